What follows belongs to an exercise in optimizing a design on an open flow for small area, a short achievable clock period and few clock cycles per item; a production flow would make more cautious choices. The RTL was checked by simulation tests, not by an equivalence proof against the original design. The runs stand in the order in which they began. Some may have run side by side, so a run need not build on the results above it, and the first need not be the original design. Some runs may be left out. An edit can pass the tests and still lose a function that they never use. Power and IR drop assume default switching activity.

**design/flow/run.sh**
```bash
#!/bin/bash
# synth_recipe.tcl (not shown) runs the flow's synth.tcl, then flattens the netlist and writes it again
# the make line also repeats each setting of config.mk as NAME=value (left out here)
make -C /OpenROAD-flow-scripts/flow DESIGN_CONFIG=/design/flow/config.mk WORK_HOME=/design/flow/orfs CLKGATE_MAP_FILE= SYNTH_SCRIPT=/design/flow/synth_recipe.tcl finish
```
**design/flow/constraint.sdc**
```tcl
create_clock -name core_clock -period 10.0 [get_ports {i_clk}]
set_input_delay 2.0000 -clock core_clock [delete_from_list [all_inputs] [get_ports {i_clk}]]
set_output_delay 2.0000 -clock core_clock [all_outputs]
set_load 0.01 [all_outputs]
```
**design/flow/config.mk**
```make
export PLATFORM = sky130hd
export DESIGN_NAME = priority_wildcard_host_matcher
export DESIGN_NICKNAME = priority_wildcard_host_matcher
export VERILOG_FILES = /design/flow/design.v
export SDC_FILE = /design/flow/constraint.sdc
export NUM_CORES = 4
export LEC_CHECK = 0
export CAP_MARGIN = 20
export CORE_MARGIN = 2
export CORE_UTILIZATION = 40
export SLEW_MARGIN = 20
```
**design/flow/design.v**
```verilog
`timescale 1ns / 1ps
package pwhm_pkg;
    typedef struct packed {
        logic        [2:0]  operation;
        logic        [7:0]  char_byte;
        logic signed [31:0] priority_req;
    } t_in_beat;
    typedef struct packed {
        logic [2:0] status;
        logic [2:0] entry_index;
    } t_out_beat;
    localparam logic [2:0] OP_PAT    = 3'd0;
    localparam logic [2:0] OP_COMMIT = 3'd1;
    localparam logic [2:0] OP_HOST   = 3'd2;
    localparam logic [2:0] OP_END    = 3'd3;
    localparam logic [2:0] OP_SORT   = 3'd4;
    localparam logic [2:0] ST_ADDED    = 3'd0;
    localparam logic [2:0] ST_FULL     = 3'd1;
    localparam logic [2:0] ST_TOO_LONG = 3'd2;
    localparam logic [2:0] ST_MATCH    = 3'd3;
    localparam logic [2:0] ST_NO_MATCH = 3'd4;
    localparam logic [7:0] STAR_CH  = 8'h2A;
    localparam logic [7:0] QMARK_CH = 8'h3F;
    function automatic logic [7:0] f_lower(input logic [7:0] c);
        logic [7:0] r;
        r = c;
        if (c >= 8'h41 && c <= 8'h5A) begin
            r = c + 8'h20;
        end
        f_lower = r;
    endfunction
endpackage
`timescale 1ns / 1ps
module priority_wildcard_host_matcher #(
    parameter int ENTRIES     = 8,
    parameter int PATTERN_LEN = 63
) (
    input  logic                i_clk,
    input  logic                i_rst_n,
    input  logic                i_in_valid,
    output logic                o_in_ready,
    input  logic [42:0]         i_in_data,
    output logic                o_out_valid,
    input  logic                i_out_ready,
    output logic [5:0]          o_out_data
);
    pwhm_pkg::t_in_beat  w_in;
    assign w_in = pwhm_pkg::t_in_beat'(i_in_data);
    localparam int IW = (ENTRIES > 1) ? $clog2(ENTRIES) : 1;
    localparam int CW = $clog2(ENTRIES + 1);
    localparam int LW = $clog2(PATTERN_LEN + 1);
    localparam int L1 = PATTERN_LEN + 1;
    localparam int BW = PATTERN_LEN * 8;
    localparam int RW = LW + BW;
    localparam logic [2:0] S_IDLE = 3'd0;
    localparam logic [2:0] S_HOST = 3'd1;
    localparam logic [2:0] S_END  = 3'd2;
    localparam logic [2:0] S_SA   = 3'd3;
    localparam logic [2:0] S_SB   = 3'd4;
    localparam logic [2:0] S_SJ   = 3'd5;
    localparam logic [2:0] S_COPY = 3'd6;
    function automatic logic [L1-1:0] f_star(input logic [BW-1:0] b, input logic [LW-1:0] len);
        logic [L1-1:0] s;
        s = '0;
        for (int k = 0; k < PATTERN_LEN; k++) begin
            s[k] = (LW'(k) < len) && (b[k*8 +: 8] == pwhm_pkg::STAR_CH);
        end
        f_star = s;
    endfunction
    function automatic logic [L1-1:0] f_close(input logic [L1-1:0] r, input logic [L1-1:0] s);
        logic [L1-1:0] t;
        t = r & s;
        f_close = r | ((s + t) ^ s ^ t);
    endfunction
    function automatic logic [L1-1:0] f_adv(input logic [L1-1:0] r, input logic [BW-1:0] b,
                                            input logic [LW-1:0] len, input logic [7:0] c);
        logic [L1-1:0] nr;
        logic [7:0]    p;
        nr = '0;
        for (int k = 0; k < PATTERN_LEN; k++) begin
            p = b[k*8 +: 8];
            if (r[k] && (LW'(k) < len)) begin
                if (p == pwhm_pkg::STAR_CH) begin
                    nr[k] = 1'b1;
                end else if (p == pwhm_pkg::QMARK_CH || p == c) begin
                    nr[k+1] = 1'b1;
                end
            end
        end
        f_adv = nr;
    endfunction
    logic [RW-1:0]       r_pat_mem   [ENTRIES];
    logic [L1-1:0]       r_reach_mem [ENTRIES];
    logic signed [31:0]  r_prio_mem  [ENTRIES];
    logic [IW-1:0]       r_rank_mem  [ENTRIES];
    logic [IW-1:0]       r_nrank_mem [ENTRIES];
    logic [RW-1:0]       r_pat_q;
    logic [L1-1:0]       r_reach_q;
    logic signed [31:0]  r_prio_q;
    logic [IW-1:0]       r_rank_q;
    logic [IW-1:0]       r_nrank_q;
    logic [2:0]          r_state;
    logic [CW-1:0]       r_cnt;
    logic [LW-1:0]       r_blen;
    logic                r_ovf;
    logic                r_term;
    logic                r_hterm;
    logic [BW-1:0]       r_buf;
    logic [7:0]          r_ch;
    logic [CW-1:0]       r_addr;
    logic                r_pv;
    logic [IW-1:0]       r_pidx;
    logic [IW-1:0]       r_e;
    logic signed [31:0]  r_pe;
    logic [IW-1:0]       r_re;
    logic [IW-1:0]       r_rk;
    logic                r_found;
    logic [IW-1:0]       r_best;
    logic [IW-1:0]       r_best_rank;
    logic                r_ovalid;
    pwhm_pkg::t_out_beat r_out;
    logic                w_acc;
    logic                w_sweep;
    logic                w_issue;
    logic                w_done;
    logic [IW-1:0]       w_raddr;
    logic [IW-1:0]       w_waddr;
    logic                w_commit_ok;
    logic                w_pbyte_wr;
    logic [BW-1:0]       w_bytes;
    logic [LW-1:0]       w_len;
    logic [L1-1:0]       w_star;
    logic [L1-1:0]       w_adv;
    logic [L1-1:0]       w_init;
    logic [L1-1:0]       w_new_init;
    logic                w_hit;
    logic                w_better;
    logic                w_reach_we;
    logic [L1-1:0]       w_reach_wd;
    logic                w_rank_we;
    logic [IW-1:0]       w_rank_wd;
    logic                w_nrank_we;
    logic [7:0]          w_lch;
    logic                w_res_op;
    logic                w_oset;
    assign w_res_op   = (w_in.operation == pwhm_pkg::OP_COMMIT) ||
                        (w_in.operation == pwhm_pkg::OP_END);
    assign o_in_ready = (r_state == S_IDLE) && (!r_ovalid || i_out_ready || !w_res_op);
    assign w_acc      = i_in_valid && o_in_ready;
    assign w_lch      = pwhm_pkg::f_lower(w_in.char_byte);
    assign w_sweep = (r_state == S_HOST) || (r_state == S_END) ||
                     (r_state == S_SJ) || (r_state == S_COPY);
    assign w_issue = w_sweep && (r_addr < r_cnt);
    assign w_done  = w_sweep && !w_issue && !r_pv;
    assign w_raddr = (r_state == S_SA) ? r_e : r_addr[IW-1:0];
    assign w_waddr = (r_state == S_IDLE) ? r_cnt[IW-1:0] : r_pidx;
    assign w_oset = (w_acc && (w_in.operation == pwhm_pkg::OP_COMMIT)) ||
                    (w_acc && (w_in.operation == pwhm_pkg::OP_END) && (r_cnt == '0)) ||
                    ((r_state == S_END) && w_done);
    assign w_commit_ok = w_acc && (w_in.operation == pwhm_pkg::OP_COMMIT) &&
                         (r_cnt < CW'(ENTRIES)) && !r_ovf;
    assign w_pbyte_wr  = w_acc && (w_in.operation == pwhm_pkg::OP_PAT) && !r_term &&
                         (w_in.char_byte != 8'h00) && (r_blen < LW'(PATTERN_LEN));
    assign w_bytes    = r_pat_q[BW-1:0];
    assign w_len      = r_pat_q[BW +: LW];
    assign w_star     = f_star(w_bytes, w_len);
    assign w_adv      = f_close(f_adv(r_reach_q, w_bytes, w_len, r_ch), w_star);
    assign w_init     = f_close(L1'(1), w_star);
    assign w_new_init = f_close(L1'(1), f_star(r_buf, r_blen));
    assign w_hit      = r_reach_q[w_len];
    assign w_better   = w_hit && (!r_found || (r_rank_q < r_best_rank));
    assign w_reach_we = w_commit_ok || (r_pv && ((r_state == S_HOST) || (r_state == S_END)));
    assign w_reach_wd = w_commit_ok ? w_new_init : ((r_state == S_HOST) ? w_adv : w_init);
    assign w_rank_we  = w_commit_ok || (r_pv && (r_state == S_COPY));
    assign w_rank_wd  = w_commit_ok ? r_cnt[IW-1:0] : r_nrank_q;
    assign w_nrank_we = (r_state == S_SJ) && w_done;
    always_ff @(posedge i_clk) begin
        if (w_commit_ok) begin
            r_pat_mem[w_waddr]  <= {r_blen, r_buf};
            r_prio_mem[w_waddr] <= w_in.priority_req;
        end
        if (w_reach_we) begin
            r_reach_mem[w_waddr] <= w_reach_wd;
        end
        if (w_rank_we) begin
            r_rank_mem[w_waddr] <= w_rank_wd;
        end
        if (w_nrank_we) begin
            r_nrank_mem[r_e] <= r_rk;
        end
        r_pat_q   <= r_pat_mem[w_raddr];
        r_reach_q <= r_reach_mem[w_raddr];
        r_prio_q  <= r_prio_mem[w_raddr];
        r_rank_q  <= r_rank_mem[w_raddr];
        r_nrank_q <= r_nrank_mem[w_raddr];
    end
    always_ff @(posedge i_clk) begin
        for (int k = 0; k < PATTERN_LEN; k++) begin
            if (w_pbyte_wr && (r_blen == LW'(k))) begin
                r_buf[k*8 +: 8] <= w_lch;
            end
        end
    end
    always_ff @(posedge i_clk) begin
        r_pidx <= r_addr[IW-1:0];
        if (w_acc && w_in.operation == pwhm_pkg::OP_HOST) begin
            r_ch <= w_lch;
        end
        if (r_state == S_SB) begin
            r_pe <= r_prio_q;
            r_re <= r_rank_q;
        end
        if (r_state == S_SB) begin
            r_rk <= '0;
        end else if (r_state == S_SJ && r_pv &&
                     ((r_prio_q < r_pe) || ((r_prio_q == r_pe) && (r_rank_q < r_re)))) begin
            r_rk <= r_rk + 1'b1;
        end
        if (w_acc && w_in.operation == pwhm_pkg::OP_END) begin
            r_found <= 1'b0;
        end else if (r_state == S_END && r_pv && w_better) begin
            r_found     <= 1'b1;
            r_best      <= r_pidx;
            r_best_rank <= r_rank_q;
        end
    end
    always_ff @(posedge i_clk) begin
        if (!i_rst_n) begin
            r_state  <= S_IDLE;
            r_cnt    <= '0;
            r_blen   <= '0;
            r_ovf    <= 1'b0;
            r_term   <= 1'b0;
            r_hterm  <= 1'b0;
            r_addr   <= '0;
            r_pv     <= 1'b0;
            r_e      <= '0;
            r_ovalid <= 1'b0;
        end else begin
            r_pv <= w_issue;
            if (w_issue) begin
                r_addr <= r_addr + 1'b1;
            end
            if (w_oset) begin
                r_ovalid <= 1'b1;
            end else if (r_ovalid && i_out_ready) begin
                r_ovalid <= 1'b0;
            end
            unique case (r_state)
                S_IDLE: begin
                    r_addr <= '0;
                    if (w_acc) begin
                        case (w_in.operation)
                            pwhm_pkg::OP_PAT: begin
                                if (!r_term) begin
                                    if (w_in.char_byte == 8'h00) begin
                                        r_term <= 1'b1;
                                    end else if (r_blen >= LW'(PATTERN_LEN)) begin
                                        r_ovf <= 1'b1;
                                    end else begin
                                        r_blen <= r_blen + 1'b1;
                                    end
                                end
                            end
                            pwhm_pkg::OP_COMMIT: begin
                                r_blen   <= '0;
                                r_ovf    <= 1'b0;
                                r_term   <= 1'b0;
                                if (r_cnt >= CW'(ENTRIES)) begin
                                    r_out <= {pwhm_pkg::ST_FULL, 3'd0};
                                end else if (r_ovf) begin
                                    r_out <= {pwhm_pkg::ST_TOO_LONG, 3'd0};
                                end else begin
                                    r_out <= {pwhm_pkg::ST_ADDED, 3'(r_cnt)};
                                    r_cnt <= r_cnt + 1'b1;
                                end
                            end
                            pwhm_pkg::OP_HOST: begin
                                if (!r_hterm) begin
                                    if (w_in.char_byte == 8'h00) begin
                                        r_hterm <= 1'b1;
                                    end else if (r_cnt != '0) begin
                                        r_state <= S_HOST;
                                    end
                                end
                            end
                            pwhm_pkg::OP_END: begin
                                if (r_cnt == '0) begin
                                    r_hterm  <= 1'b0;
                                    r_out    <= {pwhm_pkg::ST_NO_MATCH, 3'd0};
                                end else begin
                                    r_state <= S_END;
                                end
                            end
                            pwhm_pkg::OP_SORT: begin
                                if (r_cnt != '0) begin
                                    r_e     <= '0;
                                    r_state <= S_SA;
                                end
                            end
                            default: begin
                            end
                        endcase
                    end
                end
                S_HOST: begin
                    if (w_done) begin
                        r_state <= S_IDLE;
                    end
                end
                S_END: begin
                    if (w_done) begin
                        r_state  <= S_IDLE;
                        r_hterm  <= 1'b0;
                        if (r_found) begin
                            r_out <= {pwhm_pkg::ST_MATCH, 3'(r_best)};
                        end else begin
                            r_out <= {pwhm_pkg::ST_NO_MATCH, 3'd0};
                        end
                    end
                end
                S_SA: begin
                    r_state <= S_SB;
                end
                S_SB: begin
                    r_addr  <= '0;
                    r_state <= S_SJ;
                end
                S_SJ: begin
                    if (w_done) begin
                        r_addr <= '0;
                        if (CW'(r_e) + 1'b1 == r_cnt) begin
                            r_state <= S_COPY;
                        end else begin
                            r_e     <= r_e + 1'b1;
                            r_state <= S_SA;
                        end
                    end
                end
                S_COPY: begin
                    if (w_done) begin
                        r_state <= S_IDLE;
                    end
                end
                default: begin
                    r_state <= S_IDLE;
                end
            endcase
        end
    end
    assign o_out_valid = r_ovalid;
    assign o_out_data  = r_out;
endmodule
```
==> flow_summary.yaml, run 1 <==
global_routing:
  first_global_vias: 145000
  grt_pass1_wl_um: 1010000
  grt_remaining_overflow: 0
  grt_start_max_net_pins: 182
  global_route.usage.total: 0.222
  initial_antenna_violation_count: 38
power_and_ir_drop:
  leakage_nw: 93.8
  post-layout-total-power_w: 0.0512
  irDropWorstVdd_uv: 228
  clock_power_share: 0.450
  p_comb_frac: 0.012
  intPower_w: 0.0407
  power.switching_fraction: 0.205
  net-switching-power_w: 0.0105
  proportion_of_power_drawn_by_flip_flops_and_latches: 0.539
  powerDensity_nw_per_um2: 189
drt:
  drt-initial-drc-count: 18300
  wl_per_cell_um: 25.0
  drtAntennaViolNets: 0
  postRouteWirelength_um: 697000
  firstDrtPassIters: 9
  detailed_route_vias_per_instance: 5.54
  detailroute.via_count: 154000
  drc: 0
worst_setup_path:
  cp.required_ns: 10.74
  endpoint_kind: "register"
  worstSetupStartpointType: "register"
  critPathMaxFanout: 12
  worstPathArrival_ns: 8.02
  setup.worst_path.class: "register to register"
clocking:
  ctsLongestPathBuffers: 4
  clock_tree.htree_level_count: 6
  clkLatencyLatePin_ns: 1.15
  post-cts-setup-buffer-count: 0
  cts_sinks: 6099
  numCtsBuffers: 610
  clk_pin_slew_ns: 0.06
  post_cts_resize_count: 0
  cts_root_buffer: "sky130_fd_sc_hd__clkbuf_16"
  clock_tree_from_tritoncts: "built"
  cts_hold_buffers: 0
synth:
  synthesis.area_um2: 240000
  synthesis.nets: 19500
  post-synth-top-count-cell: "sky130_fd_sc_hd__nand2_1"
  synth_async_sr_flop_share: 0
  number_of_synthesized_flops_with_an_enable_pin: 5455
  synthTopCellsByCount: "sky130_fd_sc_hd__nand2_1 (5789), sky130_fd_sc_hd__edfxtp_1 (5455), sky130_fd_sc_hd__nand3_1 (3217)"
  yosys_register_bits: 6099
  synth.area.top_cells: "sky130_fd_sc_hd__edfxtp_1 (68%), sky130_fd_sc_hd__nand2_1 (9.1%), sky130_fd_sc_hd__nand3_1 (6.7%)"
  synthCells: 19400
  yosysTopAreaCell: "sky130_fd_sc_hd__edfxtp_1"
  synth_top_area_frac: 0.684
  synth.avg_cell_area_um2: 12.4
  synthesis.yosys.warnings: 1
  synth.distinct_cells: 101
  ys_dominant_reg_cell: "sky130_fd_sc_hd__edfxtp_1"
  fraction_of_the_yosys_area_taken_by_sequential_cells: 0.738
timing:
  timing.fmax_mhz: 137
  timing.slew.headroom: 0.135
  timing.clock.skew_ns: 0.0784
  slew_viols_final: 0
  finalHoldViolCount: 0
  setup_viol: 0
  min_period_over_period: 0.728
  timing.hold.ws_ns: 0.425
  worstMarginPinSlew_ns: 1.28
  setup_tns_ns: 0
  period_minus_slack_ns: 7.28
  rsz_0062_raised_after_global_routing: "no"
floorplan:
  die_w_um: 778
  design.core.area_um2: 597000
  die_y_um: 778
  ios: 55
  initial_core_util: 0.401
  die_area_um2: 605000
  placementRows: 284
hold_path:
  holdCritPathClass: "register to register"
layout:
  fin_util: 0.453
  fin_cells: 27900
  area_delta_synth_final_pct: 13.0
  nets: 19400
  layout-drive-gt1-share: 0.0745
place:
  place.port_buffers: 54
  dpl.cell_count: 26700
  placer_congestion: 0.973
  place_hpwl_um: 384000
job:
  maxCapViolCount: 0
run_status:
  outcome: "no timing/DRC/antenna violations"
flip-flops by register name (all words and copies together) (netlist names), 4 cells and up:
signal	flops
r_reach_mem	512
r_prio_mem	256
r_blen	6
r_reach_q	64
r_addr	4
r_nrank_mem	24
r_pe	32
r_rank_mem	24
r_ch	8
r_pat_mem	4080
r_pat_q	510
r_cnt	4
r_out	6
r_buf	504
r_prio_q	32
stage by stage:
step | instance area, µm² | worst slack (ns)
after floorplan | 240000 | -1.22
after global placement | 250000 | 2.27
after detailed placement | 250000 | 2.20
after CTS | 271000 | 3.10
after global routing | 271000 | 2.76
final | 271000 | 2.72
power groups by stage:
stage          Combinational (W)  Clock (W)  Sequential [W]
2_1_floorplan           0.000276          0          0.0281
3_3_place_gp            0.000594          0          0.0281
3_5_place_dp            0.000595          0          0.0281
4_1_cts                 0.000599     0.0233          0.0276
5_1_grt                 0.000634     0.0243          0.0276
6_report                0.000602     0.0230          0.0276
layout by cell type (no fill, tap or decap), types with 157 or more instances in the layout:
master and count:
sky130_fd_sc_hd__nand2_1 5787, sky130_fd_sc_hd__edfxtp_1 5455, sky130_fd_sc_hd__nand3_1 3217, sky130_fd_sc_hd__o21ai_0 790, sky130_fd_sc_hd__dfxtp_1 636, sky130_fd_sc_hd__clkbuf_16 617, sky130_fd_sc_hd__nor2_1 287, sky130_fd_sc_hd__buf_4 270
sky130_fd_sc_hd__xor2_1 269, sky130_fd_sc_hd__xnor2_1 249, sky130_fd_sc_hd__clkbuf_1 157
path summary, 6_finish.rpt:
path | start | slack [ns] | to | cells after the start
worst min-delay path | r_prio_q[14] | 0.42 | r_pe[14] | 0
worst min register to register | r_prio_q[14] | 0.42 | r_pe[14] | 0
worst max register to register | r_blen[0] | 2.72 | r_reach_mem[2][56] | 15
worst max-delay path | r_blen[0] | 2.72 | r_reach_mem[2][56] | 15
routing by layer:
layer | routed length, µm | part of all wire | global-route usage | up-vias
met5 | 101 | 0.00014 | 0 | -
met1 | 290000 | 0.42 | 0.308 | 77000
li1 | - | - | - | 69400
met3 | 58200 | 0.083 | 0.0368 | 1250
met2 | 319000 | 0.46 | 0.353 | 6578
met4 | 29600 | 0.042 | 0.0847 | 14
cell families (layout without fill, tap and decap cells):
group	after synthesis	in the layout	share of synthesized area
AND/OR/NAND/NOR	10200	10200	0.188
buffers and inverters	1198	1659	0.0194
adder cells (fa/ha/maj)	51	51	0.00266
XOR/XNOR	518	518	0.0189
AO/OA/AOI/OAI	1251	1251	0.0304
multiplexers	30	30	0.00236
other	0	17	0
flip-flops	6099	6099	0.738
cell type report:
cell class,instances,area (µm²)
flip-flops and latches,6099,177000
repair buffers,412,4270
clock inverters,287,3230
inverters,110,413
multi-input cells,12100,59000
well taps,8008,10000
clock buffers,850,17100
fillers,52900,327000
diodes,17,42.5
worst max-delay path, cell delays in order (launching register included):
cell                        delay, ns
sky130_fd_sc_hd__dfxtp_1         0.61
sky130_fd_sc_hd__inv_1           0.33
sky130_fd_sc_hd__ha_1            0.29
sky130_fd_sc_hd__buf_4           0.22
sky130_fd_sc_hd__nand2_1         0.52
sky130_fd_sc_hd__o2111ai_1       0.42
sky130_fd_sc_hd__nor3_1          0.90
sky130_fd_sc_hd__and4b_1         0.36
sky130_fd_sc_hd__and4b_1         0.26
sky130_fd_sc_hd__o2111a_1        0.24
sky130_fd_sc_hd__and2_1          0.17
sky130_fd_sc_hd__nand3_1         0.11
sky130_fd_sc_hd__or3_1           0.56
sky130_fd_sc_hd__or3_1           0.49
sky130_fd_sc_hd__or2_1           0.43
sky130_fd_sc_hd__o311ai_1        0.95
Testbench counts, summed over its fixed seeds: cycles 171,555, items 16,039.
==> run 2, diff against run 1 <==
==> design/flow/design.v (replaced) <==
`timescale 1ns / 1ps
package pwhm_pkg;
    typedef struct packed {
        logic        [2:0]  operation;
        logic        [7:0]  char_byte;
        logic signed [31:0] priority_req;
    } t_in_beat;
    typedef struct packed {
        logic [2:0] status;
        logic [2:0] entry_index;
    } t_out_beat;
    localparam logic [2:0] OP_PAT    = 3'd0;
    localparam logic [2:0] OP_COMMIT = 3'd1;
    localparam logic [2:0] OP_HOST   = 3'd2;
    localparam logic [2:0] OP_END    = 3'd3;
    localparam logic [2:0] OP_SORT   = 3'd4;
    localparam logic [2:0] ST_ADDED    = 3'd0;
    localparam logic [2:0] ST_FULL     = 3'd1;
    localparam logic [2:0] ST_TOO_LONG = 3'd2;
    localparam logic [2:0] ST_MATCH    = 3'd3;
    localparam logic [2:0] ST_NO_MATCH = 3'd4;
    localparam logic [7:0] STAR_CH  = 8'h2A;
    localparam logic [7:0] QMARK_CH = 8'h3F;
    localparam logic [7:0] STAR_CODE  = 8'h58;
    localparam logic [7:0] QMARK_CODE = 8'h59;
    function automatic logic [7:0] f_lower(input logic [7:0] c);
        logic [7:0] r;
        r = c;
        if (c >= 8'h41 && c <= 8'h5A) begin
            r = c + 8'h20;
        end
        f_lower = r;
    endfunction
endpackage
`timescale 1ns / 1ps
module priority_wildcard_host_matcher #(
    parameter int ENTRIES     = 8,
    parameter int PATTERN_LEN = 63
) (
    input  logic                i_clk,
    input  logic                i_rst_n,
    input  logic                i_in_valid,
    output logic                o_in_ready,
    input  logic [42:0]         i_in_data,
    output logic                o_out_valid,
    input  logic                i_out_ready,
    output logic [5:0]          o_out_data
);
    pwhm_pkg::t_in_beat  w_in;
    assign w_in = pwhm_pkg::t_in_beat'(i_in_data);
    localparam int E   = ENTRIES;
    localparam int P   = PATTERN_LEN;
    localparam int IW  = (E > 1) ? $clog2(E) : 1;
    localparam int CW  = $clog2(E + 1);
    localparam int LW  = $clog2(P + 1);
    localparam int NQ  = 4;                  
    localparam int QW  = $clog2(NQ + 1);
    logic               r_v1;
    logic [2:0]         r_op1;
    logic [7:0]         r_ch1;
    logic signed [31:0] r_pr1;
    logic               r_rdy;
    logic [QW-1:0]      r_pend;              
    logic               w_acc;
    logic               w_acc_res;
    logic               w_pop;
    logic [QW-1:0]      w_pend_nx;
    assign o_in_ready = r_rdy;
    assign w_acc      = i_in_valid && r_rdy;
    assign w_acc_res  = w_acc && ((w_in.operation == pwhm_pkg::OP_COMMIT) ||
                                  (w_in.operation == pwhm_pkg::OP_END));
    assign w_pop      = o_out_valid && i_out_ready;
    assign w_pend_nx  = r_pend + QW'(w_acc_res) - QW'(w_pop);
    always_ff @(posedge i_clk) begin
        if (!i_rst_n) begin
            r_v1   <= 1'b0;
            r_rdy  <= 1'b1;
            r_pend <= '0;
        end else begin
            r_v1   <= w_acc;
            r_rdy  <= (w_pend_nx < QW'(NQ));
            r_pend <= w_pend_nx;
        end
        if (w_acc) begin
            r_op1 <= w_in.operation;
            r_ch1 <= pwhm_pkg::f_lower(w_in.char_byte);
            r_pr1 <= w_in.priority_req;
        end
    end
    logic w_pat, w_commit, w_host, w_end, w_sort;
    logic w_ch_zero;
    assign w_pat     = r_v1 && (r_op1 == pwhm_pkg::OP_PAT);
    assign w_commit  = r_v1 && (r_op1 == pwhm_pkg::OP_COMMIT);
    assign w_host    = r_v1 && (r_op1 == pwhm_pkg::OP_HOST);
    assign w_end     = r_v1 && (r_op1 == pwhm_pkg::OP_END);
    assign w_sort    = r_v1 && (r_op1 == pwhm_pkg::OP_SORT);
    assign w_ch_zero = (r_ch1 == 8'h00);
    logic [CW-1:0]  r_cnt;                   
    logic [E-1:0]   r_valid;                 
    logic [E-1:0]   r_slot;                  
    logic [LW-1:0]  r_blen;                  
    logic [LW-1:0]  r_slen;                  
    logic           r_ovf;
    logic           r_term;
    logic           r_pstar;                 
    logic           r_hterm;
    logic           w_is_star;
    logic           w_pat_take;              
    logic           w_pat_store;             
    logic           w_full;
    logic           w_add;
    logic           w_step;
    logic [7:0]     w_code;
    assign w_is_star   = (r_ch1 == pwhm_pkg::STAR_CH);
    assign w_pat_take  = w_pat && !r_term && !w_ch_zero && (r_blen < LW'(P));
    assign w_pat_store = w_pat_take && !(w_is_star && r_pstar);
    assign w_full      = (r_cnt >= CW'(E));
    assign w_add       = w_commit && !w_full && !r_ovf;
    assign w_step      = w_host && !r_hterm && !w_ch_zero;
    assign w_code      = w_is_star ? pwhm_pkg::STAR_CODE :
                         (r_ch1 == pwhm_pkg::QMARK_CH) ? pwhm_pkg::QMARK_CODE : r_ch1;
    always_ff @(posedge i_clk) begin
        if (!i_rst_n) begin
            r_cnt   <= '0;
            r_valid <= '0;
            r_slot  <= E'(1);
            r_blen  <= '0;
            r_slen  <= '0;
            r_ovf   <= 1'b0;
            r_term  <= 1'b0;
            r_pstar <= 1'b0;
            r_hterm <= 1'b0;
        end else begin
            if (w_pat && !r_term) begin
                if (w_ch_zero) begin
                    r_term <= 1'b1;
                end else if (r_blen >= LW'(P)) begin
                    r_ovf <= 1'b1;
                end
            end
            if (w_pat_take) begin
                r_blen <= r_blen + 1'b1;
            end
            if (w_pat_store) begin
                r_slen  <= r_slen + 1'b1;
                r_pstar <= w_is_star;
            end
            if (w_commit) begin
                r_blen  <= '0;
                r_slen  <= '0;
                r_ovf   <= 1'b0;
                r_term  <= 1'b0;
                r_pstar <= 1'b0;
            end
            if (w_add) begin
                r_cnt   <= r_cnt + 1'b1;
                r_valid <= r_valid | r_slot;
                r_slot  <= r_slot << 1;
            end
            if (w_host && w_ch_zero) begin
                r_hterm <= 1'b1;
            end
            if (w_end) begin
                r_hterm <= 1'b0;
            end
        end
    end
    logic [7:0]         r_pat   [E][P];      
    logic [LW-1:0]      r_len   [E];         
    logic [P:0]         r_reach [E];         
    logic signed [31:0] r_prio  [E];
    logic [E-1:0]       w_hit;
    for (genvar e = 0; e < E; e++) begin : g_ent
        logic [P-1:0] w_star;
        logic [P-1:0] w_adv;                 
        logic [P:0]   w_dec;                 
        logic [P:0]   w_init;
        logic [P:0]   w_next;
        logic [LW-1:0] w_l;
        logic         w_new;
        assign w_new = w_add && r_slot[e];
        assign w_l   = w_new ? r_slen : r_len[e];
        for (genvar k = 0; k < P; k++) begin : g_pos
            logic w_sq;
            assign w_sq       = (r_pat[e][k][7:1] == pwhm_pkg::STAR_CODE[7:1]);
            assign w_star[k]  = w_sq && !r_pat[e][k][0];
            assign w_adv[k]   = (w_sq && r_pat[e][k][0]) || (r_pat[e][k] == r_ch1);
        end
        for (genvar k = 0; k <= P; k++) begin : g_st
            assign w_dec[k] = (w_l == LW'(P - k));
            if (k == 0) begin : g_k0
                assign w_init[k] = w_dec[k];
                assign w_next[k] = r_reach[e][k] && w_star[k];
            end else if (k == 1) begin : g_k1
                assign w_init[k] = w_dec[k] || (w_dec[k-1] && w_star[k-1]);
                assign w_next[k] = (r_reach[e][k] && w_star[k]) ||
                                   (r_reach[e][k-1] && (w_adv[k-1] || w_star[k-1]));
            end else if (k < P) begin : g_kn
                assign w_init[k] = w_dec[k] || (w_dec[k-1] && w_star[k-1]);
                assign w_next[k] = (r_reach[e][k] && w_star[k]) ||
                                   (r_reach[e][k-1] && (w_adv[k-1] || w_star[k-1])) ||
                                   (w_star[k-1] && r_reach[e][k-2] && w_adv[k-2]);
            end else begin : g_kp
                assign w_init[k] = w_dec[k] || (w_dec[k-1] && w_star[k-1]);
                assign w_next[k] = (r_reach[e][k-1] && (w_adv[k-1] || w_star[k-1])) ||
                                   (w_star[k-1] && r_reach[e][k-2] && w_adv[k-2]);
            end
        end
        always_ff @(posedge i_clk) begin
            if (w_pat_store && r_slot[e]) begin
                for (int k = 0; k < P - 1; k++) begin
                    r_pat[e][k] <= r_pat[e][k+1];
                end
                r_pat[e][P-1] <= w_code;
            end
            if (w_new) begin
                r_len[e]  <= r_slen;
                r_prio[e] <= r_pr1;
            end
            if (w_step) begin
                r_reach[e] <= w_next;
            end else if (w_end || w_new) begin
                r_reach[e] <= w_init;
            end
        end
        assign w_hit[e] = r_valid[e] && r_reach[e][P];
    end
    logic [E-1:0] r_bef [E];
    logic [E-1:0] r_lt  [E];
    logic [E-1:0] r_eq  [E];
    for (genvar j = 0; j < E - 1; j++) begin : g_cmp
        logic w_clt, w_ceq;
        assign w_clt = (r_prio[j] < r_pr1);
        assign w_ceq = (r_prio[j] == r_pr1);
        for (genvar e = j + 1; e < E; e++) begin : g_pair
            always_ff @(posedge i_clk) begin
                if (w_add && r_slot[e]) begin
                    r_lt[j][e]  <= w_clt;
                    r_eq[j][e]  <= w_ceq;
                    r_bef[j][e] <= 1'b1;
                end else if (w_sort) begin
                    r_bef[j][e] <= r_lt[j][e] || (r_eq[j][e] && r_bef[j][e]);
                end
            end
        end
    end
    logic [E-1:0]  w_win;
    logic [IW-1:0] w_widx;
    logic          w_found;
    always_comb begin
        for (int e = 0; e < E; e++) begin
            w_win[e] = w_hit[e];
            for (int j = 0; j < E; j++) begin
                if (j < e) begin
                    if (w_hit[j] && r_bef[j][e]) w_win[e] = 1'b0;
                end else if (j > e) begin
                    if (w_hit[j] && !r_bef[e][j]) w_win[e] = 1'b0;
                end
            end
        end
        w_widx = '0;
        for (int e = 0; e < E; e++) begin
            if (w_win[e]) w_widx = w_widx | IW'(e);
        end
        w_found = |w_hit;
    end
    logic       w_push;
    logic [5:0] w_res;
    assign w_push = w_commit || w_end;
    always_comb begin
        if (w_end) begin
            w_res = w_found ? {pwhm_pkg::ST_MATCH, 3'(w_widx)} : {pwhm_pkg::ST_NO_MATCH, 3'd0};
        end else if (w_full) begin
            w_res = {pwhm_pkg::ST_FULL, 3'd0};
        end else if (r_ovf) begin
            w_res = {pwhm_pkg::ST_TOO_LONG, 3'd0};
        end else begin
            w_res = {pwhm_pkg::ST_ADDED, 3'(r_cnt)};
        end
    end
    logic [5:0]    r_q [NQ];
    logic [QW-1:0] r_qn;
    logic          r_qv;
    logic [QW-1:0] w_wpos;
    assign w_wpos = r_qn - QW'(w_pop);
    always_ff @(posedge i_clk) begin
        if (!i_rst_n) begin
            r_qn <= '0;
            r_qv <= 1'b0;
        end else begin
            r_qn <= r_qn + QW'(w_push) - QW'(w_pop);
            r_qv <= (r_qn + QW'(w_push) - QW'(w_pop)) != '0;
        end
        for (int i = 0; i < NQ; i++) begin
            if (w_push && (w_wpos == QW'(i))) begin
                r_q[i] <= w_res;
            end else if (w_pop) begin
                if (i < NQ - 1) r_q[i] <= r_q[i+1];
            end
        end
    end
    assign o_out_valid = r_qv;
    assign o_out_data  = r_q[0];
endmodule
==> flow_summary.yaml, run 2 <==
timing:
  setup_viol: 0
  finalHoldViolCount: 0
  timing.slew.headroom: 0.0928
  slew_viols_final: 0
  timing.clock.skew_ns: 0.0642
  setup_tns_ns: 0
  period_minus_slack_ns: 5.31
  min_period_over_period: 0.531
  timing.fmax_mhz: 188
  worstMarginPinSlew_ns: 1.34
  rsz_0062_raised_after_global_routing: "no"
floorplan:
  placementRows: 285
  die_y_um: 781
  die_area_um2: 610000
  design.core.area_um2: 602000
  ios: 55
  die_w_um: 781
  initial_core_util: 0.401
layout:
  layout-drive-gt1-share: 0.0636
  top_regs: "r_pat (4032), r_reach (512), r_prio (224)"
  area_delta_synth_final_pct: 11.2
  mostFrequentLayoutCell: "sky130_fd_sc_hd__edfxtp_1"
  nFillCells: 54100
  max_flop_register: "r_pat"
  nets: 19000
  largest_register_ff_count: 4032
  final_cell_mix: "sky130_fd_sc_hd__edfxtp_1 (4891), sky130_fd_sc_hd__xnor2_1 (2201), sky130_fd_sc_hd__xor2_1 (1845)"
clocking:
  clock_tree_from_tritoncts: "built"
  cts_root_buffer: "sky130_fd_sc_hd__clkbuf_16"
  cts_sinks: 5012
  cts_hold_buffers: 0
  clock_tree.htree_level_count: 6
  post-cts-setup-buffer-count: 0
  numCtsBuffers: 552
  ctsLongestPathBuffers: 4
  post_cts_resize_count: 0
  clkLatencyLatePin_ns: 1.09
  clk_pin_slew_ns: 0.06
synth:
  synthTopCellsByCount: "sky130_fd_sc_hd__edfxtp_1 (4891), sky130_fd_sc_hd__xnor2_1 (2201), sky130_fd_sc_hd__xor2_1 (1845)"
  synth.distinct_cells: 108
  post-synth-top-count-cell: "sky130_fd_sc_hd__edfxtp_1"
  yosysTopAreaCell: "sky130_fd_sc_hd__edfxtp_1"
  fraction_of_the_yosys_area_taken_by_sequential_cells: 0.618
  yosys_register_bits: 5012
  synth.avg_cell_area_um2: 13.0
  synthesis.nets: 18800
  synth.area.top_cells: "sky130_fd_sc_hd__edfxtp_1 (61%), sky130_fd_sc_hd__xnor2_1 (8.0%), sky130_fd_sc_hd__xor2_1 (6.7%)"
  ys_dominant_reg_cell: "sky130_fd_sc_hd__edfxtp_1"
  synthesis.yosys.warnings: 9
  synth_async_sr_flop_share: 0
  synthesis.area_um2: 242000
  number_of_synthesized_flops_with_an_enable_pin: 4891
  synthCells: 18500
  synth_top_area_frac: 0.608
worst_setup_path:
  crit_path_top_delay_cell: "sky130_fd_sc_hd__buf_4"
  worstSetupStartpoint: "r_ch1[1]"
  worst_r2r_startpoint: "r_ch1[1]"
  critPathMaxFanout: 41
  count_of_buffering_cells_on_the_critical_path_with_inverters_included: 5
  timing.critical_path.depth: 11
  cp_top_family: "buffers and inverters"
  cp.required_ns: 10.90
  timing.critical_path.mode_cell: "sky130_fd_sc_hd__buf_4"
  worstSetupStartpointType: "register"
  cp_cell_sequence: "buf_4 -> buf_4 -> buf_4 -> buf_4 -> buf_4 -> xor2_1 -> nor4_1 -> a22oi_1 -> nor3b_1 -> a211oi_1 -> o22ai_1"
  worstRegToRegCells: 11
  setup.worst_path.class: "register to register"
  endpoint_kind: "register"
  worstPathArrival_ns: 6.21
  cpPeakStageDelay_ns: 0.81
place:
  place_hpwl_um: 396000
  place.port_buffers: 54
  placer_congestion: 0.834
global_routing:
  initial_antenna_violation_count: 36
  grt_start_max_net_pins: 202
  global_route.usage.total: 0.199
  first_global_vias: 153000
  grt_pass1_wl_um: 952000
  grt_remaining_overflow: 0
drt:
  wl_per_cell_um: 23.3
  detailroute.via_count: 155000
  firstDrtPassIters: 6
  drtAntennaViolNets: 0
  detailed_route_vias_per_instance: 5.70
  drt-initial-drc-count: 15800
  postRouteWirelength_um: 634000
  drc: 0
power_and_ir_drop:
  post-layout-total-power_w: 0.0471
  leakage_nw: 83.1
  irDropWorstVdd_uv: 219
  powerDensity_nw_per_um2: 175
job:
  maxCapViolCount: 0
hold_path:
  hold_depth: 2
  holdCritPathClass: "register to register"
  min_delay_src: "r_lt[0][7]"
run_status:
  outcome: "no timing/DRC/antenna violations"
==> run 2: cell count changes in the layout (fill, tap and decap cells not counted), moves of 278 or more <==
| cell | before | now |
|---|---|---|
| sky130_fd_sc_hd__a21oi_1 | 140 | 734 |
| sky130_fd_sc_hd__dfxtp_1 | 636 | 117 |
| sky130_fd_sc_hd__edfxtp_1 | 5455 | 4891 |
| sky130_fd_sc_hd__inv_1 | 107 | 385 |
| sky130_fd_sc_hd__nand2_1 | 5787 | 927 |
| sky130_fd_sc_hd__nand3_1 | 3217 | 451 |
| sky130_fd_sc_hd__nand4_1 | 156 | 625 |
| sky130_fd_sc_hd__nor2_1 | 287 | 820 |
| sky130_fd_sc_hd__nor4_1 | 111 | 647 |
| sky130_fd_sc_hd__o22ai_1 | 9 | 369 |
| sky130_fd_sc_hd__xnor2_1 | 249 | 2201 |
| sky130_fd_sc_hd__xor2_1 | 269 | 1845 |
==> run 2: final timing paths <==
path / endpoint / slack, ns
max reg2reg: r_reach[2][29] / 4.69
min reg2reg: r_bef[0][7] / 0.45
min: r_bef[0][7] / 0.45
max: r_reach[2][29] / 4.69
==> run 2: report_power, final <==
| part | internal [W] | switching, W | leakage (nW) |
|---|---|---|---|
| Clock | 0.0111 | 0.00856 | 8.35 |
| Sequential | 0.0231 | 0.000239 | 42.2 |
| Combinational | 0.00149 | 0.00258 | 32.6 |
| Total | 0.0357 | 0.0114 | 83.1 |
==> run 2: worst register-to-register path: cells and delay by family (launching register included) <==
kind	cells	cell delay, ns
xor+xnor	1	0.17
simple gates	2	0.64
buf+inv	5	3.56
compound gates	3	0.37
flops	1	0.40
==> run 2: final cells by class <==
| cell class | count | area (µm²) | share of cell area |
|---|---|---|---|
| timing repair buffer | 328 | 3050 | 0.0114 |
| multi-input combinational | 12400 | 87500 | 0.326 |
| tap | 8036 | 10100 | 0.0374 |
| inverter | 393 | 1480 | 0.00552 |
| clock buffer | 700 | 14700 | 0.0549 |
| antenna | 21 | 52.6 | 0.000196 |
| sequential | 5012 | 149000 | 0.556 |
| clock inverter | 284 | 2340 | 0.00872 |
==> run 2: metrics by stage <==
| stage | utilization | hold WS [ns] | instance area [µm²] | setup WS [ns] | cells |
|---|---|---|---|---|---|
| 6_report | 0.446 | 0.450 | 269000 | 4.69 | 27200 |
| 5_1_grt | 0.446 | 0.470 | 269000 | 4.46 | 27100 |
| 4_1_cts | 0.446 | 0.451 | 268000 | 4.72 | 27100 |
| 3_5_place_dp | 0.418 | 0.439 | 251000 | 4.76 | 26200 |
| 3_3_place_gp | 0.418 | 0.433 | 251000 | 4.78 | 26200 |
| 2_1_floorplan | - | 0.429 | 242000 | -3.67 | 18500 |
==> run 2: kinds of logic (layout without fill, tap and decap cells) <==
family,Yosys count,in the layout,share of synthesized area
flops,5012,5012,0.618
simple gates,4962,4962,0.116
xor+xnor,4046,4046,0.147
compound gates,3048,3048,0.0809
buf+inv,1126,1705,0.0219
fa+ha+maj,237,237,0.0123
mux,100,100,0.00437
other cells,0,21,0
==> run 2: per-layer routing <==
layer	vias to the layer above	routed length, µm	GRT usage	share of wire
met4	14	21900	0.0667	0.035
met3	1098	41200	0.0276	0.065
met1	78200	278000	0.276	0.44
met2	5188	293000	0.322	0.46
met5	-	109	0	0.00017
li1	70400	-	-	-
Testbench counts for the RTL of run 2, summed over its fixed seeds: cycles 16,055, items 16,039.
==> run 3, diff against run 2 <==
--- a/design/flow/design.v
+++ b/design/flow/design.v
@@ -81,11 +81,9 @@
             r_rdy  <= (w_pend_nx < QW'(NQ));
             r_pend <= w_pend_nx;
         end
-        if (w_acc) begin
-            r_op1 <= w_in.operation;
-            r_ch1 <= pwhm_pkg::f_lower(w_in.char_byte);
-            r_pr1 <= w_in.priority_req;
-        end
+        r_op1 <= w_in.operation;
+        r_ch1 <= pwhm_pkg::f_lower(w_in.char_byte);
+        r_pr1 <= w_in.priority_req;
     end
     logic w_pat, w_commit, w_host, w_end, w_sort;
     logic w_ch_zero;
==> design/flow/flow/run.sh (new file) <==
#!/bin/bash
# Standard ORFS layout (standard.sh, unchanged synthesis), with timing repair aimed
# well below the clock period so that the achieved period is short.
set -euo pipefail
bash standard.sh SETUP_SLACK_MARGIN=6.5 finish > standard_flow.log 2>&1
==> design/flow/standard.sh (new file) <==
#!/bin/bash
# synth_recipe.tcl (not shown) runs the flow's synth.tcl, then flattens the netlist and writes it again
# the make line also repeats each setting of config.mk as NAME=value (left out here)
make -C /OpenROAD-flow-scripts/flow DESIGN_CONFIG=/design/flow/config.mk WORK_HOME=/design/flow/orfs CLKGATE_MAP_FILE= SYNTH_SCRIPT=/design/flow/synth_recipe.tcl "${@:-finish}"
--- a/design/flow/config.mk
+++ b/design/flow/config.mk
@@ -7,5 +7,5 @@
 export LEC_CHECK = 0
 export CAP_MARGIN = 20
 export CORE_MARGIN = 2
-export CORE_UTILIZATION = 40
+export CORE_UTILIZATION = 55
 export SLEW_MARGIN = 20
removed: design/flow/run.sh
==> flow_summary.yaml, run 3 <==
clocking:
  cts_root_buffer: "sky130_fd_sc_hd__clkbuf_16"
  clkLatencyLatePin_ns: 1.05
  cts_hold_buffers: 0
  cts_sinks: 5012
  clk_pin_slew_ns: 0.06
  numCtsBuffers: 561
  clock_tree.htree_level_count: 6
  ctsLongestPathBuffers: 4
  clock_tree_from_tritoncts: "built"
worst_setup_path:
  worstSetupStartpointType: "register"
  crit_path_top_delay_cell: "sky130_fd_sc_hd__edfxtp_1"
  critPathMaxFanout: 1
  cp_top_family: "flip-flops"
  endpoint_kind: "output port"
  count_of_buffering_cells_on_the_critical_path_with_inverters_included: 1
  worstPathArrival_ns: 1.73
  worstSetupStartpoint: "r_q[0][1]"
  cpPeakStageDelay_ns: 0.50
  cp_cell_sequence: "buf_2"
  worst_r2r_startpoint: "r_ch1[5]"
  setup.worst_path.class: "register to output port"
  cp.required_ns: 8.00
synth:
  synth.area.top_cells: "sky130_fd_sc_hd__edfxtp_1 (60%), sky130_fd_sc_hd__xor2_1 (7.7%), sky130_fd_sc_hd__xnor2_1 (7.0%)"
  synthTopCellsByCount: "sky130_fd_sc_hd__edfxtp_1 (4848), sky130_fd_sc_hd__xor2_1 (2124), sky130_fd_sc_hd__xnor2_1 (1922)"
  synthesis.nets: 18900
  yosys_register_bits: 5012
  synth.avg_cell_area_um2: 13.0
  post-synth-top-count-cell: "sky130_fd_sc_hd__edfxtp_1"
  number_of_synthesized_flops_with_an_enable_pin: 4848
  ys_dominant_reg_cell: "sky130_fd_sc_hd__edfxtp_1"
  fraction_of_the_yosys_area_taken_by_sequential_cells: 0.615
  synth_top_area_frac: 0.602
  synth.distinct_cells: 116
  synthCells: 18600
  yosysTopAreaCell: "sky130_fd_sc_hd__edfxtp_1"
  synthesis.yosys.warnings: 9
  synthesis.area_um2: 242000
  synth_async_sr_flop_share: 0
layout:
  max_flop_register: "r_pat"
  ff_latch_area_um2: 149000
  multi_input_comb_area_um2: 88700
  nFillCells: 34000
  layout-drive-gt1-share: 0.0734
  mostFrequentLayoutCell: "sky130_fd_sc_hd__edfxtp_1"
  largest_register_ff_count: 4032
  area_delta_synth_final_pct: 11.6
  final_cell_mix: "sky130_fd_sc_hd__edfxtp_1 (4848), sky130_fd_sc_hd__xor2_1 (2124), sky130_fd_sc_hd__xnor2_1 (1922)"
  top_regs: "r_pat (4032), r_reach (512), r_prio (224)"
  fin_cells: 25300
  nets: 19200
global_routing:
  grt_remaining_overflow: 0
  grt_start_max_net_pins: 177
  initial_antenna_violation_count: 33
  first_global_vias: 154000
  global_route.usage.total: 0.287
  grt_pass1_wl_um: 979000
drt:
  drt-initial-drc-count: 15400
  detailed_route_vias_per_instance: 6.20
  firstDrtPassIters: 8
  detailroute.via_count: 157000
  postRouteWirelength_um: 661000
  drc: 0
  wl_per_cell_um: 26.2
  drtAntennaViolNets: 0
power_and_ir_drop:
  leakage_nw: 86.1
  post-layout-total-power_w: 0.0457
  irDropWorstVdd_uv: 162
  powerDensity_nw_per_um2: 169
place:
  placer_congestion: 0.840
  place.port_buffers: 54
  place_hpwl_um: 395000
  placement.setup.worst_slack_ns: 5.12
  dpl.cell_count: 24100
hold_path:
  min_delay_src: "r_lt[0][5]"
  holdCritPathClass: "register to register"
timing:
  setup_viol: 0
  slew_viols_final: 0
  timing.clock.skew_ns: 0.0359
  setup_tns_ns: 0
  timing.fmax_mhz: 268
  period_minus_slack_ns: 3.73
  timing.slew.headroom: 0.188
  layout_setup_ws_ns: 6.27
  worstMarginPinSlew_ns: 1.22
  finalHoldViolCount: 0
  min_period_over_period: 0.373
  rsz_0062_raised_after_global_routing: "yes"
floorplan:
  design.core.area_um2: 438000
  die_w_um: 667
  initial_core_util: 0.552
  die_y_um: 667
  placementRows: 243
  die_area_um2: 445000
  ios: 55
run_status:
  outcome: "no timing/DRC/antenna violations"
job:
  maxCapViolCount: 0
[run 3: changes by cell type after synthesis, moves of 53 or more]
cell | previous run | this run
sky130_fd_sc_hd__xnor2_1 | 2201 | 1922
sky130_fd_sc_hd__xor2_1 | 1845 | 2124
sky130_fd_sc_hd__o22ai_1 | 369 | 282
sky130_fd_sc_hd__nand2_1 | 937 | 1009
sky130_fd_sc_hd__buf_2 | 519 | 462
sky130_fd_sc_hd__nand4_1 | 625 | 571
sky130_fd_sc_hd__nor4_1 | 647 | 700
[run 3: stage by stage]
stage	hold slack, ns	cell area [µm²]	util
finish	0.454	270000	0.616
global route	0.464	270000	0.616
CTS	0.454	269000	0.614
detailed placement	0.438	249000	0.568
global placement	0.437	249000	0.568
floorplan	0.430	242000	-
[run 3: cell families (layout without fill, tap and decap cells)]
family	Yosys count	count (layout)	share of synthesized area
AO/OA/AOI/OAI	3070	3070	0.0819
XOR/XNOR	4046	4046	0.146
adder cells (fa/ha/maj)	237	237	0.0123
buffers and inverters	1108	1826	0.0222
flip-flops	5012	5012	0.615
multiplexers	109	109	0.00487
other	0	16	0
AND/OR/NAND/NOR	5036	5056	0.117
[run 3: repair_timing]
| action | 4_1_cts | 5_1_grt |
|---|---|---|
| gates resized for setup | 279 | 59 |
| pin swaps | 19 | 4 |
| setup buffers | 42 | 47 |
| setup endpoints to repair | 4849 | 1796 |
| gates cloned | 36 | 10 |
[run 3: power breakdown]
group | switching, W | internal, W | total (W) | leakage (nW)
registers | 0.000180 | 0.0229 | 0.0231 | 42.1
logic | 0.00134 | 0.000814 | 0.00216 | 35.1
clock network | 0.00847 | 0.0120 | 0.0205 | 8.85
total | 0.0100 | 0.0357 | 0.0457 | 86.1
[run 3: per-layer routing]
metal / up-vias / share of wire / routed length [µm] / track usage
li1: 70900 / - / - / -
met2: 5709 / 0.46 / 306000 / 0.461
met4: 14 / 0.034 / 22400 / 0.0950
met5: - / 0.00012 / 80 / 0
met3: 1115 / 0.071 / 47200 / 0.0461
met1: 78900 / 0.43 / 285000 / 0.402
[run 3: final timing paths]
path	cells past startpoint	slack (ns)	endpoint
max	1	6.27	o_out_data[1]
min reg2reg	2	0.45	r_bef[0][5]
min	2	0.45	r_bef[0][5]
max reg2reg	10	6.43	r_reach[7][34]
[run 3: layout make-up]
class | instances | share of cell area
antenna | 16 | 0.000148
clock buffer | 740 | 0.0579
clock inverter | 281 | 0.00890
inverter | 385 | 0.00555
multi-input combinational | 12500 | 0.329
sequential | 5012 | 0.552
tap | 5880 | 0.0273
timing repair buffer | 420 | 0.0200
[run 3: worst register-to-register path: cells and delay by family, from the launching register on]
| kind | cells | cell delay (ns) |
|---|---|---|
| buffers and inverters | 4 | 1.68 |
| AOI/OAI and AO/OA | 3 | 0.71 |
| xor gates and xnor gates | 1 | 0.13 |
| and+or+nand+nor | 2 | 0.51 |
| DFF | 1 | 0.38 |
Testbench counts for the RTL of run 3, summed over its fixed seeds: cycles 16,055, items 16,039.
==> run 4, diff against run 3 <==
--- a/design/flow/design.v
+++ b/design/flow/design.v
@@ -54,6 +54,9 @@
     localparam int CW  = $clog2(E + 1);
     localparam int LW  = $clog2(P + 1);
     localparam int NQ  = 4;                  
+    localparam int WIN = 16;                 
+    localparam int WB  = P - WIN;            
+    localparam int LR  = P - WIN;            
     localparam int QW  = $clog2(NQ + 1);
     logic               r_v1;
     logic [2:0]         r_op1;
@@ -65,6 +68,7 @@
     logic               w_acc_res;
     logic               w_pop;
     logic [QW-1:0]      w_pend_nx;
+    logic               w_stall_nx;          
     assign o_in_ready = r_rdy;
     assign w_acc      = i_in_valid && r_rdy;
     assign w_acc_res  = w_acc && ((w_in.operation == pwhm_pkg::OP_COMMIT) ||
@@ -78,16 +82,21 @@
             r_pend <= '0;
         end else begin
             r_v1   <= w_acc;
-            r_rdy  <= (w_pend_nx < QW'(NQ));
+            r_rdy  <= (w_pend_nx < QW'(NQ)) && !w_stall_nx;
             r_pend <= w_pend_nx;
         end
         r_op1 <= w_in.operation;
-        r_ch1 <= pwhm_pkg::f_lower(w_in.char_byte);
         r_pr1 <= w_in.priority_req;
+        if (w_acc) begin
+            r_ch1 <= pwhm_pkg::f_lower(w_in.char_byte);
+        end
     end
-    logic w_pat, w_commit, w_host, w_end, w_sort;
+    localparam logic [1:0] B_IDLE = 2'd0;
+    localparam logic [1:0] B_APP  = 2'd1;    
+    localparam logic [1:0] B_PASS = 2'd2;    
+    logic w_pat_raw, w_pat, w_commit, w_host, w_end, w_sort;
     logic w_ch_zero;
-    assign w_pat     = r_v1 && (r_op1 == pwhm_pkg::OP_PAT);
+    assign w_pat_raw = r_v1 && (r_op1 == pwhm_pkg::OP_PAT);
     assign w_commit  = r_v1 && (r_op1 == pwhm_pkg::OP_COMMIT);
     assign w_host    = r_v1 && (r_op1 == pwhm_pkg::OP_HOST);
     assign w_end     = r_v1 && (r_op1 == pwhm_pkg::OP_END);
@@ -101,20 +110,56 @@
     logic           r_ovf;
     logic           r_term;
     logic           r_pstar;                 
+    logic           r_fstar;                 
     logic           r_hterm;
+    logic           r_slow;                  
+    logic [1:0]     r_bm;                    
+    logic           r_pgo;                   
+    logic           r_pdone;                 
+    logic [LW-1:0]  r_g;                     
     logic           w_is_star;
-    logic           w_pat_take;              
-    logic           w_pat_store;             
+    logic           w_take_c;                
+    logic           w_store_c;               
+    logic           w_app_c;                 
+    logic [LW-1:0]  w_m;                     
+    logic           w_aligned;
+    logic           w_defer;
+    logic           w_pat_take;
+    logic           w_pat_store;
+    logic           w_app;                   
     logic           w_full;
     logic           w_add;
     logic           w_step;
+    logic           w_fast;
+    logic           w_sstart;
+    logic           w_proc;                  
+    logic           w_wstep;                 
+    logic           w_long;
     logic [7:0]     w_code;
     assign w_is_star   = (r_ch1 == pwhm_pkg::STAR_CH);
-    assign w_pat_take  = w_pat && !r_term && !w_ch_zero && (r_blen < LW'(P));
-    assign w_pat_store = w_pat_take && !(w_is_star && r_pstar);
+    assign w_take_c    = !r_term && !w_ch_zero && (r_blen < LW'(P));
+    assign w_store_c   = w_take_c && !(w_is_star && r_pstar);
+    assign w_app_c     = w_store_c && (|r_slot) && (r_slen >= LW'(WIN));
+    assign w_m         = r_slen - LW'(WIN);
+    assign w_aligned   = (r_g == w_m);
+    assign w_defer     = w_pat_raw && w_app_c && !w_aligned;
+    assign w_pat       = (w_pat_raw && !w_defer) || ((r_bm == B_APP) && w_aligned);
+    assign w_pat_take  = w_pat && w_take_c;
+    assign w_pat_store = w_pat && w_store_c;
+    assign w_app       = w_pat && w_app_c;
     assign w_full      = (r_cnt >= CW'(E));
     assign w_add       = w_commit && !w_full && !r_ovf;
     assign w_step      = w_host && !r_hterm && !w_ch_zero;
+    assign w_fast      = w_step && !r_slow;
+    assign w_sstart    = w_step && r_slow;
+    assign w_proc      = (r_bm == B_PASS) && !r_pdone && (r_pgo || (r_g == '0));
+    assign w_wstep     = (r_bm == B_PASS) && r_pdone;
+    assign w_long      = (r_slen > LW'(WIN));
+    assign w_stall_nx  = (w_acc && (w_in.operation == pwhm_pkg::OP_HOST) &&
+                          (r_slow || (w_add && w_long))) ||
+                         (w_acc && (w_in.operation == pwhm_pkg::OP_PAT) &&
+                          (r_slen >= LW'(WIN - 1))) ||
+                         w_defer || w_sstart || (r_bm != B_IDLE);
     assign w_code      = w_is_star ? pwhm_pkg::STAR_CODE :
                          (r_ch1 == pwhm_pkg::QMARK_CH) ? pwhm_pkg::QMARK_CODE : r_ch1;
     always_ff @(posedge i_clk) begin
@@ -127,8 +172,15 @@
             r_ovf   <= 1'b0;
             r_term  <= 1'b0;
             r_pstar <= 1'b0;
+            r_fstar <= 1'b0;
             r_hterm <= 1'b0;
+            r_slow  <= 1'b0;
+            r_bm    <= B_IDLE;
+            r_pgo   <= 1'b0;
+            r_pdone <= 1'b0;
+            r_g     <= '0;
         end else begin
+            r_g <= (r_g == LW'(LR - 1)) ? '0 : r_g + 1'b1;
             if (w_pat && !r_term) begin
                 if (w_ch_zero) begin
                     r_term <= 1'b1;
@@ -142,6 +194,9 @@
             if (w_pat_store) begin
                 r_slen  <= r_slen + 1'b1;
                 r_pstar <= w_is_star;
+                if (r_slen == '0) begin
+                    r_fstar <= w_is_star;
+                end
             end
             if (w_commit) begin
                 r_blen  <= '0;
@@ -149,8 +204,12 @@
                 r_ovf   <= 1'b0;
                 r_term  <= 1'b0;
                 r_pstar <= 1'b0;
+                r_fstar <= 1'b0;
             end
             if (w_add) begin
+                if (w_long) begin
+                    r_slow <= 1'b1;
+                end
                 r_cnt   <= r_cnt + 1'b1;
                 r_valid <= r_valid | r_slot;
                 r_slot  <= r_slot << 1;
@@ -161,65 +220,134 @@
             if (w_end) begin
                 r_hterm <= 1'b0;
             end
+            unique case (r_bm)
+                B_IDLE: begin
+                    if (w_defer) begin
+                        r_bm <= B_APP;
+                    end else if (w_sstart) begin
+                        r_bm    <= B_PASS;
+                        r_pgo   <= 1'b0;
+                        r_pdone <= 1'b0;
+                    end
+                end
+                B_APP: begin
+                    if (w_aligned) begin
+                        r_bm <= B_IDLE;
+                    end
+                end
+                B_PASS: begin
+                    if (w_proc) begin
+                        r_pgo <= 1'b1;
+                        if (r_g == LW'(LR - 1)) begin
+                            r_pdone <= 1'b1;
+                        end
+                    end
+                    if (w_wstep) begin
+                        r_bm <= B_IDLE;
+                    end
+                end
+                default: begin
+                    r_bm <= B_IDLE;
+                end
+            endcase
         end
     end
-    logic [7:0]         r_pat   [E][P];      
-    logic [LW-1:0]      r_len   [E];         
-    logic [P:0]         r_reach [E];         
+    logic [7:0]         r_win   [E][WB:P-1];  
+    logic [7:0]         r_rb    [E][LR];      
+    logic [LR-1:0]      r_rr    [E];          
+    logic [LW-1:0]      r_len   [E];          
+    logic [P:WB]        r_reach [E];          
     logic signed [31:0] r_prio  [E];
+    logic [E-1:0]       r_fs;                 
+    logic [E-1:0]       r_fresh;              
     logic [E-1:0]       w_hit;
     for (genvar e = 0; e < E; e++) begin : g_ent
-        logic [P-1:0] w_star;
-        logic [P-1:0] w_adv;                 
-        logic [P:0]   w_dec;                 
-        logic [P:0]   w_init;
-        logic [P:0]   w_next;
-        logic [LW-1:0] w_l;
-        logic         w_new;
+        logic [P-1:WB-2] w_star;             
+        logic [P-1:WB-2] w_adv;              
+        logic [P:WB-2]   w_r;
+        logic [P:WB]     w_init;
+        logic [P:WB]     w_next;
+        logic [LW-1:0]   w_l;
+        logic            w_new;
+        logic            w_f;
+        logic            w_s_sq, w_s_star, w_s_adv, w_s_in, w_s_old, w_s_new;
+        logic            r_h1r, r_h1a, r_h1s, r_h2r, r_h2a;
         assign w_new = w_add && r_slot[e];
         assign w_l   = w_new ? r_slen : r_len[e];
-        for (genvar k = 0; k < P; k++) begin : g_pos
+        assign w_f   = w_new ? r_fstar : r_fs[e];
+        for (genvar k = WB; k < P; k++) begin : g_pos
             logic w_sq;
-            assign w_sq       = (r_pat[e][k][7:1] == pwhm_pkg::STAR_CODE[7:1]);
-            assign w_star[k]  = w_sq && !r_pat[e][k][0];
-            assign w_adv[k]   = (w_sq && r_pat[e][k][0]) || (r_pat[e][k] == r_ch1);
-        end
-        for (genvar k = 0; k <= P; k++) begin : g_st
-            assign w_dec[k] = (w_l == LW'(P - k));
-            if (k == 0) begin : g_k0
-                assign w_init[k] = w_dec[k];
-                assign w_next[k] = r_reach[e][k] && w_star[k];
-            end else if (k == 1) begin : g_k1
-                assign w_init[k] = w_dec[k] || (w_dec[k-1] && w_star[k-1]);
-                assign w_next[k] = (r_reach[e][k] && w_star[k]) ||
-                                   (r_reach[e][k-1] && (w_adv[k-1] || w_star[k-1]));
-            end else if (k < P) begin : g_kn
-                assign w_init[k] = w_dec[k] || (w_dec[k-1] && w_star[k-1]);
-                assign w_next[k] = (r_reach[e][k] && w_star[k]) ||
-                                   (r_reach[e][k-1] && (w_adv[k-1] || w_star[k-1])) ||
-                                   (w_star[k-1] && r_reach[e][k-2] && w_adv[k-2]);
-            end else begin : g_kp
-                assign w_init[k] = w_dec[k] || (w_dec[k-1] && w_star[k-1]);
-                assign w_next[k] = (r_reach[e][k-1] && (w_adv[k-1] || w_star[k-1])) ||
-                                   (w_star[k-1] && r_reach[e][k-2] && w_adv[k-2]);
-            end
+            assign w_sq       = (r_win[e][k][7:1] == pwhm_pkg::STAR_CODE[7:1]);
+            assign w_star[k]  = w_sq && !r_win[e][k][0];
+            assign w_adv[k]   = (w_sq && r_win[e][k][0]) || (r_win[e][k] == r_ch1);
+        end
+        assign w_star[WB-1] = r_slow && r_h1s;
+        assign w_adv[WB-1]  = r_h1a;
+        assign w_adv[WB-2]  = r_h2a;
+        assign w_star[WB-2] = 1'b0;
+        assign w_r[WB-1]    = r_slow && r_h1r;
+        assign w_r[WB-2]    = r_slow && r_h2r;
+        assign w_r[P:WB]    = r_reach[e];
+        for (genvar k = WB; k <= P; k++) begin : g_win
+            logic w_a;
+            if (k < P) begin : g_self
+                assign w_a = w_r[k] && w_star[k];
+            end else begin : g_noself
+                assign w_a = 1'b0;
+            end
+            assign w_next[k] = w_a || (w_r[k-1] && (w_adv[k-1] || w_star[k-1])) ||
+                               (w_star[k-1] && w_r[k-2] && w_adv[k-2]);
+            assign w_init[k] = (w_l == LW'(P - k)) || (w_f && (w_l == LW'(P + 1 - k)));
         end
+        assign w_s_in   = (r_g + LW'(WIN)) < r_len[e];
+        assign w_s_sq   = (r_rb[e][0][7:1] == pwhm_pkg::STAR_CODE[7:1]);
+        assign w_s_star = w_s_sq && !r_rb[e][0][0];
+        assign w_s_adv  = (w_s_sq && r_rb[e][0][0]) || (r_rb[e][0] == r_ch1);
+        assign w_s_old  = r_fresh[e] ? ((r_g == '0) || (r_fs[e] && (r_g == LW'(1))))
+                                     : r_rr[e][0];
+        assign w_s_new  = w_s_in && ((w_s_old && w_s_star) ||
+                                     (r_h1r && (r_h1a || r_h1s)) ||
+                                     (r_h1s && r_h2r && r_h2a));
         always_ff @(posedge i_clk) begin
             if (w_pat_store && r_slot[e]) begin
-                for (int k = 0; k < P - 1; k++) begin
-                    r_pat[e][k] <= r_pat[e][k+1];
+                for (int k = WB; k < P - 1; k++) begin
+                    r_win[e][k] <= r_win[e][k+1];
                 end
-                r_pat[e][P-1] <= w_code;
+                r_win[e][P-1] <= w_code;
             end
+            for (int k = 0; k < LR - 1; k++) begin
+                r_rb[e][k] <= r_rb[e][k+1];
+            end
+            r_rb[e][LR-1] <= (w_app && r_slot[e]) ? r_win[e][WB] : r_rb[e][0];
+            r_rr[e] <= {(w_proc ? w_s_new : r_rr[e][0]), r_rr[e][LR-1:1]};
             if (w_new) begin
                 r_len[e]  <= r_slen;
+                r_fs[e]   <= r_fstar;
                 r_prio[e] <= r_pr1;
             end
-            if (w_step) begin
+            if (w_fast || w_wstep) begin
                 r_reach[e] <= w_next;
             end else if (w_end || w_new) begin
                 r_reach[e] <= w_init;
             end
+            if (w_end || w_new) begin
+                r_fresh[e] <= 1'b1;
+            end else if (w_wstep) begin
+                r_fresh[e] <= 1'b0;
+            end
+            if (w_sstart) begin
+                r_h1r <= 1'b0;
+                r_h1a <= 1'b0;
+                r_h1s <= 1'b0;
+                r_h2r <= 1'b0;
+                r_h2a <= 1'b0;
+            end else if (w_proc && w_s_in) begin
+                r_h1r <= w_s_old;
+                r_h1a <= w_s_adv;
+                r_h1s <= w_s_star;
+                r_h2r <= r_h1r;
+                r_h2a <= r_h1a;
+            end
         end
         assign w_hit[e] = r_valid[e] && r_reach[e][P];
     end
--- a/design/flow/config.mk
+++ b/design/flow/config.mk
@@ -7,5 +7,5 @@
 export LEC_CHECK = 0
 export CAP_MARGIN = 20
 export CORE_MARGIN = 2
-export CORE_UTILIZATION = 55
+export CORE_UTILIZATION = 60
 export SLEW_MARGIN = 20
==> flow_summary.yaml, run 4 <==
synth:
  synthCells: 9989
  synth.distinct_cells: 86
  yosys_register_bits: 5080
  synth_async_sr_flop_share: 0
  fraction_of_the_yosys_area_taken_by_sequential_cells: 0.773
  synth_top_area_frac: 0.479
  synthesis.area_um2: 151000
  synthTopCellsByCount: "sky130_fd_sc_hd__dfxtp_1 (3608), sky130_fd_sc_hd__edfxtp_1 (1472), sky130_fd_sc_hd__xnor2_1 (742)"
  synth.area.top_cells: "sky130_fd_sc_hd__dfxtp_1 (48%), sky130_fd_sc_hd__edfxtp_1 (29%), sky130_fd_sc_hd__xnor2_1 (4.3%)"
  yosysTopAreaCell: "sky130_fd_sc_hd__dfxtp_1"
  number_of_synthesized_flops_with_an_enable_pin: 1472
  synthesis.nets: 10300
  synthesis.yosys.warnings: 11
  post-synth-top-count-cell: "sky130_fd_sc_hd__dfxtp_1"
  ys_dominant_reg_cell: "sky130_fd_sc_hd__dfxtp_1"
  synth.avg_cell_area_um2: 15.1
clocking:
  clock_tree_from_tritoncts: "built"
  cts_root_buffer: "sky130_fd_sc_hd__clkbuf_16"
  clkLatencyLatePin_ns: 1.01
  cts_sinks: 5080
  clk_pin_slew_ns: 0.06
  ctsLongestPathBuffers: 4
  clock_tree.htree_level_count: 5
  numCtsBuffers: 468
timing:
  worstMarginPinSlew_ns: 1.25
  finalHoldViolCount: 0
  slew_viols_final: 0
  setup_viol: 0
  timing.clock.skew_ns: 0.123
  timing.slew.headroom: 0.165
  min_period_over_period: 0.350
  rsz_0062_raised_after_global_routing: "yes"
  setup_tns_ns: 0
  timing.fmax_mhz: 285
  layout_setup_ws_ns: 6.50
  period_minus_slack_ns: 3.50
layout:
  max_flop_register: "r_rb"
  top_regs: "r_rb (3008), r_win (1024), r_rr (376)"
  mostFrequentLayoutCell: "sky130_fd_sc_hd__dfxtp_1"
  final_cell_mix: "sky130_fd_sc_hd__dfxtp_1 (3604), sky130_fd_sc_hd__edfxtp_1 (1472), sky130_fd_sc_hd__xnor2_1 (740)"
  area_delta_synth_final_pct: 14.3
  layout-drive-gt1-share: 0.0958
  nFillCells: 16800
  multi_input_comb_area_um2: 32900
  largest_register_ff_count: 3008
  nets: 10700
  ff_latch_area_um2: 116000
run_status:
  so_faults: "antenna violations"
  outcome: "failed layout checks"
global_routing:
  global_route.usage.total: 0.235
  first_global_vias: 77900
  initial_antenna_violation_count: 24
  grt_pass1_wl_um: 463000
  grt_start_max_net_pins: 137
  grt_remaining_overflow: 0
drt:
  firstDrtPassIters: 8
  drtAntennaViolNets: 1
  drc: 0
  detailroute.via_count: 77300
  detailed_route_vias_per_instance: 5.46
  wl_per_cell_um: 21.6
  postRouteWirelength_um: 306000
  drt-initial-drc-count: 6162
hold_path:
  hold_depth: 0
  holdCritPathClass: "register to register"
floorplan:
  design.core.area_um2: 249000
  die_w_um: 505
  die_y_um: 505
  initial_core_util: 0.605
  die_area_um2: 255000
  ios: 55
  placementRows: 183
job:
  maxCapViolCount: 0
place:
  place.port_buffers: 54
  placement.setup.worst_slack_ns: 5.22
  placer_congestion: 0.887
  place_hpwl_um: 185000
worst_setup_path:
  critPathMaxFanout: 27
  worstPathArrival_ns: 4.32
  cp.required_ns: 10.82
  setup.worst_path.class: "register to register"
  endpoint_kind: "register"
  worstSetupStartpointType: "register"
  worstRegToRegCells: 7
power_and_ir_drop:
  powerDensity_nw_per_um2: 237
  irDropWorstVdd_uv: 237
  leakage_nw: 64.3
==> run 4: cell count changes after synthesis, sizes merged, moves of 502 or more <==
cell,delta
a21oi,-502
nor4,-570
nand2,-695
dfxtp,+3444
xor2,-1759
xnor2,-1180
edfxtp,-3376
==> run 4: worst paths after layout <==
path / from / to / slack [ns]
min: r_rb[365][3] / r_rb[364][3] / 0.26
min reg2reg: r_rb[365][3] / r_rb[364][3] / 0.26
max: r_op1[2] / r_reach[3][63] / 6.50
max reg2reg: r_op1[2] / r_reach[3][63] / 6.50
==> run 4: cells by family after synthesis <==
logic type / share of synthesized area
AO/OA/AOI/OAI: 0.0497
multiplexers: 0.0110
XOR/XNOR: 0.0643
AND/OR/NAND/NOR: 0.0660
buffers and inverters: 0.0123
adder cells (fa/ha/maj): 0.0239
flip-flops: 0.773
==> run 4: per-stage QoR <==
stage / instance area (µm²) / hold slack (ns) / total power [W] / std cells / util
2_1_floorplan: 151000 / 0.310 / 0.0228 / 9989 / -
5_1_grt: 172000 / 0.260 / 0.0420 / 14100 / 0.691
3_3_place_gp: 155000 / 0.310 / 0.0232 / 13200 / 0.623
4_1_cts: 172000 / 0.250 / 0.0411 / 14100 / 0.690
3_5_place_dp: 155000 / 0.312 / 0.0233 / 13200 / 0.623
6_report: 172000 / 0.258 / 0.0407 / 14100 / 0.691
==> run 4: final cells by class <==
cell class                      instances  share of cell area
Sequential cell                      5080               0.676
Clock inverter                        165              0.0104
Clock buffer                          700              0.0817
Multi-Input combinational cell       4477               0.191
Timing Repair Buffer                  175              0.0117
Antenna cell                           16            0.000232
Inverter                              205             0.00449
Tap cell                             3330              0.0242
==> run 4: critical path, cell delays in order, from the launching register on <==
cell and delay (ns):
sky130_fd_sc_hd__dfxtp_1 0.48, sky130_fd_sc_hd__and4bb_2 0.28, sky130_fd_sc_hd__buf_4 0.23, sky130_fd_sc_hd__nand3_2 0.37
sky130_fd_sc_hd__clkinv_2 0.47, sky130_fd_sc_hd__o41ai_2 0.79, sky130_fd_sc_hd__o21ai_0 0.46, sky130_fd_sc_hd__mux2i_1 0.24
==> run 4: power breakdown <==
part / internal, W / switching [W] / total [W]
clock: 0.0105 / 0.00740 / 0.0179
combinational: 0.000593 / 0.000919 / 0.00151
sequential: 0.0212 / 0.000132 / 0.0214
total: 0.0323 / 0.00845 / 0.0407
==> run 4: layer usage <==
metal / wire length (µm) / global-route usage / vias to the layer above
met5: 47 / 0 / -
met4: 11200 / 0.0872 / 8
met3: 18700 / 0.0379 / 631
met2: 139000 / 0.370 / 2333
met1: 137000 / 0.331 / 38000
li1: - / - / 36300
==> run 4: timing repair <==
action | in CTS | in global routing
pin swaps | 4 | 3
setup endpoints to repair | 1396 | 814
setup buffers | 13 | 18
resized for setup | 118 | 37
gates cloned | 21 | 5
hold buffers | 0 | 0
Testbench counts for the RTL of run 4, summed over its fixed seeds: cycles 16,055, items 16,039.
==> run 5, diff against run 4 <==
--- a/design/flow/design.v
+++ b/design/flow/design.v
@@ -404,27 +404,38 @@
             w_res = {pwhm_pkg::ST_ADDED, 3'(r_cnt)};
         end
     end
+    localparam int PW = $clog2(NQ);
     logic [5:0]    r_q [NQ];
+    logic [PW-1:0] r_rd;
+    logic [PW-1:0] r_wr;
     logic [QW-1:0] r_qn;
     logic          r_qv;
-    logic [QW-1:0] w_wpos;
-    assign w_wpos = r_qn - QW'(w_pop);
+    logic [5:0]    r_out;
+    logic [PW-1:0] w_rd_nx;
+    logic [QW-1:0] w_qn_nx;
+    logic          w_bypass;
+    assign w_rd_nx  = r_rd + PW'(w_pop);
+    assign w_qn_nx  = r_qn + QW'(w_push) - QW'(w_pop);
+    assign w_bypass = (r_qn - QW'(w_pop)) == '0;
     always_ff @(posedge i_clk) begin
         if (!i_rst_n) begin
+            r_rd <= '0;
+            r_wr <= '0;
             r_qn <= '0;
             r_qv <= 1'b0;
         end else begin
-            r_qn <= r_qn + QW'(w_push) - QW'(w_pop);
-            r_qv <= (r_qn + QW'(w_push) - QW'(w_pop)) != '0;
-        end
-        for (int i = 0; i < NQ; i++) begin
-            if (w_push && (w_wpos == QW'(i))) begin
-                r_q[i] <= w_res;
-            end else if (w_pop) begin
-                if (i < NQ - 1) r_q[i] <= r_q[i+1];
+            r_rd <= w_rd_nx;
+            if (w_push) begin
+                r_wr <= r_wr + 1'b1;
             end
+            r_qn <= w_qn_nx;
+            r_qv <= w_qn_nx != '0;
+        end
+        if (w_push) begin
+            r_q[r_wr] <= w_res;
         end
+        r_out <= w_bypass ? w_res : r_q[w_rd_nx];
     end
     assign o_out_valid = r_qv;
-    assign o_out_data  = r_q[0];
+    assign o_out_data  = r_out;
 endmodule
--- a/design/flow/config.mk
+++ b/design/flow/config.mk
@@ -7,5 +7,5 @@
 export LEC_CHECK = 0
 export CAP_MARGIN = 20
 export CORE_MARGIN = 2
-export CORE_UTILIZATION = 60
+export CORE_UTILIZATION = 65
 export SLEW_MARGIN = 20
==> flow_summary.yaml, run 5 <==
worst_setup_path:
  crit_path_top_delay_cell: "sky130_fd_sc_hd__dfxtp_4"
  worst_r2r_startpoint: "r_ch1[5]"
  endpoint_kind: "output port"
  worstSetupStartpointType: "register"
  critPathMaxFanout: 3
  cpPeakStageDelay_ns: 0.36
  worstSetupStartpoint: "r_rdy"
  cp_cell_sequence: "buf_6"
  cp_top_family: "flip-flops"
  worstPathArrival_ns: 1.48
  setup.worst_path.class: "register to output port"
  count_of_buffering_cells_on_the_critical_path_with_inverters_included: 1
  cp.required_ns: 8.00
timing:
  rsz_0062_raised_after_global_routing: "yes"
  worstMarginPinSlew_ns: 1.17
  layout_setup_ws_ns: 6.52
  slew_viols_final: 0
  timing.slew.headroom: 0.216
  period_minus_slack_ns: 3.48
  finalHoldViolCount: 0
  timing.clock.skew_ns: 0.122
  setup_tns_ns: 0
  min_period_over_period: 0.348
  timing.fmax_mhz: 287
  setup_viol: 0
layout:
  nets: 10800
  mostFrequentLayoutCell: "sky130_fd_sc_hd__dfxtp_1"
  final_cell_mix: "sky130_fd_sc_hd__dfxtp_1 (3610), sky130_fd_sc_hd__edfxtp_1 (1472), sky130_fd_sc_hd__xnor2_1 (693)"
  top_regs: "r_rb (3008), r_win (1024), r_rr (376)"
  largest_register_ff_count: 3008
  max_flop_register: "r_rb"
  layout-drive-gt1-share: 0.0931
  area_delta_synth_final_pct: 13.4
clocking:
  ctsLongestPathBuffers: 4
  cts_root_buffer: "sky130_fd_sc_hd__clkbuf_16"
  clock_tree_from_tritoncts: "built"
  clock_tree.htree_level_count: 5
  cts_sinks: 5090
  numCtsBuffers: 459
  cts_hold_buffers: 0
  clk_pin_slew_ns: 0.07
  clkLatencyLatePin_ns: 1.05
floorplan:
  design.core.area_um2: 230000
  die_w_um: 485
  placementRows: 176
  die_area_um2: 235000
  ios: 55
  die_y_um: 485
  initial_core_util: 0.654
synth:
  synth_top_area_frac: 0.481
  synthesis.nets: 10400
  synth.avg_cell_area_um2: 14.9
  fraction_of_the_yosys_area_taken_by_sequential_cells: 0.775
  post-synth-top-count-cell: "sky130_fd_sc_hd__dfxtp_1"
  synthesis.area_um2: 151000
  synthTopCellsByCount: "sky130_fd_sc_hd__dfxtp_1 (3618), sky130_fd_sc_hd__edfxtp_1 (1472), sky130_fd_sc_hd__xnor2_1 (696)"
  synth.distinct_cells: 94
  ys_dominant_reg_cell: "sky130_fd_sc_hd__dfxtp_1"
  yosysTopAreaCell: "sky130_fd_sc_hd__dfxtp_1"
  synth.area.top_cells: "sky130_fd_sc_hd__dfxtp_1 (48%), sky130_fd_sc_hd__edfxtp_1 (29%), sky130_fd_sc_hd__xnor2_1 (4.1%)"
  synth_async_sr_flop_share: 0
  yosys_register_bits: 5090
  synthesis.yosys.warnings: 10
  synthCells: 10100
  number_of_synthesized_flops_with_an_enable_pin: 1472
drt:
  drc: 0
  firstDrtPassIters: 8
  wl_per_cell_um: 22.7
  postRouteWirelength_um: 314000
  detailroute.via_count: 77800
  detailed_route_vias_per_instance: 5.62
  drtAntennaViolNets: 0
  drt-initial-drc-count: 6655
run_status:
  outcome: "no timing/DRC/antenna violations"
global_routing:
  initial_antenna_violation_count: 16
  grt_pass1_wl_um: 475000
  grt_start_max_net_pins: 98
  first_global_vias: 79900
  global_route.usage.total: 0.263
  grt_remaining_overflow: 0
place:
  placer_congestion: 0.913
  placement.setup.worst_slack_ns: 5.33
  place_hpwl_um: 177000
  place.port_buffers: 54
job:
  maxCapViolCount: 0
power_and_ir_drop:
  irDropWorstVdd_uv: 221
  powerDensity_nw_per_um2: 238
  post-layout-total-power_w: 0.0407
  leakage_nw: 64.2
hold_path:
  holdCritPathClass: "register to register"
  min_delay_src: "r_rb[228][4]"
run 5: area by class of cell:
cell class / count / area [µm²]
well taps: 3026 / 3790
diodes: 2 / 5.00
fillers: 13400 / 59500
inverters: 206 / 776
clock buffers: 658 / 13300
flip-flops and latches: 5090 / 117000
multi-input cells: 4547 / 32400
clock inverters: 169 / 1920
repair buffers: 149 / 1720
run 5: logic make-up (layout without fill, tap and decap cells):
group	Yosys count	in the layout	share of synthesized area
mux	131	131	0.00976
flops	5090	5090	0.775
xor+xnor	1115	1115	0.0649
other cells	0	2	0
compound gates	1166	1167	0.0483
simple gates	1829	1842	0.0654
fa+ha+maj	292	292	0.0244
buf+inv	450	1182	0.0123
run 5: where the power goes:
part / total [W] / internal, W / switching [W]
Combinational: 0.00160 / 0.000628 / 0.000972
Sequential: 0.0214 / 0.0213 / 0.000139
Clock: 0.0177 / 0.0101 / 0.00754
Total: 0.0407 / 0.0320 / 0.00865
run 5: repair_timing:
item,4_1_cts,5_1_grt
gates cloned,16,5
setup endpoints to repair,1182,864
pin swaps,6,1
hold endpoints to repair,0,0
setup buffers,2,3
gates resized for setup,121,37
run 5: final timing paths:
check                   endpoint  slack, ns  cells after the start
setup / recovery      o_in_ready       6.52                      1
hold / removal      r_rb[227][4]       0.23                      0
setup reg to reg  r_reach[5][58]       6.56                     10
hold reg to reg     r_rb[227][4]       0.23                      0
run 5: metal layers:
layer  vias to the layer above  GRT usage  wire, µm
li1                      36400          -         -
met1                     38300      0.363    137000
met2                      2450      0.424    148000
met3                       596     0.0406     19100
met4                         4     0.0983     10900
met5                         -          0        22
run 5: through the flow:
| step | cell area (µm²) | hold WS [ns] | cells | utilization |
|---|---|---|---|---|
| after global routing | 171000 | 0.234 | 13800 | 0.741 |
| after CTS | 170000 | 0.231 | 13800 | 0.740 |
| final | 171000 | 0.232 | 13800 | 0.741 |
| after detailed placement | 155000 | 0.312 | 13000 | 0.672 |
| after global placement | 155000 | 0.310 | 13000 | 0.672 |
| after floorplan | 151000 | 0.310 | 10100 | - |
Testbench counts for the RTL of run 5, summed over its fixed seeds: cycles 16,055, items 16,039.
==> run 6, diff against run 5 <==
==> design/flow/flow/run.sh (replaced) <==
#!/bin/bash
# Standard ORFS layout (standard.sh, unchanged synthesis), with timing repair aimed
# well below the clock period so that the achieved period is short, and a clock tree with
# smaller leaf buffers (clkbuf_8 driving clusters of up to 16 flip-flops) in place of the
# default clkbuf_16 leaves.
set -euo pipefail
export CTS_ARGS="-sink_clustering_enable -repair_clock_nets -sink_clustering_size 16 -sink_clustering_max_diameter 60 -sink_clustering_buffer sky130_fd_sc_hd__clkbuf_8 -buf_list {sky130_fd_sc_hd__clkbuf_8 sky130_fd_sc_hd__clkbuf_16}"
bash standard.sh SETUP_SLACK_MARGIN=6.5 finish > standard_flow.log 2>&1
==> flow_summary.yaml, run 6 <==
worst_setup_path:
  worstSetupStartpointType: "register"
  critPathMaxFanout: 40
  endpoint_kind: "register"
  worstPathArrival_ns: 4.19
  cp.required_ns: 10.64
  setup.worst_path.class: "register to register"
floorplan:
  placementRows: 176
  die_area_um2: 235000
  die_w_um: 485
  design.core.area_um2: 230000
  die_y_um: 485
  ios: 55
  initial_core_util: 0.654
timing:
  worstMarginPinSlew_ns: 1.15
  timing.fmax_mhz: 282
  finalHoldViolCount: 0
  rsz_0062_raised_after_global_routing: "yes"
  period_minus_slack_ns: 3.55
  slew_viols_final: 0
  timing.slew.headroom: 0.231
  layout_setup_ws_ns: 6.45
  setup_viol: 0
  min_period_over_period: 0.355
  timing.clock.skew_ns: 0.0695
  setup_tns_ns: 0
synth:
  yosysTopAreaCell: "sky130_fd_sc_hd__dfxtp_1"
  yosys_register_bits: 5090
  synth.avg_cell_area_um2: 14.9
  synth_async_sr_flop_share: 0
  fraction_of_the_yosys_area_taken_by_sequential_cells: 0.775
  synth.area.top_cells: "sky130_fd_sc_hd__dfxtp_1 (48%), sky130_fd_sc_hd__edfxtp_1 (29%), sky130_fd_sc_hd__xnor2_1 (4.1%)"
  synthesis.nets: 10400
  synthTopCellsByCount: "sky130_fd_sc_hd__dfxtp_1 (3618), sky130_fd_sc_hd__edfxtp_1 (1472), sky130_fd_sc_hd__xnor2_1 (696)"
  synth_top_area_frac: 0.481
  synthesis.yosys.warnings: 10
  number_of_synthesized_flops_with_an_enable_pin: 1472
  synthCells: 10100
  synth.distinct_cells: 94
  synthesis.area_um2: 151000
  ys_dominant_reg_cell: "sky130_fd_sc_hd__dfxtp_1"
  post-synth-top-count-cell: "sky130_fd_sc_hd__dfxtp_1"
power_and_ir_drop:
  power.switching_fraction: 0.215
  intPower_w: 0.0261
  clock_power_share: 0.310
  powerDensity_nw_per_um2: 205
  p_comb_frac: 0.047
  net-switching-power_w: 0.00716
  irDropWorstVdd_uv: 169
  proportion_of_power_drawn_by_flip_flops_and_latches: 0.643
  leakage_nw: 60.4
global_routing:
  first_global_vias: 75500
  grt_remaining_overflow: 0
  grt_start_max_net_pins: 98
  grt_pass1_wl_um: 437000
  initial_antenna_violation_count: 16
  global_route.usage.total: 0.241
clocking:
  clock_tree_from_tritoncts: "built"
  cts_sinks: 5090
  cts_root_buffer: "sky130_fd_sc_hd__clkbuf_16"
  clock_tree.htree_level_count: 5
  clkLatencyLatePin_ns: 0.94
  clk_pin_slew_ns: 0.11
  ctsLongestPathBuffers: 4
  numCtsBuffers: 378
drt:
  drc: 0
  detailed_route_vias_per_instance: 5.62
  wl_per_cell_um: 21.3
  detailroute.via_count: 76000
  drt-initial-drc-count: 6583
  firstDrtPassIters: 8
  postRouteWirelength_um: 288000
  drtAntennaViolNets: 0
layout:
  fin_util: 0.704
  area_delta_synth_final_pct: 7.68
  max_flop_register: "r_rb"
  largest_register_ff_count: 3008
  final_cell_mix: "sky130_fd_sc_hd__dfxtp_1 (3610), sky130_fd_sc_hd__edfxtp_1 (1472), sky130_fd_sc_hd__xnor2_1 (693)"
  nFillCells: 15000
  nets: 10700
  mostFrequentLayoutCell: "sky130_fd_sc_hd__dfxtp_1"
  post-route-cell-area_um2: 162000
  layout-drive-gt1-share: 0.0692
  top_regs: "r_rb (3008), r_win (1024), r_rr (376)"
place:
  dpl_cell_area_um2: 155000
  place.port_buffers: 54
  placement.setup.worst_slack_ns: 5.33
  placer_congestion: 0.913
  place_hpwl_um: 177000
job:
  maxCapViolCount: 0
run_status:
  outcome: "no timing/DRC/antenna violations"
hold_path:
  holdCritPathClass: "register to register"
run 6: cells by family after synthesis:
| family | after synthesis | share of synthesized area |
|---|---|---|
| AND/OR/NAND/NOR | 1829 | 0.0654 |
| XOR/XNOR | 1115 | 0.0649 |
| multiplexers | 131 | 0.00976 |
| buffers and inverters | 450 | 0.0123 |
| AO/OA/AOI/OAI | 1166 | 0.0483 |
| flip-flops | 5090 | 0.775 |
| adder cells (fa/ha/maj) | 292 | 0.0244 |
run 6: metrics by stage:
| step | total power, W | hold WS, ns | instances |
|---|---|---|---|
| finish | 0.0333 | 0.272 | 13500 |
| detailed placement | 0.0234 | 0.312 | 13000 |
| CTS | 0.0336 | 0.268 | 13500 |
| floorplan | 0.0229 | 0.310 | 10100 |
| global placement | 0.0233 | 0.310 | 13000 |
| global route | 0.0345 | 0.272 | 13500 |
run 6: final cells by class:
class / instances / area, µm² / area share
clock inverters: 113 / 681 / 0.00420
well taps: 3026 / 3790 / 0.0234
diodes: 3 / 7.51 / 0.0000463
repair buffers: 154 / 1660 / 0.0102
inverters: 206 / 776 / 0.00479
flip-flops and latches: 5090 / 117000 / 0.720
clock buffers: 396 / 6080 / 0.0375
multi-input cells: 4546 / 32400 / 0.200
run 6: power groups by stage:
stage                     clock network, W  registers, W  logic, W
final                               0.0103        0.0214   0.00158
after floorplan                          0        0.0218   0.00109
after global placement                   0        0.0219   0.00148
after detailed placement                 0        0.0219   0.00152
after CTS                           0.0106        0.0214   0.00155
after global routing                0.0114        0.0214   0.00171
run 6: final timing paths:
path | start | endpoint | slack, ns | depth (start not counted)
worst max-delay path | r_ch1[3] | r_reach[5][58] | 6.45 | 10
worst min-delay path | r_rb[222][1] | r_rb[221][1] | 0.27 | 0
worst max register to register | r_ch1[3] | r_reach[5][58] | 6.45 | 10
worst min register to register | r_rb[222][1] | r_rb[221][1] | 0.27 | 0
run 6: worst max-delay path: stages (launching register included):
cell	delay, ns
sky130_fd_sc_hd__edfxtp_1	0.46
sky130_fd_sc_hd__clkbuf_8	0.31
sky130_fd_sc_hd__or3_4	0.46
sky130_fd_sc_hd__nor4_4	0.13
sky130_fd_sc_hd__buf_4	0.21
sky130_fd_sc_hd__or4_4	0.22
sky130_fd_sc_hd__o21a_4	0.31
sky130_fd_sc_hd__buf_12	0.30
sky130_fd_sc_hd__buf_12	0.28
sky130_fd_sc_hd__o311ai_2	0.28
sky130_fd_sc_hd__o311a_1	0.19
run 6: per-layer routing:
layer	global-route usage	share of wire
met1	0.345	0.45
met2	0.372	0.45
met3	0.0378	0.062
met4	0.0931	0.038
met5	0	0.00020
run 6: timing repair:
action | CTS | global route
resized for setup | 108 | 34
setup buffers | 2 | 8
setup endpoints to repair | 1108 | 835
pin swaps | 5 | 5
hold buffers | 0 | 0
cloned | 15 | 5
==> run 7, diff against run 6 <==
--- a/design/flow/design.v
+++ b/design/flow/design.v
@@ -69,12 +69,27 @@
     logic               w_pop;
     logic [QW-1:0]      w_pend_nx;
     logic               w_stall_nx;          
+    logic               w_room;              
     assign o_in_ready = r_rdy;
     assign w_acc      = i_in_valid && r_rdy;
     assign w_acc_res  = w_acc && ((w_in.operation == pwhm_pkg::OP_COMMIT) ||
                                   (w_in.operation == pwhm_pkg::OP_END));
     assign w_pop      = o_out_valid && i_out_ready;
     assign w_pend_nx  = r_pend + QW'(w_acc_res) - QW'(w_pop);
+    always_comb begin
+        w_room = 1'b0;
+        for (int n = 0; n <= NQ; n++) begin
+            if (r_pend == QW'(n)) begin
+                if (n < NQ - 1) begin
+                    w_room = 1'b1;
+                end else if (n == NQ - 1) begin
+                    w_room = !w_acc_res || w_pop;
+                end else begin
+                    w_room = w_pop && !w_acc_res;
+                end
+            end
+        end
+    end
     always_ff @(posedge i_clk) begin
         if (!i_rst_n) begin
             r_v1   <= 1'b0;
@@ -82,7 +97,7 @@
             r_pend <= '0;
         end else begin
             r_v1   <= w_acc;
-            r_rdy  <= (w_pend_nx < QW'(NQ)) && !w_stall_nx;
+            r_rdy  <= w_room && !w_stall_nx;
             r_pend <= w_pend_nx;
         end
         r_op1 <= w_in.operation;
==> design/flow/flow/run.sh (replaced) <==
#!/bin/bash
# Standard ORFS layout (standard.sh, unchanged synthesis), with timing repair aimed
# well below the clock period so that the achieved period is short, and a clock tree with
# smaller leaf buffers (clkbuf_8 driving clusters of up to 16 flip-flops) in place of the
# default clkbuf_16 leaves. Ports are buffered with buf_4 (the standard flow's port buffers can
# come out as slow delay cells that timing repair may not swap).
set -euo pipefail
export CTS_ARGS="-sink_clustering_enable -repair_clock_nets -sink_clustering_size 16 -sink_clustering_max_diameter 60 -sink_clustering_buffer sky130_fd_sc_hd__clkbuf_8 -buf_list {sky130_fd_sc_hd__clkbuf_8 sky130_fd_sc_hd__clkbuf_16}"
export BUFFER_PORTS_ARGS="-buffer_cell sky130_fd_sc_hd__buf_4"
bash standard.sh SETUP_SLACK_MARGIN=6.5 finish > standard_flow.log 2>&1
==> flow_summary.yaml, run 7 <==
layout:
  area_delta_synth_final_pct: 7.63
  nFillCells: 15600
  top_regs: "r_rb (3008), r_win (1024), r_rr (376)"
  layout-drive-gt1-share: 0.0721
  mostFrequentLayoutCell: "sky130_fd_sc_hd__dfxtp_1"
  nets: 10700
  max_flop_register: "r_rb"
  final_cell_mix: "sky130_fd_sc_hd__dfxtp_1 (3614), sky130_fd_sc_hd__edfxtp_1 (1472), sky130_fd_sc_hd__xnor2_1 (671)"
  largest_register_ff_count: 3008
  fin_util: 0.702
synth:
  post-synth-top-count-cell: "sky130_fd_sc_hd__dfxtp_1"
  synthTopCellsByCount: "sky130_fd_sc_hd__dfxtp_1 (3618), sky130_fd_sc_hd__edfxtp_1 (1472), sky130_fd_sc_hd__xnor2_1 (671)"
  fraction_of_the_yosys_area_taken_by_sequential_cells: 0.770
  synth.area.top_cells: "sky130_fd_sc_hd__dfxtp_1 (48%), sky130_fd_sc_hd__edfxtp_1 (29%), sky130_fd_sc_hd__xnor2_1 (3.9%)"
  synthCells: 10000
  synthesis.area_um2: 151000
  yosys_register_bits: 5090
  synthesis.yosys.warnings: 10
  synth.avg_cell_area_um2: 15.1
  number_of_synthesized_flops_with_an_enable_pin: 1472
  synth_top_area_frac: 0.478
  synth_async_sr_flop_share: 0
  ys_dominant_reg_cell: "sky130_fd_sc_hd__dfxtp_1"
  synth.distinct_cells: 90
  yosysTopAreaCell: "sky130_fd_sc_hd__dfxtp_1"
  synthesis.nets: 10400
drt:
  drtAntennaViolNets: 0
  postRouteWirelength_um: 289000
  firstDrtPassIters: 6
  wl_per_cell_um: 21.4
  detailed_route_vias_per_instance: 5.64
  drt-initial-drc-count: 6479
  detailroute.via_count: 76200
  drc: 0
global_routing:
  grt.met1_usage: 0.349
  grt_most_used_layer: "met2"
  globalRouteMet2Util: 0.366
  grt_remaining_overflow: 0
  first_global_vias: 75300
  grt_pass1_wl_um: 439000
  global_route.usage.total: 0.241
  met3_use_gr: 0.0389
  grt_start_max_net_pins: 146
  initial_antenna_violation_count: 11
worst_setup_path:
  crit_path_top_delay_cell: "sky130_fd_sc_hd__dfxtp_1"
  endpoint_kind: "register"
  setup.worst_path.class: "register to register"
  timing.critical_path.mode_cell: "sky130_fd_sc_hd__buf_4"
  cp.required_ns: 10.60
  cp_cell_sequence: "nor3b_4 -> buf_4 -> nand3_1 -> buf_4 -> inv_2 -> clkbuf_8 -> o31ai_1 -> a221oi_1 -> a41oi_1"
  worstSetupStartpointType: "register"
  worstPathArrival_ns: 4.08
  r2r_setup_slack_ns: 6.53
  capture_instance_of_the_worst_register_to_register_path: "r_reach[3][52]"
  worst_r2r_startpoint: "r_op1[0]"
  cpPeakStageDelay_ns: 0.50
  critPathMaxFanout: 57
  worstRegToRegCells: 9
floorplan:
  ios: 55
  die_y_um: 487
  placementRows: 177
  die_area_um2: 237000
  initial_core_util: 0.652
  design.core.area_um2: 232000
  die_w_um: 487
timing:
  rsz_0062_raised_after_global_routing: "yes"
  period_minus_slack_ns: 3.47
  setup_tns_ns: 0
  finalHoldViolCount: 0
  setup_viol: 0
  worstMarginPinSlew_ns: 1.20
  timing.clock.skew_ns: 0.0577
  min_period_over_period: 0.347
  timing.fmax_mhz: 288
  timing.slew.headroom: 0.197
  slew_viols_final: 0
job:
  maxCapViolCount: 0
power_and_ir_drop:
  leakage_nw: 60.5
  irDropWorstVdd_uv: 149
  powerDensity_nw_per_um2: 202
clocking:
  cts_sinks: 5090
  cts_hold_buffers: 0
  numCtsBuffers: 377
  cts_root_buffer: "sky130_fd_sc_hd__clkbuf_16"
  clkLatencyLatePin_ns: 0.94
  ctsLongestPathBuffers: 4
  clk_pin_slew_ns: 0.10
  clock_tree_from_tritoncts: "built"
  clock_tree.htree_level_count: 5
hold_path:
  holdCritPathClass: "register to register"
  min_to: "r_rb[309][6]"
  min_delay_src: "r_rb[310][6]"
  hold_depth: 0
place:
  placer_congestion: 0.887
  place_hpwl_um: 182000
  place.port_buffers: 54
run_status:
  outcome: "no timing/DRC/antenna violations"
run 7: final cells by class:
class                           count  area (µm²)  area share
Antenna cell                       10        25.0    0.000154
Clock buffer                      404        6310      0.0388
Clock inverter                    115         564     0.00346
Inverter                          220         830     0.00509
Multi-Input combinational cell   4466       33100       0.203
Sequential cell                  5090      117000       0.716
Tap cell                         3043        3810      0.0234
Timing Repair Buffer              163        1690      0.0104
run 7: per-layer routing:
| metal | vias to the layer above | share of wire |
|---|---|---|
| met5 | - | 0 |
| met4 | 0 | 0.038 |
| met3 | 586 | 0.065 |
| met2 | 2400 | 0.44 |
| met1 | 37400 | 0.45 |
| li1 | 35800 | - |
run 7: power by group:
part           total, W  switching, W  leakage (nW)  internal (W)
sequential       0.0213      0.000116          42.5        0.0212
combinational   0.00115      0.000689          14.1      0.000456
clock            0.0104       0.00609          3.85       0.00432
total            0.0329       0.00689          60.5        0.0260
run 7: kinds of logic (layout without fill, tap and decap cells):
kind of cell    count (synthesis)  after routing  synth area share
mux                           152            152            0.0123
xor+xnor                     1110           1110            0.0642
simple gates                 1797           1808            0.0676
flops                        5090           5090             0.770
other cells                     0             10                 0
fa+ha+maj                     293            293            0.0243
buf+inv                       467            902            0.0131
compound gates               1102           1103            0.0480
run 7: critical path: cells and delay by family, from the launching register on:
| kind | cells | cell delay (ns) |
|---|---|---|
| buffers and inverters | 4 | 1.21 |
| AND/OR/NAND/NOR | 2 | 0.76 |
| AO/OA/AOI/OAI | 3 | 0.68 |
| flip-flops | 1 | 0.50 |
run 7: how the worst max path moves through the flow:
stage | from | to | slack [ns] | cells past startpoint
2_1_floorplan | i_in_valid | r_pend[2] | 6.47 | 11
5_1_grt | r_rdy | o_in_ready | 6.49 | 1
4_1_cts | r_rdy | o_in_ready | 6.48 | 1
6_report | r_op1[0] | r_reach[3][52] | 6.53 | 9
3_5_place_dp | r_slen[4] | r_win[31][2] | 5.41 | 9
3_3_place_gp | r_slen[4] | r_win[111][4] | 5.51 | 9
run 7: repair_timing:
item                       4_1_cts  5_1_grt
setup buffers                   15        5
gates cloned                    14        3
gates resized for setup         65       32
setup endpoints to repair     1132      355
pin swaps                       10        1
run 7: per-stage QoR:
stage	instances	hold WS, ns	power, W	cell area [µm²]	setup WS (ns)
2_1_floorplan	10000	0.310	0.0226	151000	6.47
3_3_place_gp	12900	0.310	0.0229	155000	5.51
3_5_place_dp	12900	0.312	0.0229	155000	5.41
4_1_cts	13500	0.280	0.0332	163000	6.48
5_1_grt	13500	0.285	0.0341	163000	6.49
6_report	13500	0.287	0.0329	163000	6.53
Testbench counts for the RTL of run 7, summed over its fixed seeds: cycles 16,055, items 16,039.
==> run 8, diff against run 7 <==
--- a/design/flow/design.v
+++ b/design/flow/design.v
@@ -61,6 +61,10 @@
     logic               r_v1;
     logic [2:0]         r_op1;
     logic [7:0]         r_ch1;
+    logic               r_chz1;              
+    logic               r_hs1;               
+    logic               r_star1;             
+    logic               r_qm1;               
     logic signed [31:0] r_pr1;
     logic               r_rdy;
     logic [QW-1:0]      r_pend;              
@@ -102,8 +106,12 @@
         end
         r_op1 <= w_in.operation;
         r_pr1 <= w_in.priority_req;
+        r_hs1 <= (w_in.operation == pwhm_pkg::OP_HOST) && (w_in.char_byte != 8'h00);
         if (w_acc) begin
-            r_ch1 <= pwhm_pkg::f_lower(w_in.char_byte);
+            r_ch1  <= pwhm_pkg::f_lower(w_in.char_byte);
+            r_chz1 <= (w_in.char_byte == 8'h00);
+            r_star1 <= (w_in.char_byte == pwhm_pkg::STAR_CH);
+            r_qm1   <= (w_in.char_byte == pwhm_pkg::QMARK_CH);
         end
     end
     localparam logic [1:0] B_IDLE = 2'd0;
@@ -116,7 +124,7 @@
     assign w_host    = r_v1 && (r_op1 == pwhm_pkg::OP_HOST);
     assign w_end     = r_v1 && (r_op1 == pwhm_pkg::OP_END);
     assign w_sort    = r_v1 && (r_op1 == pwhm_pkg::OP_SORT);
-    assign w_ch_zero = (r_ch1 == 8'h00);
+    assign w_ch_zero = r_chz1;
     logic [CW-1:0]  r_cnt;                   
     logic [E-1:0]   r_valid;                 
     logic [E-1:0]   r_slot;                  
@@ -151,7 +159,7 @@
     logic           w_wstep;                 
     logic           w_long;
     logic [7:0]     w_code;
-    assign w_is_star   = (r_ch1 == pwhm_pkg::STAR_CH);
+    assign w_is_star   = r_star1;
     assign w_take_c    = !r_term && !w_ch_zero && (r_blen < LW'(P));
     assign w_store_c   = w_take_c && !(w_is_star && r_pstar);
     assign w_app_c     = w_store_c && (|r_slot) && (r_slen >= LW'(WIN));
@@ -164,7 +172,7 @@
     assign w_app       = w_pat && w_app_c;
     assign w_full      = (r_cnt >= CW'(E));
     assign w_add       = w_commit && !w_full && !r_ovf;
-    assign w_step      = w_host && !r_hterm && !w_ch_zero;
+    assign w_step      = r_v1 && r_hs1 && !r_hterm;
     assign w_fast      = w_step && !r_slow;
     assign w_sstart    = w_step && r_slow;
     assign w_proc      = (r_bm == B_PASS) && !r_pdone && (r_pgo || (r_g == '0));
@@ -176,7 +184,7 @@
                           (r_slen >= LW'(WIN - 1))) ||
                          w_defer || w_sstart || (r_bm != B_IDLE);
     assign w_code      = w_is_star ? pwhm_pkg::STAR_CODE :
-                         (r_ch1 == pwhm_pkg::QMARK_CH) ? pwhm_pkg::QMARK_CODE : r_ch1;
+                         r_qm1 ? pwhm_pkg::QMARK_CODE : r_ch1;
     always_ff @(posedge i_clk) begin
         if (!i_rst_n) begin
             r_cnt   <= '0;
==> flow_summary.yaml, run 8 <==
worst_setup_path:
  critPathMaxFanout: 2
  cpPeakStageDelay_ns: 0.37
  endpoint_kind: "output port"
  crit_path_top_delay_cell: "sky130_fd_sc_hd__dfxtp_2"
  worstSetupStartpoint: "r_qv"
  worstRegToRegCells: 6
  count_of_buffering_cells_on_the_critical_path_with_inverters_included: 1
  cp_cell_sequence: "buf_4"
  cp_top_family: "flip-flops"
  capture_instance_of_the_worst_register_to_register_path: "r_reach[2][52]"
  timing.critical_path.depth: 1
  worst_r2r_startpoint: "r_fstar"
  cp.required_ns: 8.00
  worstSetupStartpointType: "register"
  r2r_setup_slack_ns: 6.64
  setup.worst_path.class: "register to output port"
  timing_endpoint_of_the_critical_path: "o_out_valid"
  worstPathArrival_ns: 1.40
timing:
  worstMarginPinSlew_ns: 1.26
  layout_setup_ws_ns: 6.60
  finalHoldViolCount: 0
  setup_tns_ns: 0
  min_period_over_period: 0.340
  rsz_0062_raised_after_global_routing: "yes"
  timing.fmax_mhz: 294
  slew_viols_final: 0
  setup_viol: 0
  timing.clock.skew_ns: 0.0921
  timing.slew.headroom: 0.163
  period_minus_slack_ns: 3.40
synth:
  synth_async_sr_flop_share: 0
  post_synth_fa_ha_maj_area_fraction: 0.0243
  fraction_of_the_yosys_area_taken_by_sequential_cells: 0.769
  synthCells: 10100
  synth.mux.area_fraction: 0.0129
  ys_dominant_reg_cell: "sky130_fd_sc_hd__dfxtp_1"
  yosysTopAreaCell: "sky130_fd_sc_hd__dfxtp_1"
  post-synth-top-count-cell: "sky130_fd_sc_hd__dfxtp_1"
  synth_compound_gate_area_share: 0.0479
  synthesis.area_um2: 152000
  synth.area.top_cells: "sky130_fd_sc_hd__dfxtp_1 (48%), sky130_fd_sc_hd__edfxtp_1 (29%), sky130_fd_sc_hd__xnor2_1 (4.7%)"
  synthXorXnorAreaFrac: 0.0641
  yosys_register_bits: 5094
  combinational_family_with_the_most_area_after_synthesis: "simple AND/OR/NAND/NOR gates"
  synth.avg_cell_area_um2: 15.1
  synthesis.nets: 10400
  synth_top_area_frac: 0.478
  number_of_synthesized_flops_with_an_enable_pin: 1475
  synth-simple-area-share: 0.0682
  synthTopCellsByCount: "sky130_fd_sc_hd__dfxtp_1 (3619), sky130_fd_sc_hd__edfxtp_1 (1475), sky130_fd_sc_hd__xnor2_1 (813)"
  synthesis.yosys.warnings: 10
  synth.distinct_cells: 98
place:
  place_hpwl_um: 176000
  place.port_buffers: 54
  dpl_cell_area_um2: 155000
  dpl.cell_count: 13000
  placer_congestion: 0.909
  placement.setup.worst_slack_ns: 5.32
run_status:
  outcome: "no timing/DRC/antenna violations"
layout:
  top_regs: "r_rb (3008), r_win (1024), r_rr (376)"
  final_cell_mix: "sky130_fd_sc_hd__dfxtp_1 (3614), sky130_fd_sc_hd__edfxtp_1 (1475), sky130_fd_sc_hd__xnor2_1 (812)"
  post-route-cell-area_um2: 163000
  fin_cells: 13600
  nets: 10700
  layout-drive-gt1-share: 0.0717
  max_flop_register: "r_rb"
  largest_register_ff_count: 3008
  mostFrequentLayoutCell: "sky130_fd_sc_hd__dfxtp_1"
  area_delta_synth_final_pct: 7.32
drt:
  wl_per_cell_um: 20.9
  detailed_route_vias_per_instance: 5.60
  drc: 0
  detailroute.via_count: 75900
  firstDrtPassIters: 6
  drtAntennaViolNets: 0
  postRouteWirelength_um: 284000
  drt-initial-drc-count: 5563
clocking:
  clkLatencyLatePin_ns: 0.93
  clock_tree.htree_level_count: 5
  cts_root_buffer: "sky130_fd_sc_hd__clkbuf_16"
  numCtsBuffers: 378
  clk_pin_slew_ns: 0.09
  cts_sinks: 5094
  ctsLongestPathBuffers: 4
  clock_tree_from_tritoncts: "built"
global_routing:
  initial_antenna_violation_count: 8
  grt_remaining_overflow: 0
  global_route.usage.total: 0.237
  first_global_vias: 76100
  grt_start_max_net_pins: 97
  grt_pass1_wl_um: 438000
power_and_ir_drop:
  irDropWorstVdd_uv: 167
  leakage_nw: 60.1
  powerDensity_nw_per_um2: 202
floorplan:
  placementRows: 177
  die_w_um: 487
  die_y_um: 487
  ios: 55
  die_area_um2: 237000
  design.core.area_um2: 232000
  initial_core_util: 0.653
job:
  maxCapViolCount: 0
hold_path:
  holdCritPathClass: "register to register"
## run 8: cell types whose count changed after synthesis, sizes merged, moves of 26 or more
| cell | before | now |
|---|---|---|
| xor2 | 439 | 298 |
| xnor2 | 671 | 813 |
| nor2 | 343 | 422 |
| nand3 | 206 | 175 |
| a21oi | 237 | 278 |
| nand4 | 226 | 273 |
| o21ai | 254 | 280 |
## run 8: cells by family after synthesis
kind of cell               count (synthesis)
AOI/OAI and AO/OA                       1136
adders and majority gates                293
buffers and inverters                    447
and+or+nand+nor                         1847
muxes                                    150
DFF                                     5094
xor gates and xnor gates                1111
## run 8: timing repair
| item | 4_1_cts | 5_1_grt |
|---|---|---|
| setup endpoints to repair | 968 | 722 |
| gates resized for setup | 35 | 30 |
| pin swaps | 2 | 2 |
| hold buffers | 0 | 0 |
| gates cloned | 11 | 4 |
| setup buffers | 2 | 4 |
| endpoints found under the hold margin | 0 | 0 |
## run 8: routing by layer
metal	vias up	track usage	part of all wire
met2	2009	0.376	0.46
li1	35900	-	-
met4	4	0.0895	0.036
met5	-	0	0.000095
met1	37400	0.335	0.45
met3	572	0.0351	0.053
## run 8: worst min path at each step
stage	startpoint	end	slack, ns	depth (start not counted)
6_report	r_rb[154][6]	r_rb[153][6]	0.29	0
5_1_grt	r_rb[68][0]	r_rb[67][0]	0.28	0
4_1_cts	r_rb[258][6]	r_rb[257][6]	0.28	0
3_5_place_dp	r_rb[150][7]	r_rb[149][7]	0.31	0
3_3_place_gp	r_rb[366][2]	r_rb[365][2]	0.31	0
2_1_floorplan	r_rb[1][0]	r_rb[0][0]	0.31	0
## run 8: final cells by class
class,instances,area (µm²)
fill,15500,69500
inverter,207,787
timing repair buffer,131,1340
antenna,7,17.5
tap,3043,3810
clock inverter,131,756
clock buffer,395,6090
sequential,5094,117000
multi-input combinational,4549,33300
## run 8: report_power, final
part	internal, W	switching, W
sequential	0.0212	0.000110
combinational	0.000452	0.000684
clock	0.00429	0.00605
## run 8: metrics by stage
stage	hold WS [ns]	power, W	util
finish	0.287	0.0328	0.701
global route	0.282	0.0340	0.701
CTS	0.277	0.0331	0.700
detailed placement	0.312	0.0229	0.669
global placement	0.310	0.0229	0.669
floorplan	0.310	0.0226	-
Testbench counts for the RTL of run 8, summed over its fixed seeds: cycles 16,055, items 16,039.
==> run 9, diff against run 8 <==
--- a/design/flow/design.v
+++ b/design/flow/design.v
@@ -140,11 +140,12 @@
     logic           r_pgo;                   
     logic           r_pdone;                 
     logic [LW-1:0]  r_g;                     
+    logic           r_aln;                   
+    logic [LW-1:0]  w_g_nx;
     logic           w_is_star;
     logic           w_take_c;                
     logic           w_store_c;               
     logic           w_app_c;                 
-    logic [LW-1:0]  w_m;                     
     logic           w_aligned;
     logic           w_defer;
     logic           w_pat_take;
@@ -162,9 +163,9 @@
     assign w_is_star   = r_star1;
     assign w_take_c    = !r_term && !w_ch_zero && (r_blen < LW'(P));
     assign w_store_c   = w_take_c && !(w_is_star && r_pstar);
-    assign w_app_c     = w_store_c && (|r_slot) && (r_slen >= LW'(WIN));
-    assign w_m         = r_slen - LW'(WIN);
-    assign w_aligned   = (r_g == w_m);
+    assign w_app_c     = w_store_c && (|r_slot) && (r_slen[LW-1:4] != '0);
+    assign w_aligned   = r_aln;
+    assign w_g_nx      = (r_g == LW'(LR - 1)) ? '0 : r_g + 1'b1;
     assign w_defer     = w_pat_raw && w_app_c && !w_aligned;
     assign w_pat       = (w_pat_raw && !w_defer) || ((r_bm == B_APP) && w_aligned);
     assign w_pat_take  = w_pat && w_take_c;
@@ -202,8 +203,16 @@
             r_pgo   <= 1'b0;
             r_pdone <= 1'b0;
             r_g     <= '0;
+            r_aln   <= 1'b0;
         end else begin
-            r_g <= (r_g == LW'(LR - 1)) ? '0 : r_g + 1'b1;
+            r_g <= w_g_nx;
+            if (w_commit) begin
+                r_aln <= 1'b0;
+            end else if (w_pat_store) begin
+                r_aln <= ((w_g_nx + LW'(WIN - 1)) == r_slen);
+            end else begin
+                r_aln <= ((w_g_nx + LW'(WIN)) == r_slen);
+            end
             if (w_pat && !r_term) begin
                 if (w_ch_zero) begin
                     r_term <= 1'b1;
==> flow_summary.yaml, run 9 <==
clocking:
  cts_root_buffer: "sky130_fd_sc_hd__clkbuf_16"
  cts_sinks: 5095
  numCtsBuffers: 378
  clkLatencyLatePin_ns: 0.95
  clk_pin_slew_ns: 0.10
  cts_hold_buffers: 0
  ctsLongestPathBuffers: 4
  clock_tree.htree_level_count: 5
  clock_tree_from_tritoncts: "built"
timing:
  worstMarginPinSlew_ns: 1.07
  min_period_over_period: 0.344
  setup_tns_ns: 0
  period_minus_slack_ns: 3.44
  setup_viol: 0
  finalHoldViolCount: 0
  timing.clock.skew_ns: 0.0920
  layout_setup_ws_ns: 6.56
  rsz_0062_raised_after_global_routing: "no"
  timing.fmax_mhz: 291
  slew_viols_final: 0
  timing.slew.headroom: 0.283
global_routing:
  initial_antenna_violation_count: 25
  grt_remaining_overflow: 0
  grt_pass1_wl_um: 444000
  first_global_vias: 75300
  global_route.usage.total: 0.245
  grt_start_max_net_pins: 106
worst_setup_path:
  r2r_setup_slack_ns: 6.56
  worstSetupStartpointType: "register"
  worstRegToRegCells: 6
  cp.required_ns: 10.78
  capture_instance_of_the_worst_register_to_register_path: "r_reach[1][57]"
  worst_r2r_startpoint: "r_v1"
  worstPathArrival_ns: 4.22
  critPathMaxFanout: 29
  endpoint_kind: "register"
  setup.worst_path.class: "register to register"
synth:
  synthesis.nets: 10400
  ys_dominant_reg_cell: "sky130_fd_sc_hd__dfxtp_1"
  synthesis.area_um2: 151000
  synth.avg_cell_area_um2: 15.0
  synthTopCellsByCount: "sky130_fd_sc_hd__dfxtp_1 (3620), sky130_fd_sc_hd__edfxtp_1 (1475), sky130_fd_sc_hd__xor2_1 (571)"
  synth.distinct_cells: 85
  yosys_register_bits: 5095
  synth_async_sr_flop_share: 0
  yosysTopAreaCell: "sky130_fd_sc_hd__dfxtp_1"
  synth.area.top_cells: "sky130_fd_sc_hd__dfxtp_1 (48%), sky130_fd_sc_hd__edfxtp_1 (29%), sky130_fd_sc_hd__xor2_1 (3.3%)"
  fraction_of_the_yosys_area_taken_by_sequential_cells: 0.773
  synth_top_area_frac: 0.480
  synthCells: 10100
  post-synth-top-count-cell: "sky130_fd_sc_hd__dfxtp_1"
  synthesis.yosys.warnings: 10
  number_of_synthesized_flops_with_an_enable_pin: 1475
layout:
  final_cell_mix: "sky130_fd_sc_hd__dfxtp_1 (3615), sky130_fd_sc_hd__edfxtp_1 (1475), sky130_fd_sc_hd__xor2_1 (571)"
  nets: 10700
  fin_cells: 13500
  area_delta_synth_final_pct: 7.34
  mostFrequentLayoutCell: "sky130_fd_sc_hd__dfxtp_1"
  layout-drive-gt1-share: 0.0702
  largest_register_ff_count: 3008
  top_regs: "r_rb (3008), r_win (1024), r_rr (376)"
  max_flop_register: "r_rb"
drt:
  postRouteWirelength_um: 293000
  firstDrtPassIters: 6
  wl_per_cell_um: 21.6
  drc: 0
  drt-initial-drc-count: 6119
  detailed_route_vias_per_instance: 5.60
  drtAntennaViolNets: 0
  detailroute.via_count: 75700
place:
  place.port_buffers: 54
  placer_congestion: 0.902
  placement.setup.worst_slack_ns: 5.93
  place_hpwl_um: 183000
  dpl.cell_count: 13000
floorplan:
  initial_core_util: 0.655
  die_w_um: 486
  die_y_um: 486
  ios: 55
  placementRows: 176
  design.core.area_um2: 231000
  die_area_um2: 236000
power_and_ir_drop:
  clock_power_share: 0.314
  intPower_w: 0.0260
  p_comb_frac: 0.041
  irDropWorstVdd_uv: 182
  power.switching_fraction: 0.214
  proportion_of_power_drawn_by_flip_flops_and_latches: 0.645
  powerDensity_nw_per_um2: 204
  net-switching-power_w: 0.00708
  leakage_nw: 60.6
hold_path:
  hold_depth: 0
  min_to: "r_rr[5][31]"
  min_delay_src: "r_rr[5][32]"
  holdCritPathClass: "register to register"
job:
  maxCapViolCount: 0
run_status:
  outcome: "no timing/DRC/antenna violations"
## run 9: changes by cell type after synthesis, sizes merged, moves of 39 or more
cell / delta
a22oi: +57
o21ai: +44
buf: -45
a21o: +39
o22ai: -46
xor2: +273
nor2b: +75
inv: -57
nand4: -62
nor4: +47
nand3: -68
nand2: +63
xnor2: -269
## run 9: kinds of logic (layout without fill, tap and decap cells)
| logic type | after synthesis | in the layout | synth area share |
|---|---|---|---|
| AND/OR/NAND/NOR | 1874 | 1881 | 0.0678 |
| buffers and inverters | 373 | 796 | 0.0100 |
| adder cells (fa/ha/maj) | 291 | 291 | 0.0242 |
| other | 0 | 7 | 0 |
| multiplexers | 144 | 144 | 0.0107 |
| AO/OA/AOI/OAI | 1168 | 1168 | 0.0491 |
| flip-flops | 5095 | 5095 | 0.773 |
| XOR/XNOR | 1116 | 1116 | 0.0648 |
## run 9: how the worst max path moves through the flow
| stage | slack (ns) | depth (start not counted) | end | start |
|---|---|---|---|---|
| 3_5_place_dp | 5.93 | 8 | r_reach[6][54] | r_v1 |
| 5_1_grt | 6.48 | 8 | r_reach[6][57] | r_ch1[4] |
| 6_report | 6.56 | 6 | r_reach[1][57] | r_v1 |
| 2_1_floorplan | 6.28 | 6 | r_win[0][0] | r_op1[1] |
| 3_3_place_gp | 6.00 | 12 | r_pend[2] | i_in_valid |
| 4_1_cts | 6.22 | 6 | r_win[87][1] | r_v1 |
## run 9: final cells by class
type	count	area, µm²
sequential	5095	117000
fill	15000	68500
multi-input combinational	4600	32900
clock buffer	398	6120
tap	3026	3790
timing repair buffer	138	1220
clock inverter	113	669
inverter	147	562
antenna	7	17.5
## run 9: power groups by stage
stage	logic (W)	clock network, W	registers (W)
2_1_floorplan	0.000942	0	0.0218
3_3_place_gp	0.00131	0	0.0218
3_5_place_dp	0.00134	0	0.0219
4_1_cts	0.00135	0.0107	0.0214
5_1_grt	0.00147	0.0114	0.0214
6_report	0.00135	0.0104	0.0214
## run 9: worst max-delay path: stages (launching register included)
cell	delay, ns
sky130_fd_sc_hd__dfxtp_2	0.47
sky130_fd_sc_hd__and4bb_2	0.43
sky130_fd_sc_hd__nand3_1	0.79
sky130_fd_sc_hd__o21ai_0	1.01
sky130_fd_sc_hd__inv_1	0.12
sky130_fd_sc_hd__or3_1	0.33
sky130_fd_sc_hd__o21ai_0	0.10
## run 9: timing repair
action	in CTS	in global routing
cloned	0	7
resized for setup	19	23
pin swaps	0	1
setup buffers	1	0
endpoints found under the setup margin	609	646
## run 9: stage by stage
step,hold slack (ns),utilization,power [W],area (µm²)
after floorplan,0.310,-,0.0227,151000
after global placement,0.310,0.673,0.0232,155000
after detailed placement,0.312,0.673,0.0232,155000
after CTS,0.257,0.702,0.0334,162000
after global routing,0.273,0.703,0.0343,162000
final,0.270,0.703,0.0331,162000
## run 9: layer usage
| layer | vias up | share of wire | GRT usage |
|---|---|---|---|
| li1 | 35700 | - | - |
| met1 | 37300 | 0.45 | 0.351 |
| met4 | 2 | 0.030 | 0.0803 |
| met5 | - | 0.000044 | 0 |
| met3 | 542 | 0.062 | 0.0402 |
| met2 | 2192 | 0.45 | 0.383 |
Testbench counts for the RTL of run 9, summed over its fixed seeds: cycles 16,055, items 16,039.
==> run 10, diff against run 9 <==
--- a/design/flow/design.v
+++ b/design/flow/design.v
@@ -59,10 +59,12 @@
     localparam int LR  = P - WIN;            
     localparam int QW  = $clog2(NQ + 1);
     logic               r_v1;
+    logic               r_vcom1;             
+    logic               r_vend1;             
+    logic               r_vhs1;              
     logic [2:0]         r_op1;
     logic [7:0]         r_ch1;
     logic               r_chz1;              
-    logic               r_hs1;               
     logic               r_star1;             
     logic               r_qm1;               
     logic signed [31:0] r_pr1;
@@ -97,16 +99,21 @@
     always_ff @(posedge i_clk) begin
         if (!i_rst_n) begin
             r_v1   <= 1'b0;
+            r_vcom1 <= 1'b0;
+            r_vend1 <= 1'b0;
+            r_vhs1  <= 1'b0;
             r_rdy  <= 1'b1;
             r_pend <= '0;
         end else begin
             r_v1   <= w_acc;
+            r_vcom1 <= w_acc && (w_in.operation == pwhm_pkg::OP_COMMIT);
+            r_vend1 <= w_acc && (w_in.operation == pwhm_pkg::OP_END);
+            r_vhs1  <= w_acc && (w_in.operation == pwhm_pkg::OP_HOST) && (w_in.char_byte != 8'h00);
             r_rdy  <= w_room && !w_stall_nx;
             r_pend <= w_pend_nx;
         end
         r_op1 <= w_in.operation;
         r_pr1 <= w_in.priority_req;
-        r_hs1 <= (w_in.operation == pwhm_pkg::OP_HOST) && (w_in.char_byte != 8'h00);
         if (w_acc) begin
             r_ch1  <= pwhm_pkg::f_lower(w_in.char_byte);
             r_chz1 <= (w_in.char_byte == 8'h00);
@@ -120,9 +127,9 @@
     logic w_pat_raw, w_pat, w_commit, w_host, w_end, w_sort;
     logic w_ch_zero;
     assign w_pat_raw = r_v1 && (r_op1 == pwhm_pkg::OP_PAT);
-    assign w_commit  = r_v1 && (r_op1 == pwhm_pkg::OP_COMMIT);
+    assign w_commit  = r_vcom1;
     assign w_host    = r_v1 && (r_op1 == pwhm_pkg::OP_HOST);
-    assign w_end     = r_v1 && (r_op1 == pwhm_pkg::OP_END);
+    assign w_end     = r_vend1;
     assign w_sort    = r_v1 && (r_op1 == pwhm_pkg::OP_SORT);
     assign w_ch_zero = r_chz1;
     logic [CW-1:0]  r_cnt;                   
@@ -173,7 +180,7 @@
     assign w_app       = w_pat && w_app_c;
     assign w_full      = (r_cnt >= CW'(E));
     assign w_add       = w_commit && !w_full && !r_ovf;
-    assign w_step      = r_v1 && r_hs1 && !r_hterm;
+    assign w_step      = r_vhs1 && !r_hterm;
     assign w_fast      = w_step && !r_slow;
     assign w_sstart    = w_step && r_slow;
     assign w_proc      = (r_bm == B_PASS) && !r_pdone && (r_pgo || (r_g == '0));
==> flow_summary.yaml, run 10 <==
floorplan:
  placementRows: 176
  die_area_um2: 235000
  initial_core_util: 0.654
  design.core.area_um2: 230000
  ios: 55
  die_w_um: 485
  die_y_um: 485
layout:
  ff_latch_area_um2: 117000
  fin_util: 0.701
  multi_input_comb_area_um2: 32000
  fin_cells: 13300
  layout-drive-gt1-share: 0.0736
  largest_register_ff_count: 3008
  nFillCells: 15300
  final_cell_mix: "sky130_fd_sc_hd__dfxtp_1 (3612), sky130_fd_sc_hd__edfxtp_1 (1475), sky130_fd_sc_hd__xor2_1 (563)"
  top_regs: "r_rb (3008), r_win (1024), r_rr (376)"
  max_flop_register: "r_rb"
  nets: 10500
  area_delta_synth_final_pct: 7.22
  mostFrequentLayoutCell: "sky130_fd_sc_hd__dfxtp_1"
run_status:
  outcome: "no timing/DRC/antenna violations"
worst_setup_path:
  count_of_buffering_cells_on_the_critical_path_with_inverters_included: 1
  cp_cell_sequence: "a211o_1 -> a31oi_2 -> and3_2 -> and2_4 -> buf_6"
  endpoint_kind: "register"
  cpPeakStageDelay_ns: 0.71
  worstPathArrival_ns: 4.04
  timing.critical_path.depth: 5
  cp.required_ns: 10.56
  setup.worst_path.class: "register to register"
  cp_top_family: "simple AND/OR/NAND/NOR gates"
  critPathMaxFanout: 74
  worstSetupStartpointType: "register"
  worstRegToRegCells: 5
  crit_path_top_delay_cell: "sky130_fd_sc_hd__and2_4"
hold_path:
  holdCritPathClass: "register to register"
  hold_depth: 0
timing:
  period_minus_slack_ns: 3.48
  setup_tns_ns: 0
  worstMarginPinSlew_ns: 1.13
  min_period_over_period: 0.348
  slew_viols_final: 0
  setup_viol: 0
  timing.clock.skew_ns: 0.0711
  timing.hold.ws_ns: 0.293
  timing.slew.headroom: 0.249
  timing.fmax_mhz: 287
  rsz_0062_raised_after_global_routing: "yes"
  finalHoldViolCount: 0
  layout_setup_ws_ns: 6.52
place:
  placer_congestion: 0.906
  place.port_buffers: 54
  placement.setup.worst_slack_ns: 5.92
  place_hpwl_um: 181000
  dpl.cell_count: 12800
synth:
  fraction_of_the_yosys_area_taken_by_sequential_cells: 0.777
  number_of_synthesized_flops_with_an_enable_pin: 1475
  post-synth-top-count-cell: "sky130_fd_sc_hd__dfxtp_1"
  synth.area.top_cells: "sky130_fd_sc_hd__dfxtp_1 (48%), sky130_fd_sc_hd__edfxtp_1 (29%), sky130_fd_sc_hd__xor2_1 (3.3%)"
  synthesis.yosys.warnings: 10
  synthesis.area_um2: 150000
  synth_async_sr_flop_share: 0
  ys_dominant_reg_cell: "sky130_fd_sc_hd__dfxtp_1"
  synthesis.nets: 10200
  synth_top_area_frac: 0.483
  yosysTopAreaCell: "sky130_fd_sc_hd__dfxtp_1"
  yosys_register_bits: 5097
  synth.distinct_cells: 99
  synthCells: 9845
  synth.avg_cell_area_um2: 15.3
  synthTopCellsByCount: "sky130_fd_sc_hd__dfxtp_1 (3622), sky130_fd_sc_hd__edfxtp_1 (1475), sky130_fd_sc_hd__xor2_1 (563)"
clocking:
  ctsLongestPathBuffers: 4
  clock_tree_from_tritoncts: "built"
  clock_tree.htree_level_count: 5
  numCtsBuffers: 380
  cts_sinks: 5097
  clkLatencyLatePin_ns: 0.93
  clk_pin_slew_ns: 0.09
  cts_root_buffer: "sky130_fd_sc_hd__clkbuf_16"
global_routing:
  global_route.usage.total: 0.237
  initial_antenna_violation_count: 22
  grt_start_max_net_pins: 105
  grt_pass1_wl_um: 431000
  grt_remaining_overflow: 0
  first_global_vias: 74000
drt:
  drt-initial-drc-count: 5425
  drc: 0
  postRouteWirelength_um: 283000
  detailroute.via_count: 74000
  drtAntennaViolNets: 0
  detailed_route_vias_per_instance: 5.55
  firstDrtPassIters: 8
  wl_per_cell_um: 21.2
power_and_ir_drop:
  powerDensity_nw_per_um2: 203
  irDropWorstVdd_uv: 161
  leakage_nw: 60.4
job:
  maxCapViolCount: 0
-- run 10: cell type report --
cell class                      count  share of cell area
Sequential cell                  5097               0.725
Inverter                          171             0.00398
Tap cell                         3026              0.0235
Timing Repair Buffer              117             0.00650
Antenna cell                       16            0.000249
Clock buffer                      400              0.0381
Clock inverter                    120             0.00381
Multi-Input combinational cell   4378               0.199
-- run 10: power breakdown --
part | switching (W) | total, W | internal [W]
Sequential | 0.000119 | 0.0214 | 0.0212
Clock | 0.00609 | 0.0103 | 0.00419
Combinational | 0.000654 | 0.00108 | 0.000423
Total | 0.00687 | 0.0327 | 0.0259
-- run 10: worst reg2reg max path, stage by stage (launching register included) --
cell,delay (ns)
sky130_fd_sc_hd__edfxtp_1,0.56
sky130_fd_sc_hd__a211o_1,0.33
sky130_fd_sc_hd__a31oi_2,0.28
sky130_fd_sc_hd__and3_2,0.54
sky130_fd_sc_hd__and2_4,0.71
sky130_fd_sc_hd__buf_6,0.69
-- run 10: timing repair --
action	CTS	global route
pin swaps	1	2
endpoints found under the setup margin	683	364
gates cloned	1	2
resized for setup	36	19
hold buffers	0	0
setup buffers	4	1
-- run 10: metrics by stage --
step | cell area (µm²) | total power, W
floorplan | 150000 | 0.0225
global placement | 154000 | 0.0229
detailed placement | 154000 | 0.0229
CTS | 161000 | 0.0330
global route | 161000 | 0.0339
finish | 161000 | 0.0327
-- run 10: routing by layer --
metal	global-route usage	wire, µm	vias up
li1	-	-	35000
met1	0.338	128000	36500
met2	0.373	128000	1983
met3	0.0414	17100	589
met4	0.0789	9530	14
met5	0	94	-
-- run 10: final timing paths --
check	from	slack, ns	to
worst max-delay path	r_star1	6.52	r_win[62][2]
worst min-delay path	r_rr[5][26]	0.29	r_rr[5][25]
worst max register to register	r_star1	6.52	r_win[62][2]
worst min register to register	r_rr[5][26]	0.29	r_rr[5][25]
-- run 10: logic make-up (layout without fill, tap and decap cells) --
logic type | after synthesis | in the layout | share of synthesized area
AO/OA/AOI/OAI | 1035 | 1035 | 0.0457
XOR/XNOR | 1113 | 1113 | 0.0649
adder cells (fa/ha/maj) | 291 | 291 | 0.0243
buffers and inverters | 373 | 808 | 0.0109
flip-flops | 5097 | 5097 | 0.777
multiplexers | 156 | 156 | 0.0117
other | 0 | 16 | 0
AND/OR/NAND/NOR | 1780 | 1783 | 0.0651
Testbench counts for the RTL of run 10, summed over its fixed seeds: cycles 16,055, items 16,039.

static timing again, ports no longer ideal:
The flow's constraints put no driver on any port. The routed layouts listed below were extracted and timed again, unchanged, in two steps.
Step 1: set_driving_cell puts a clkbuf_16 on i_clk and a buf_2 on each other input, an assumption about the parent block.
Step 2 adds t to the input delays and takes it off the output delays; t is the mean of the earliest and latest rising clock arrival at the registers after step 1. Input paths then give back, and output paths get back, about the clock's delay inside the block.
Three values: no drivers, after step 1, after step 2; two values: the first two.
| run | shift t [ns] | setup WS [ns] | worst hold slack (ns) | worst slew at a driven data input, ns | cell pins on the clock port's net |
|---|---|---|---|---|---|
| run 1 | 1.246 | 2.724 / 2.724 / 1.896 | 0.425 / 0.425 / 0.425 | 0.18 | 1 |
| run 2 | 1.198 | 4.689 / 4.689 / 4.689 | 0.450 / 0.450 / 0.450 | 0.04 | 1 |
| run 3 | 1.159 | 6.273 / 6.149 / 5.516 | 0.454 / 0.454 / 0.454 | 0.04 | 1 |
| run 4 | 1.057 | 6.496 / 6.414 / 5.604 | 0.258 / 0.258 / 0.258 | 0.18 | 1 |
| run 5 | 1.071 | 6.517 / 6.415 / 5.567 | 0.232 / 0.232 / 0.232 | 0.04 | 1 |
| run 6 | 1.003 | 6.448 / 6.448 / 5.616 | 0.272 / 0.272 / 0.272 | 0.04 | 1 |
| run 7 | 1.014 | 6.527 / 6.439 / 6.128 | 0.287 / 0.287 / 0.287 | 0.04 | 1 |
| run 8 | 0.979 | 6.603 / 6.511 / 6.149 | 0.287 / 0.287 / 0.287 | 0.05 | 1 |
| run 9 | 1.016 | 6.561 / 6.485 / 6.079 | 0.270 / 0.270 / 0.270 | 0.11 | 1 |
| run 10 | 0.994 | 6.518 / 6.435 / 5.913 | 0.293 / 0.293 / 0.293 | 0.15 | 1 |
The setup slack of run 5, which loses most, moves by -0.102 ns with the drivers and by -0.950 ns with both steps.
